Background: an optimization exercise with open tools, aiming at small area. Do not read the settings as production practice. Function was checked by simulation only, so behaviour that the tests miss may differ from the original. Order is by start time. A run may have started before the one above it ended, and the first run may already hold edits. The series may have gaps, and a smaller design here may also do less where the tests do not look. Power figures rest on the tool's default switching activity, not on a simulated workload. The flow treats the clock pin as an ideal source, which a real chip does not have.

File: design/flow/config.mk
export PLATFORM = sky130hd
export DESIGN_NAME = register_read_stage
export DESIGN_NICKNAME = register_read_stage
export VERILOG_FILES = /design/flow/design.v
export SDC_FILE = /design/flow/constraint.sdc
export NUM_CORES = 4
export LEC_CHECK = 0
export CAP_MARGIN = 20
export CORE_MARGIN = 2
export CORE_UTILIZATION = 30
export PLACE_DENSITY = 0.45
export SLEW_MARGIN = 20
File: design/flow/constraint.sdc
create_clock -name core_clock -period 5.0 [get_ports {clk}]
set_input_delay 1.0000 -clock core_clock [delete_from_list [all_inputs] [get_ports {clk}]]
set_output_delay 1.0000 -clock core_clock [all_outputs]
set_load 0.01 [all_outputs]
File: design/flow/design.v
package cpu_pkg;
  localparam int XLEN     = 64;
  localparam int NUM_REGS = 32;
  localparam int CTRL_W   = 16;
  localparam logic [4:0] ZERO_REG = 5'd31;
endpackage
import cpu_pkg::*;
module regfile
(
  input  logic            clk,
  input  logic            reset_n,
  input  logic            we,
  input  logic [4:0]      waddr,
  input  logic [XLEN-1:0] wdata,
  input  logic [4:0]      raddr1,
  input  logic [4:0]      raddr2,
  output logic [XLEN-1:0] rdata1,
  output logic [XLEN-1:0] rdata2
);
  logic [XLEN-1:0]   regs [NUM_REGS-1];
  logic [NUM_REGS-2:0] written;
  always_ff @(posedge clk or negedge reset_n) begin
    if (!reset_n) begin
      written <= '0;
    end else if (we && (waddr != ZERO_REG)) begin
      written[waddr] <= 1'b1;
    end
  end
  always_ff @(posedge clk) begin
    if (we && (waddr != ZERO_REG)) begin
      regs[waddr] <= wdata;
    end
  end
  assign rdata1 = (raddr1 != ZERO_REG && written[raddr1]) ? regs[raddr1] : '0;
  assign rdata2 = (raddr2 != ZERO_REG && written[raddr2]) ? regs[raddr2] : '0;
endmodule
import cpu_pkg::*;
module register_read_stage
(
  input  logic              clk,
  input  logic              reset_n,
  input  logic              RegWriteWB,
  input  logic [4:0]        WriteRegWB,
  input  logic [XLEN-1:0]   FinalWriteData,
  input  logic              in_valid,
  input  logic [4:0]        Rn,
  input  logic [4:0]        Rm,
  input  logic [4:0]        Rd,
  input  logic              MemReadID,
  input  logic [CTRL_W-1:0] CtrlID,
  input  logic              flush,
  output logic [XLEN-1:0]   ReadData1EX,
  output logic [XLEN-1:0]   ReadData2EX,
  output logic [4:0]        RnEX,
  output logic [4:0]        RmEX,
  output logic [4:0]        RdEX,
  output logic              MemReadEX,
  output logic [CTRL_W-1:0] CtrlEX,
  output logic              ValidEX,
  output logic              stall
);
  logic              load_use;
  logic              live;       
  logic [4:0]        rd_q;
  logic              mem_read_q;
  logic [CTRL_W-1:0] ctrl_q;
  logic              valid_q;
  regfile u_regfile (
    .clk    (clk),
    .reset_n(reset_n),
    .we     (RegWriteWB),
    .waddr  (WriteRegWB),
    .wdata  (FinalWriteData),
    .raddr1 (RnEX),
    .raddr2 (RmEX),
    .rdata1 (ReadData1EX),
    .rdata2 (ReadData2EX)
  );
  assign RdEX      = live ? rd_q : ZERO_REG;
  assign MemReadEX = live & mem_read_q;
  assign CtrlEX    = live ? ctrl_q : '0;
  assign ValidEX   = live & valid_q;
  assign load_use = ValidEX && MemReadEX && (RdEX != ZERO_REG) && in_valid &&
                    ((RdEX == Rn) || (RdEX == Rm));
  assign stall = load_use && !flush;
  always_ff @(posedge clk or negedge reset_n) begin
    if (!reset_n) begin
      RnEX <= ZERO_REG;
      RmEX <= ZERO_REG;
      live <= 1'b0;
    end else begin
      RnEX <= Rn;
      RmEX <= Rm;
      live <= !(flush || load_use);
    end
  end
  always_ff @(posedge clk) begin
    rd_q       <= Rd;
    mem_read_q <= MemReadID;
    ctrl_q     <= CtrlID;
    valid_q    <= in_valid;
  end
endmodule
File: design/flow/run.sh
#!/bin/bash
# synth_recipe.tcl (not shown) runs the flow's synth.tcl, then flattens the netlist and writes it again
# the make line also repeats each setting of config.mk as NAME=value (left out here)
make -C /OpenROAD-flow-scripts/flow DESIGN_CONFIG=/design/flow/config.mk WORK_HOME=/design/flow/orfs CLKGATE_MAP_FILE= SYNTH_SCRIPT=/design/flow/synth_recipe.tcl finish
==> impl_metrics.toml, run 1 <==
[outcome]
outcome = "timing/DRC/antenna clean"

[synthesis]
syn_area_mm2 = 0.0946
syn-num-nets = 5168
yosysMostFrequentCell = "edfxtp_1"
synthTopCellsByCount = "edfxtp_1 (1984), mux4_2 (891), mux2i_1 (390)"
synth-edff-count = 1984
synth-seq-area-share_pct = 64.6
yosysTopAreaCell = "edfxtp_1"
synth_ff_type = "edfxtp_1"
syn_inst = 5058
synth_top_area_share_pct = 63.0
yosysWarnings = 2
syn_area_per_cell_um2 = 18.7
ys_types = 64
ys_seq_elements = 2049
yosys-top-cells-area = "edfxtp_1 (63%), mux4_2 (21%), mux2i_1 (4.1%)"
synth_async_sr_flop_share_pct = 2.05

[clock_tree]
cts_tree = "done"
cts_hold_buf = 0
cts_buffer_depth = 4
clockRootBuffer = "clkbuf_16"
htreeDepth = 4
numCtsBuffers = 233
insertion_delay_ns = 0.89
clock_sinks = 2049
cts.clk_slew.worst_paths_ns = 0.06

[place]
dp_hpwl_um = 199000
place_congestion = 0.768
dpl-instance-area_mm2 = 0.105
io_buffers = 267

[global_routing]
grt_pass1_wl_um = 493000
grt_usage_pct = 22.3
grt_overflow = 0
antenna_found_initial = 39
grt_pass1_vias = 58100
grt_max_degree = 91

[setup_path]
cp.arrival_ns = 3.92
crit_required_ns = 4.00
endpoint_kind = "output port"
slowest_delay_ns = 0.63
path_delay_family = "buffers and inverters"
crit_cells = 7
crit_top_cell = "mux4_2"
setup.worst_path.start_class = "register"
reg2reg_slack_ns = 2.96
crit_chain = "buf_12, buf_8, buf_16, mux4_2, mux4_2, o211a_1, clkdlybuf4s50_1"
reg2reg_from = "live$_DFF_PN0_"
cpMaxStageDelayCell = "dfstp_4"
cp_max_fo = 15
reg2reg_depth = 6
crit_type = "register to output port"
reg2reg_to = "live$_DFF_PN0_"
crit_buf_inv = 4

[power]
vdd_ir_drop_max_uv = 274
p_total_uw = 41000
p_per_area_mw_per_mm2 = 360
p_leak_uw = 0.0374

[timing]
tightest_slew_ns = 1.10
whs_ns = 0.104
fmax_mhz = 203
setup_viol = 0
post-route-period-util_pct = 98.5
finalSetupTns_ns = 0
period_minus_slack_ns = 4.92
max-slew-margin-rel_pct = 26.3
clock_skew_ns = 0.000735
hold_viol = 0
final_max_slew_viol_count = 0

[cells_and_area]
syn2layout_area_growth_pct = 20.7
utilization_pct = 36.3
nets = 5667
drive_above_1_share_pct = 31.3
multi_input_area_mm2 = 0.0322
fill_cells = 29200
final_area_mm2 = 0.114
seqCellArea_mm2 = 0.0611

[floorplan]
coreArea_mm2 = 0.314
dieArea_mm2 = 0.320
std_cell_rows = 206
dieWidth_um = 566
die_y_um = 566
io_pins = 268
start_util_pct = 30.1

[drt]
vias = 56800
post-route-drc-count = 0
wl_per_cell_um = 36.5
ant_nets = 0
first_pass_iters = 7
routed_via_density = 5.73
drt_iter0_drc = 5773
routed_wirelength_um = 362000

[job]
maxCapViolations = 0

[min_path]
holdCritPathClass = "primary input to asynchronous set/reset pin"
stage by stage:
step / worst slack, ns / cells
2_1_floorplan: -1.47 / 5058
3_3_place_gp: 0.231 / 9375
3_5_place_dp: 0.287 / 9375
4_1_cts: -0.151 / 9892
5_1_grt: -0.00136 / 9909
6_report: 0.0755 / 9914
power by group:
part           internal, µW  total (µW)  switching [µW]
clock network          9630       16800            7180
registers             19100       19300             184
logic                  2100        4910            2810
total                 30900       41000           10200
cell type report:
type / count / share of cell area (%)
clock buffers: 279 / 5.30
flip-flops and latches: 2049 / 53.6
repair buffers: 679 / 7.19
diodes: 11 / 0.0241
inverters: 7 / 0.0362
multi-input cells: 2587 / 28.2
clock inverters: 142 / 1.10
well taps: 4160 / 4.56
timing repair:
action                                  4_1_cts  5_1_grt
pin swaps                                    19        2
gates resized for setup                     317       18
gates cloned                                 30        1
setup buffers                                66        9
endpoints found under the setup margin      127       25
sequential cells by signal, indices dropped and copies added, names as in the netlist:
register / count
rd_q: 5
valid_q: 1
live: 1
mem_read_q: 1
RmEX: 5
u_regfile.written: 31
RnEX: 5
ctrl_q: 16
u_regfile.regs: 1984
cells by family (layout without fill, tap and decap cells):
| kind of cell | Yosys count | after routing | synth area share, % |
|---|---|---|---|
| compound gates | 677 | 677 | 4.92 |
| xor+xnor | 10 | 10 | 0.0926 |
| fa+ha+maj | 4 | 4 | 0.0529 |
| buf+inv | 422 | 1107 | 2.02 |
| flops | 2049 | 2049 | 64.6 |
| mux | 1288 | 1288 | 25.4 |
| other cells | 0 | 11 | 0 |
| simple gates | 608 | 608 | 2.89 |
worst max path at each step:
stage,startpoint,endpoint,slack [ns]
after global placement,RnEX[1]$_DFF_PN1_,ReadData1EX[48],0.23
after global routing,RmEX[0]$_DFF_PN1_,ReadData2EX[21],-0.001
after detailed placement,RnEX[1]$_DFF_PN1_,ReadData1EX[48],0.29
final,RmEX[0]$_DFF_PN1_,ReadData2EX[20],0.08
after floorplan,WriteRegWB[2],u_regfile.regs[7][0]$_DFFE_PP_,-1.47
after CTS,RnEX[1]$_DFF_PN1_,ReadData1EX[51],-0.15
worst register-to-register path: stages (launching register included):
cell	delay, ns
dfrtp_1	0.65
buf_4	0.27
or3b_2	0.45
a21oi_1	0.14
o311ai_0	0.13
o22ai_1	0.22
nor2_1	0.07
cell usage in the layout, fill, tap and decap left out, types with 11 or more instances in the layout:
cell / instances
nand2b_1: 12
a22oi_1: 48
buf_2: 40
clkbuf_1: 44
nand2_1: 325
and3_4: 13
a21o_1: 24
and2_1: 21
clkdlybuf4s50_1: 116
buf_6: 18
clkbuf_16: 236
a32oi_1: 31
a211oi_1: 13
clkinv_2: 48
mux4_2: 891
nand4_1: 50
mux2i_1: 389
clkinv_1: 61
o21a_2: 12
buf_12: 107
nor2_1: 80
bufbuf_16: 18
o221ai_1: 85
o211ai_1: 18
diode_2: 11
and3_1: 21
dlygate4sd2_1: 96
dfrtp_1: 32
buf_16: 41
dfxtp_1: 23
a21oi_1: 46
edfxtp_1: 1984
o21a_1: 60
o22ai_1: 59
a2111oi_0: 13
nor2_4: 23
buf_4: 223
o21ai_0: 191
o211a_1: 15
bufinv_16: 21
routing by layer:
layer	part of all wire, %	wire length (µm)	vias up	GRT usage (%)
met5	0.044	161	-	0
met4	3.0	10900	26	6.38
met3	6.5	23600	509	3.48
met2	49	176000	2346	37.1
met1	42	152000	31400	30.3
li1	-	-	22600	-
==> run 2: changes to the inputs <==
--- a/design/flow/design.v
+++ b/design/flow/design.v
@@ -4,35 +4,27 @@
   localparam int CTRL_W   = 16;
   localparam logic [4:0] ZERO_REG = 5'd31;
 endpackage
-import cpu_pkg::*;
-module regfile
+module rf_wbit
 (
-  input  logic            clk,
-  input  logic            reset_n,
-  input  logic            we,
-  input  logic [4:0]      waddr,
-  input  logic [XLEN-1:0] wdata,
-  input  logic [4:0]      raddr1,
-  input  logic [4:0]      raddr2,
-  output logic [XLEN-1:0] rdata1,
-  output logic [XLEN-1:0] rdata2
+  input  logic s,
+  input  logic sn,
+  input  logic d,
+  input  logic q,
+  output logic y
 );
-  logic [XLEN-1:0]   regs [NUM_REGS-1];
-  logic [NUM_REGS-2:0] written;
-  always_ff @(posedge clk or negedge reset_n) begin
-    if (!reset_n) begin
-      written <= '0;
-    end else if (we && (waddr != ZERO_REG)) begin
-      written[waddr] <= 1'b1;
-    end
-  end
-  always_ff @(posedge clk) begin
-    if (we && (waddr != ZERO_REG)) begin
-      regs[waddr] <= wdata;
-    end
-  end
-  assign rdata1 = (raddr1 != ZERO_REG && written[raddr1]) ? regs[raddr1] : '0;
-  assign rdata2 = (raddr2 != ZERO_REG && written[raddr2]) ? regs[raddr2] : '0;
+  assign y = (s & d) | (sn & q);
+endmodule
+module rf_rsel
+(
+  input  logic s0,
+  input  logic d0,
+  input  logic s1,
+  input  logic d1,
+  input  logic s2,
+  input  logic d2,
+  output logic y_n
+);
+  assign y_n = !((s0 & d0) | (s1 & d1) | (s2 & d2));
 endmodule
 import cpu_pkg::*;
 module register_read_stage
@@ -59,23 +51,76 @@
   output logic              ValidEX,
   output logic              stall
 );
+  localparam int NR = NUM_REGS - 1;    
+  localparam int NG = NR / 3;          
+  logic [XLEN-1:0] regs [NR];
+  logic [XLEN-1:0] regs_d [NR];
+  logic [NR-1:0]   written;
+  logic [NR-1:0]   wsel;
+  logic [NR-1:0]   wsel_n;
+  logic [NR-1:0]   rsel1;
+  logic [NR-1:0]   rsel2;
+  always_comb begin
+    for (int i = 0; i < NR; i++) begin
+      wsel[i]   = RegWriteWB && (WriteRegWB == 5'(i));
+      wsel_n[i] = !wsel[i];
+      rsel1[i]  = (RnEX == 5'(i)) && written[i];
+      rsel2[i]  = (RmEX == 5'(i)) && written[i];
+    end
+  end
+  always_ff @(posedge clk or negedge reset_n) begin
+    if (!reset_n) begin
+      written <= '0;
+    end else begin
+      written <= written | wsel;
+    end
+  end
+  for (genvar i = 0; i < NR; i++) begin : g_reg
+    for (genvar b = 0; b < XLEN; b++) begin : g_bit
+      rf_wbit u_w (
+        .s (wsel[i]),
+        .sn(wsel_n[i]),
+        .d (FinalWriteData[b]),
+        .q (regs[i][b]),
+        .y (regs_d[i][b])
+      );
+    end
+    always_ff @(posedge clk) begin
+      regs[i] <= regs_d[i];
+    end
+  end
+  logic [XLEN-1:0] grp1_n [NG];
+  logic [XLEN-1:0] grp2_n [NG];
+  for (genvar g = 0; g < NG; g++) begin : g_grp
+    for (genvar b = 0; b < XLEN; b++) begin : g_bit
+      rf_rsel u_r1 (
+        .s0(rsel1[3*g]),   .d0(regs[3*g][b]),
+        .s1(rsel1[3*g+1]), .d1(regs[3*g+1][b]),
+        .s2(rsel1[3*g+2]), .d2(regs[3*g+2][b]),
+        .y_n(grp1_n[g][b])
+      );
+      rf_rsel u_r2 (
+        .s0(rsel2[3*g]),   .d0(regs[3*g][b]),
+        .s1(rsel2[3*g+1]), .d1(regs[3*g+1][b]),
+        .s2(rsel2[3*g+2]), .d2(regs[3*g+2][b]),
+        .y_n(grp2_n[g][b])
+      );
+    end
+  end
+  always_comb begin
+    ReadData1EX = {XLEN{rsel1[NR-1]}} & regs[NR-1];
+    ReadData2EX = {XLEN{rsel2[NR-1]}} & regs[NR-1];
+    for (int g = 0; g < NG; g++) begin
+      ReadData1EX = ReadData1EX | ~grp1_n[g];
+      ReadData2EX = ReadData2EX | ~grp2_n[g];
+    end
+  end
   logic              load_use;
   logic              live;       
   logic [4:0]        rd_q;
   logic              mem_read_q;
   logic [CTRL_W-1:0] ctrl_q;
   logic              valid_q;
-  regfile u_regfile (
-    .clk    (clk),
-    .reset_n(reset_n),
-    .we     (RegWriteWB),
-    .waddr  (WriteRegWB),
-    .wdata  (FinalWriteData),
-    .raddr1 (RnEX),
-    .raddr2 (RmEX),
-    .rdata1 (ReadData1EX),
-    .rdata2 (ReadData2EX)
-  );
   assign RdEX      = live ? rd_q : ZERO_REG;
   assign MemReadEX = live & mem_read_q;
   assign CtrlEX    = live ? ctrl_q : '0;
--- a/design/flow/config.mk
+++ b/design/flow/config.mk
@@ -10,3 +10,5 @@
 export CORE_UTILIZATION = 30
 export PLACE_DENSITY = 0.45
 export SLEW_MARGIN = 20
+export SYNTH_HIERARCHICAL = 1
+export SYNTH_MINIMUM_KEEP_SIZE = 0
==> impl_metrics.toml, run 2 <==
[power]
netSwitchingFraction_pct = 28.2
p_per_area_mw_per_mm2 = 452
share_clk_of_total_power_pct = 38.3
power.internal_uw = 32200
p_leak_uw = 0.0416
p_total_uw = 44800
combPwrFrac_pct = 11.9
seqPwrFrac_pct = 49.8
vdd_ir_drop_max_uv = 428
p_switching_uw = 12600

[timing]
hold_viol = 0
period_minus_slack_ns = 5.18
max-slew-margin-rel_pct = 17.8
tightest_slew_ns = 1.23
post-route-period-util_pct = 104
rsz0062_at_grt = "true"
clock_skew_ns = 0.00336
final_max_slew_viol_count = 0
setup_viol = 26
fmax_mhz = 193
layout_setup_ws_ns = -0.182

[setup_path]
endpoint_kind = "output port"
crit_type = "register to output port"
reg2reg_slack_ns = 2.78
crit_required_ns = 4.00
reg2reg_from = "live$_DFF_PN0_"
reg2reg_to = "live$_DFF_PN0_"
cp_max_fo = 8
reg2reg_depth = 5
setup.worst_path.start_class = "register"
cp.arrival_ns = 4.18

[place]
dp_hpwl_um = 274000
pre_cts_ws_ns = 0.216
place_congestion = 0.889
place_inst = 10100
io_buffers = 267

[floorplan]
io_pins = 268
dieArea_mm2 = 0.259
die_y_um = 509
dieWidth_um = 509
std_cell_rows = 185
start_util_pct = 30.2
coreArea_mm2 = 0.254

[synthesis]
synth_async_sr_flop_share_pct = 2.05
synth_ff_type = "dfxtp_1"
syn_area_mm2 = 0.0766
ys_seq_elements = 2049
syn_area_per_cell_um2 = 12.5
synthTopCellsByCount = "dfxtp_1 (2007), a22o_1 (1984), a222oi_1 (1280)"
synth-edff-count = 0
yosysTopAreaCell = "dfxtp_1"
syn_inst = 6115
syn-num-nets = 6221
ys_types = 42
yosysMostFrequentCell = "dfxtp_1"
yosys-top-cells-area = "dfxtp_1 (52%), a22o_1 (23%), a222oi_1 (17%)"
synth-seq-area-share_pct = 53.8
yosysWarnings = 12
synth_top_area_share_pct = 52.4

[cells_and_area]
largest_reg_flops = 1984
layout_commonest_cell = "dfxtp_1"
finalNonFillerCells = 10800
top_regs = "regs: 1984 flops, written: 31 flops, ctrl_q: 16 flops"
syn2layout_area_growth_pct = 29.3
nets = 7382
mostFrequentLayoutCells = "dfxtp_1 (2007), a22o_1 (1984), a222oi_1 (1280)"
regMostFlops = "regs"
drive_above_1_share_pct = 16.6

[drt]
wl_per_cell_um = 45.9
routed_wirelength_um = 498000
vias = 82200
ant_nets = 0
drt_iter0_drc = 19500
post-route-drc-count = 0
first_pass_iters = 15
routed_via_density = 7.58

[global_routing]
grt_overflow = 0
grt_pass1_vias = 76900
antenna_found_initial = 53
grt_usage_pct = 36.4
grt_pass1_wl_um = 662000
grt_max_degree = 66

[clock_tree]
insertion_delay_ns = 0.90
cts_buffer_depth = 3
cts_tree = "done"
clock_sinks = 2049
cts.clk_slew.worst_paths_ns = 0.06
clockRootBuffer = "clkbuf_16"
htreeDepth = 4
numCtsBuffers = 223

[job]
maxCapViolations = 0

[outcome]
violations = "setup timing"
outcome = "complete, but fails checks"

[min_path]
holdCritPathClass = "primary input to asynchronous set/reset pin"
-- run 2: logic make-up (layout without fill, tap and decap cells) --
kind of cell | Yosys count | count (layout) | share of synthesized area (%)
simple gates | 609 | 645 | 4.42
compound gates | 3401 | 3401 | 41.4
xor+xnor | 2 | 2 | 0.0229
buf+inv | 54 | 1364 | 0.376
flops | 2049 | 2049 | 53.8
other cells | 0 | 18 | 0
-- run 2: final cells by class --
cell class | count | area, µm²
multi-input cells | 4048 | 36100
diodes | 18 | 45.0
inverters | 33 | 201
fillers | 24000 | 155000
flip-flops and latches | 2049 | 41300
clock buffers | 360 | 6850
clock inverters | 50 | 636
well taps | 3366 | 4210
repair buffers | 921 | 9720
-- run 2: worst max-delay path by stage --
stage,slack (ns),from,endpoint
4_1_cts,-0.14,RnEX[3]$_DFF_PN1_,ReadData1EX[2]
6_report,-0.18,RnEX[4]$_DFF_PN1_,ReadData1EX[1]
5_1_grt,-0.16,RnEX[1]$_DFF_PN1_,ReadData1EX[58]
3_5_place_dp,0.22,RnEX[0]$_DFF_PN1_,ReadData1EX[2]
3_3_place_gp,0.17,RmEX[2]$_DFF_PN1_,ReadData2EX[12]
2_1_floorplan,0.98,WriteRegWB[1],written[30]$_DFF_PN0_
-- run 2: critical path: stages, from the launching register on --
cell	delay, ns
dfstp_4	0.63
buf_12	0.15
buf_4	0.14
nor3b_4	0.08
and3_4	0.26
buf_4	0.23
a222oi_1	0.77
nand4_1	0.20
a2111o_1	0.47
dlygate4sd2_1	0.32
-- run 2: power groups by stage --
stage          Clock [µW]  Sequential (µW)  Combinational (µW)
6_report            17100            22300                5310
5_1_grt             17800            22600                5610
4_1_cts             17200            22100                5190
3_5_place_dp            0            22300                5110
3_3_place_gp            0            22200                4990
2_1_floorplan           0            21600                3180
-- run 2: what timing repair did --
item / in CTS / in global routing
endpoints found under the setup margin: 128 / 83
hold buffers: 0 / 0
setup buffers: 223 / 32
pin swaps: 271 / 176
resized for setup: 197 / 51
gates cloned: 37 / 2
-- run 2: through the flow --
step | instance area (µm²) | TNS, ns | utilization (%) | hold WS (ns)
floorplan | 76600 | 0 | - | 0.440
global placement | 88100 | 0 | 34.7 | 0.472
finish | 99100 | -0.929 | 39.0 | 0.206
detailed placement | 88000 | 0 | 34.7 | 0.476
CTS | 98700 | -0.552 | 38.9 | 0.166
global route | 99000 | -0.216 | 39.0 | 0.214
-- run 2: per-module statistics from Yosys, one instance, submodules excluded --
module | cells inside | times used | flops+latches
register_read_stage | 2851 | 1 | 2049
rf_wbit | 1 | 1984 | 0
rf_rsel | 1 | 1280 | 0
-- run 2: metal layers --
layer | track usage, % | up-vias | share of wire, %
li1 | - | 31300 | -
met1 | 46.0 | 41100 | 37
met2 | 50.9 | 7868 | 40
met3 | 15.4 | 1984 | 15
met4 | 22.1 | 36 | 7.3
met5 | 0.969 | - | 0.14
==> run 3: changes to the inputs <==
--- a/design/flow/design.v
+++ b/design/flow/design.v
@@ -58,21 +58,27 @@
   logic [NR-1:0]   written;
   logic [NR-1:0]   wsel;
   logic [NR-1:0]   wsel_n;
-  logic [NR-1:0]   rsel1;
-  logic [NR-1:0]   rsel2;
+  logic [NR-1:0]   written_d;
+  logic [NR-1:0]   rsel1;      
+  logic [NR-1:0]   rsel2;      
   always_comb begin
     for (int i = 0; i < NR; i++) begin
       wsel[i]   = RegWriteWB && (WriteRegWB == 5'(i));
       wsel_n[i] = !wsel[i];
-      rsel1[i]  = (RnEX == 5'(i)) && written[i];
-      rsel2[i]  = (RmEX == 5'(i)) && written[i];
     end
   end
+  assign written_d = written | wsel;
   always_ff @(posedge clk or negedge reset_n) begin
     if (!reset_n) begin
       written <= '0;
+      rsel1   <= '0;
+      rsel2   <= '0;
     end else begin
-      written <= written | wsel;
+      written <= written_d;
+      for (int i = 0; i < NR; i++) begin
+        rsel1[i] <= (Rn == 5'(i)) && written_d[i];
+        rsel2[i] <= (Rm == 5'(i)) && written_d[i];
+      end
     end
   end
   for (genvar i = 0; i < NR; i++) begin : g_reg
==> impl_metrics.toml, run 3 <==
[outcome]
outcome = "complete, but fails checks"
violations = "setup timing"

[clock_tree]
clock_sinks = 2111
cts.clk_slew.worst_paths_ns = 0.06
numCtsBuffers = 230
cts_tree = "done"
cts_buffer_depth = 3
htreeDepth = 4
clockRootBuffer = "clkbuf_16"
insertion_delay_ns = 0.91

[floorplan]
std_cell_rows = 187
dieWidth_um = 514
coreArea_mm2 = 0.259
dieArea_mm2 = 0.265
start_util_pct = 30.1
io_pins = 268
die_y_um = 514

[setup_path]
reg2reg_slack_ns = 3.00
reg2reg_depth = 5
endpoint_kind = "output port"
setup.worst_path.start_class = "register"
cp_max_fo = 26
crit_type = "register to output port"
crit_required_ns = 4.00
cp.arrival_ns = 4.13

[global_routing]
grt_pass1_wl_um = 614000
antenna_found_initial = 17
grt_max_degree = 72
grt_overflow = 0
grt_pass1_vias = 75500
grt_usage_pct = 32.3

[synthesis]
yosysTopAreaCell = "dfxtp_1"
synth_async_sr_flop_share_pct = 4.93
syn_inst = 6205
synth_top_area_share_pct = 51.4
syn_area_per_cell_um2 = 12.6
syn-num-nets = 6311
syn_area_mm2 = 0.0781
synthTopCellsByCount = "dfxtp_1 (2007), a22o_1 (1984), a222oi_1 (1280)"
ys_seq_elements = 2111
yosysWarnings = 12
yosys-top-cells-area = "dfxtp_1 (51%), a22o_1 (22%), a222oi_1 (16%)"
synth-edff-count = 0
synth_ff_type = "dfxtp_1"
ys_types = 50
yosysMostFrequentCell = "dfxtp_1"
synth-seq-area-share_pct = 54.8

[timing]
post-route-period-util_pct = 103
layout_setup_ws_ns = -0.132
final_max_slew_viol_count = 0
fmax_mhz = 195
tightest_slew_ns = 1.23
whs_ns = 0.223
clock_skew_ns = 0.0493
rsz0062_at_grt = "false"
period_minus_slack_ns = 5.13
hold_viol = 0
max-slew-margin-rel_pct = 18.0
setup_viol = 4

[cells_and_area]
mostFrequentLayoutCells = "dfxtp_1 (2007), a22o_1 (1984), a222oi_1 (1280)"
drive_above_1_share_pct = 11.5
regMostFlops = "regs"
layout_commonest_cell = "dfxtp_1"
syn2layout_area_growth_pct = 22.7
largest_reg_flops = 1984
nets = 7064
fill_cells = 24900

[power]
vdd_ir_drop_max_uv = 450
p_per_area_mw_per_mm2 = 474
p_leak_uw = 0.0390

[drt]
vias = 78600
routed_wirelength_um = 452000
ant_nets = 0
routed_via_density = 7.45
wl_per_cell_um = 42.8
first_pass_iters = 14
post-route-drc-count = 0
drt_iter0_drc = 17800

[place]
dp_hpwl_um = 252000
pre_cts_ws_ns = 0.896
place_congestion = 0.853
io_buffers = 267

[min_path]
holdCritPathClass = "primary input to asynchronous set/reset pin"

[job]
maxCapViolations = 0
## run 3: cell count changes after synthesis, moves of 10 or more
| cell | change |
|---|---|
| nor2_1 | +21 |
| nand2b_1 | -29 |
| nor2b_1 | -14 |
| inv_1 | +16 |
| buf_1 | +10 |
| and3_1 | -60 |
| nor3_1 | +48 |
| dfrtp_1 | +62 |
| inv_2 | +18 |
## run 3: final timing paths
| check | endpoint | from |
|---|---|---|
| min reg2reg | written[4]$_DFF_PN0_ | written[4]$_DFF_PN0_ |
| min | rsel2[30]$_DFF_PN0_ | reset_n |
| min in group core_clock | written[4]$_DFF_PN0_ | written[4]$_DFF_PN0_ |
| max in group asynchronous | rsel1[30]$_DFF_PN0_ | reset_n |
| max reg2reg | live$_DFF_PN0_ | live$_DFF_PN0_ |
| max | ReadData1EX[44] | rsel1[12]$_DFF_PN0_ |
## run 3: routing by layer
| metal | GRT usage, % | share of wire (%) | vias to the layer above |
|---|---|---|---|
| met5 | 0.292 | 0.0086 | - |
| met4 | 15.2 | 5.1 | 4 |
| met3 | 9.65 | 14 | 1259 |
| met2 | 47.1 | 42 | 6782 |
| met1 | 43.5 | 40 | 40000 |
| li1 | - | - | 30600 |
## run 3: through the flow
stage               utilization [%]  total power (µW)  TNS (ns)  std cells  instance area [µm²]
global placement               34.0             27600         0      10100                88200
detailed placement             34.0             27900         0      10100                88200
floorplan                         -             25300         0       6205                78100
CTS                            37.0             45300         0      10500                95900
finish                         37.0             45400    -0.252      10600                95900
global route                   37.0             46900         0      10500                95900
## run 3: power breakdown
part	total [µW]	leakage (µW)	internal (µW)	switching [µW]
registers	22800	0.0179	20100	2740
logic	4990	0.0173	2840	2140
clock network	17600	0.00379	10100	7560
## run 3: final cells by class
class	instances	area, µm²	share of cell area [%]
Antenna cell	8	20.0	0.0209
Clock buffer	325	6610	6.90
Clock inverter	91	1040	1.08
Inverter	67	329	0.343
Multi-Input combinational cell	3997	35200	36.7
Sequential cell	2111	43000	44.9
Tap cell	3402	4260	4.44
Timing Repair Buffer	551	5400	5.63
## run 3: critical path, cell delays in order (launching register included)
cell and delay (ns):
dfrtp_4 0.76, buf_4 0.41, a222oi_1 0.50, nand4_1 0.51, a2111o_1 0.48, clkdlybuf4s50_1 0.49
## run 3: kinds of logic after synthesis
family / share of synthesized area, %
xor gates and xnor gates: 0.0224
DFF: 54.8
AOI/OAI and AO/OA: 40.6
and+or+nand+nor: 4.11
buffers and inverters: 0.479
muxes: 0.0144
## run 3: repair_timing
item | CTS | global route
gates resized for setup | 0 | 0
setup buffers | 0 | 1
hold buffers | 0 | 0
setup endpoints to repair | 0 | 4
## run 3: per-module statistics from Yosys (local to each module, per instance)
module / copies in the design / flip-flops and latches / cells inside / cell area (µm²)
rf_rsel: 1280 / 0 / 1 / 10.0
rf_wbit: 1984 / 0 / 1 / 8.76
register_read_stage: 1 / 2111 / 2941 / 47900
==> run 4: changes to the inputs <==
==> design/flow/flow/run.sh (new file) <==
#!/bin/bash
# Layout flow: the standard ORFS flow (standard.sh), unchanged except for
# the clock tree synthesis arguments (larger sink clusters, no dummy loads)
# and the cell used to buffer the ports.
set -euo pipefail
export CTS_ARGS="-sink_clustering_enable -repair_clock_nets -dont_use_dummy_load -sink_clustering_size 20 -sink_clustering_max_diameter 100"
export BUFFER_PORTS_ARGS="-buffer_cell sky130_fd_sc_hd__buf_1"
bash standard.sh finish > standard.log 2>&1
==> design/flow/standard.sh (new file) <==
#!/bin/bash
# synth_recipe.tcl (not shown) runs the flow's synth.tcl, then flattens the netlist and writes it again
# the make line also repeats each setting of config.mk as NAME=value (left out here)
make -C /OpenROAD-flow-scripts/flow DESIGN_CONFIG=/design/flow/config.mk WORK_HOME=/design/flow/orfs CLKGATE_MAP_FILE= SYNTH_SCRIPT=/design/flow/synth_recipe.tcl "${@:-finish}"
--- a/design/flow/config.mk
+++ b/design/flow/config.mk
@@ -5,10 +5,10 @@
 export SDC_FILE = /design/flow/constraint.sdc
 export NUM_CORES = 4
 export LEC_CHECK = 0
-export CAP_MARGIN = 20
+export CAP_MARGIN = 10
 export CORE_MARGIN = 2
 export CORE_UTILIZATION = 30
 export PLACE_DENSITY = 0.45
-export SLEW_MARGIN = 20
+export SLEW_MARGIN = 10
 export SYNTH_HIERARCHICAL = 1
 export SYNTH_MINIMUM_KEEP_SIZE = 0
removed: design/flow/run.sh
==> impl_metrics.toml, run 4 <==
[setup_path]
path_delay_family = "compound AO/OA/AOI/OAI gates"
crit_type = "register to output port"
cpMaxStageDelayCell = "dfrtp_4"
cp_max_fo = 43
crit_chain = "buf_4, a222oi_1, nand4_1, a2111o_1, buf_1"
cp.arrival_ns = 3.85
endpoint_kind = "output port"
slowest_delay_ns = 0.82
crit_required_ns = 4.00
setup.worst_path.start_class = "register"
crit_buf_inv = 2

[power]
p_leak_uw = 0.0358
p_per_area_mw_per_mm2 = 423
vdd_ir_drop_max_uv = 322
p_total_uw = 37700

[timing]
tightest_slew_ns = 1.30
finalSetupTns_ns = 0
rsz0062_at_grt = "false"
setup_viol = 0
max-slew-margin-rel_pct = 13.6
hold_viol = 0
post-route-period-util_pct = 96.9
clock_skew_ns = 0.0279
period_minus_slack_ns = 4.85
final_max_slew_viol_count = 0
fmax_mhz = 206

[clock_tree]
cts_hold_buf = 0
htreeDepth = 3
cts.clk_slew.worst_paths_ns = 0.08
post_cts_buffers = 0
cts_tree = "done"
clock_sinks = 2111
cts_buffer_depth = 3
cts_resized = 0
clockRootBuffer = "clkbuf_16"
insertion_delay_ns = 0.83
numCtsBuffers = 118

[drt]
ant_nets = 0
post-route-drc-count = 0
vias = 77700
wl_per_cell_um = 44.3
first_pass_iters = 14
drt_iter0_drc = 18000
routed_via_density = 7.60
routed_wirelength_um = 453000

[global_routing]
grt_max_degree = 65
met2_usage_pct = 47.3
grt_pass1_wl_um = 611000
grt_overflow = 0
busiest_layer = "met2"
met1_usage_pct = 42.6
grt_pass1_vias = 74400
use_met3_pct = 9.14
antenna_found_initial = 22
grt_usage_pct = 32.3

[place]
place_congestion = 0.838
dpl-instance-area_mm2 = 0.0861
io_buffers = 267
dp_hpwl_um = 254000
place_inst = 10100

[outcome]
outcome = "timing/DRC/antenna clean"

[floorplan]
dieWidth_um = 514
start_util_pct = 30.1
coreArea_mm2 = 0.259
die_y_um = 514
io_pins = 268
std_cell_rows = 187
dieArea_mm2 = 0.265

[cells_and_area]
drive_above_1_share_pct = 7.92
utilization_pct = 34.4
largest_reg_flops = 1984
finalNonFillerCells = 10200
regMostFlops = "regs"
mostFrequentLayoutCells = "dfxtp_1 (2007), a22o_1 (1984), a222oi_1 (1280)"
fill_cells = 25500
syn2layout_area_growth_pct = 14.0
final_area_mm2 = 0.0891
nets = 6926
layout_commonest_cell = "dfxtp_1"

[synthesis]
synth_top_area_share_pct = 51.4
syn-num-nets = 6311
ys_seq_elements = 2111
synth-edff-count = 0
synth-seq-area-share_pct = 54.8
synthTopCellsByCount = "dfxtp_1 (2007), a22o_1 (1984), a222oi_1 (1280)"
yosysTopAreaCell = "dfxtp_1"
synth_async_sr_flop_share_pct = 4.93
syn_inst = 6205
syn_area_mm2 = 0.0781
ys_types = 50
yosysWarnings = 12
synth_ff_type = "dfxtp_1"
yosysMostFrequentCell = "dfxtp_1"
yosys-top-cells-area = "dfxtp_1 (51%), a22o_1 (22%), a222oi_1 (16%)"
syn_area_per_cell_um2 = 12.6

[job]
maxCapViolations = 0

[min_path]
holdCritPathClass = "primary input to asynchronous set/reset pin"
-- run 4: cell families (layout without fill, tap and decap cells) --
logic type / Yosys count / in the layout / share of synthesized area, %
XOR/XNOR: 2 / 2 / 0.0224
AO/OA/AOI/OAI: 3404 / 3404 / 40.6
buffers and inverters: 97 / 710 / 0.479
multiplexers: 1 / 1 / 0.0144
flip-flops: 2111 / 2111 / 54.8
AND/OR/NAND/NOR: 590 / 590 / 4.11
other: 0 / 5 / 0
-- run 4: power by group --
part,switching [µW],internal [µW]
logic,2160,2530
registers,2740,20100
clock network,5990,4170
total,10900,26800
-- run 4: metrics by stage --
stage	worst slack, ns	hold slack, ns
global route	0.192	0.230
detailed placement	1.02	0.446
finish	0.154	0.258
floorplan	1.04	0.428
CTS	0.149	0.203
global placement	1.06	0.440
-- run 4: layer usage --
metal | vias up | part of all wire [%]
li1 | 30100 | -
met1 | 39400 | 39
met2 | 6756 | 42
met3 | 1391 | 13
met4 | 14 | 6.2
met5 | - | 0.024
-- run 4: final timing paths --
kind                            slack (ns)  cells after the start                    to                  from
max in group asynchronous             3.81                      2    rsel1[0]$_DFF_PN0_               reset_n
worst min-delay path                  0.26                      1        live$_DFF_PN0_               reset_n
worst min register to register        0.46                      2  written[5]$_DFF_PN0_  written[5]$_DFF_PN0_
min in group core_clock               0.27                      1     ctrl_q[5]$_DFF_P_             CtrlID[5]
worst max register to register        3.03                      5        live$_DFF_PN0_        live$_DFF_PN0_
worst max-delay path                  0.15                      5       ReadData1EX[33]    rsel1[6]$_DFF_PN0_
-- run 4: final cells by class --
class,count,area [µm²],area share [%]
antenna,5,12.5,0.0140
clock buffer,118,2950,3.32
inverter,67,329,0.369
multi-input combinational,3997,35200,39.5
sequential,2111,43000,48.3
tap,3402,4260,4.78
timing repair buffer,525,3300,3.70
-- run 4: per-module statistics from Yosys, one instance, submodules excluded --
module               area (µm²)  cells inside  times used  flops+latches
rf_wbit                    8.76             1        1984              0
register_read_stage       47900          2941           1           2111
rf_rsel                    10.0             1        1280              0
==> run 5: changes to the inputs <==
==> design/flow/flow/run.sh (replaced) <==
#!/bin/bash
# Layout flow: the standard ORFS flow (standard.sh), unchanged except for
# the clock tree synthesis arguments (larger sink clusters, no dummy loads)
# and the cell used to buffer the ports.
set -euo pipefail
export CTS_ARGS="-sink_clustering_enable -repair_clock_nets -dont_use_dummy_load -sink_clustering_size 24 -sink_clustering_max_diameter 100"
export BUFFER_PORTS_ARGS="-buffer_cell sky130_fd_sc_hd__buf_1"
bash standard.sh finish > standard.log 2>&1
--- a/design/flow/config.mk
+++ b/design/flow/config.mk
@@ -5,10 +5,10 @@
 export SDC_FILE = /design/flow/constraint.sdc
 export NUM_CORES = 4
 export LEC_CHECK = 0
-export CAP_MARGIN = 10
+export CAP_MARGIN = 20
 export CORE_MARGIN = 2
 export CORE_UTILIZATION = 30
 export PLACE_DENSITY = 0.45
-export SLEW_MARGIN = 10
+export SLEW_MARGIN = 20
 export SYNTH_HIERARCHICAL = 1
 export SYNTH_MINIMUM_KEEP_SIZE = 0
==> impl_metrics.toml, run 5 <==
[floorplan]
die_y_um = 514
dieWidth_um = 514
dieArea_mm2 = 0.265
coreArea_mm2 = 0.259
start_util_pct = 30.1
io_pins = 268
std_cell_rows = 187

[place]
io_buffers = 267
dpl-instance-area_mm2 = 0.0861
pre_cts_ws_ns = 1.02
place_congestion = 0.838
dp_hpwl_um = 254000

[synthesis]
synth-seq-area-share_pct = 54.8
ys_types = 50
ys_seq_elements = 2111
syn_area_mm2 = 0.0781
syn_inst = 6205
yosysWarnings = 12
synth-edff-count = 0
yosysTopAreaCell = "dfxtp_1"
syn_area_per_cell_um2 = 12.6
yosys-top-cells-area = "dfxtp_1 (51%), a22o_1 (22%), a222oi_1 (16%)"
syn-num-nets = 6311
synthTopCellsByCount = "dfxtp_1 (2007), a22o_1 (1984), a222oi_1 (1280)"
synth_top_area_share_pct = 51.4
yosysMostFrequentCell = "dfxtp_1"
synth_async_sr_flop_share_pct = 4.93
synth_ff_type = "dfxtp_1"

[power]
share_clk_of_total_power_pct = 26.0
p_per_area_mw_per_mm2 = 418
combPwrFrac_pct = 12.6
netSwitchingFraction_pct = 29.0
p_total_uw = 37100
seqPwrFrac_pct = 61.4
p_switching_uw = 10800
power.internal_uw = 26400
p_leak_uw = 0.0356
vdd_ir_drop_max_uv = 313

[drt]
vias = 77600
ant_nets = 0
drt_iter0_drc = 17700
wl_per_cell_um = 44.2
first_pass_iters = 14
routed_wirelength_um = 452000
post-route-drc-count = 0
routed_via_density = 7.59

[clock_tree]
insertion_delay_ns = 0.85
cts_resized = 0
htreeDepth = 3
cts_hold_buf = 0
cts.clk_slew.worst_paths_ns = 0.09
cts_tree = "done"
clock_sinks = 2111
clockRootBuffer = "clkbuf_16"
numCtsBuffers = 106
cts_buffer_depth = 3
post_cts_buffers = 0

[setup_path]
reg2reg_slack_ns = 3.04
startpoint = "rsel1[6]$_DFF_PN0_"
cp.arrival_ns = 3.84
reg2reg_from = "live$_DFF_PN0_"
crit_type = "register to output port"
setup.worst_path.start_class = "register"
endpoint_kind = "output port"
crit_required_ns = 4.00
cp_max_fo = 43
reg2reg_to = "live$_DFF_PN0_"
reg2reg_depth = 5

[timing]
post-route-period-util_pct = 96.8
hold_viol = 0
clock_skew_ns = 0.0581
max-slew-margin-rel_pct = 10.9
finalSetupTns_ns = 0
layout_setup_ws_ns = 0.161
period_minus_slack_ns = 4.84
final_max_slew_viol_count = 0
fmax_mhz = 207
rsz0062_at_grt = "false"
tightest_slew_ns = 1.34
setup_viol = 0

[cells_and_area]
utilization_pct = 34.2
layout_commonest_cell = "dfxtp_1"
syn2layout_area_growth_pct = 13.6
final_area_mm2 = 0.0888
nets = 6914
seqCellArea_mm2 = 0.0430
multi_input_area_mm2 = 0.0352
fill_cells = 25500
regMostFlops = "regs"
mostFrequentLayoutCells = "dfxtp_1 (2007), a22o_1 (1984), a222oi_1 (1280)"
largest_reg_flops = 1984
drive_above_1_share_pct = 7.76

[global_routing]
grt_max_degree = 65
grt_overflow = 0
grt_usage_pct = 32.2
grt_pass1_wl_um = 610000
antenna_found_initial = 21
grt_pass1_vias = 74300

[outcome]
outcome = "timing/DRC/antenna clean"

[job]
maxCapViolations = 0

[min_path]
holdCritPathClass = "primary input to asynchronous set/reset pin"
==> run 5: changes by cell type in the layout (fill, tap and decap cells not counted), sizes merged <==
| cell | previous run | this run |
|---|---|---|
| clkbuf | 122 | 110 |
| diode | 5 | 9 |
==> run 5: kinds of logic after synthesis <==
kind of cell | share of synthesized area [%]
compound gates | 40.6
xor+xnor | 0.0224
buf+inv | 0.479
flops | 54.8
mux | 0.0144
simple gates | 4.11
==> run 5: worst max-delay path by stage <==
stage	end	slack, ns	cells past startpoint
detailed placement	regs[3][33]$_DFF_P_	1.02	7
CTS	ReadData1EX[33]	0.19	5
finish	ReadData1EX[33]	0.16	5
global route	ReadData1EX[33]	0.22	5
floorplan	rsel1[26]$_DFF_PN0_	1.04	6
global placement	regs[3][34]$_DFF_P_	1.06	7
==> run 5: worst max-delay path, stage by stage (launching register included) <==
cell	delay, ns
dfrtp_4	0.83
buf_4	0.51
a222oi_1	0.70
nand4_1	0.34
a2111o_1	0.43
buf_1	0.16
==> run 5: power groups by stage <==
stage | logic [µW] | clock network, µW | registers [µW]
finish | 4690 | 9650 | 22800
global route | 5020 | 10300 | 23100
CTS | 4630 | 9730 | 22600
detailed placement | 4620 | 0 | 22900
global placement | 4500 | 0 | 22800
floorplan | 3120 | 0 | 22200
==> run 5: final cells by class <==
type | count | area share, %
repair buffers | 525 | 3.71
well taps | 3402 | 4.79
multi-input cells | 3997 | 39.6
inverters | 67 | 0.371
diodes | 9 | 0.0254
clock buffers | 106 | 2.99
flip-flops and latches | 2111 | 48.5
==> run 5: Yosys stat by module, one instance, submodules excluded <==
module	copies in the design	flip-flops and latches	cell area [µm²]
rf_rsel	1280	0	10.0
register_read_stage	1	2111	47900
rf_wbit	1984	0	8.76
==> run 5: metal layers <==
metal	vias to the layer above	track usage [%]	routed length [µm]
met5	-	0.0913	158
met2	6747	47.5	189000
met3	1359	9.29	58600
li1	30000	-	-
met1	39400	42.4	176000
met4	22	17.0	27300
==> run 5: through the flow <==
step                      hold WS (ns)  cells
after floorplan                  0.428   6205
after global placement           0.440  10100
after CTS                        0.224  10200
after detailed placement         0.446  10100
after global routing             0.245  10200
final                            0.232  10200
==> run 6: changes to the inputs <==
==> design/flow/flow/run.sh (replaced) <==
#!/bin/bash
# Layout flow: the standard ORFS flow (standard.sh), unchanged except for
# the clock tree synthesis arguments (larger sink clusters, no dummy loads)
# and the cell used to buffer the ports.
set -euo pipefail
export CTS_ARGS="-sink_clustering_enable -repair_clock_nets -dont_use_dummy_load -sink_clustering_size 27 -sink_clustering_max_diameter 110"
export BUFFER_PORTS_ARGS="-buffer_cell sky130_fd_sc_hd__buf_1"
bash standard.sh finish > standard.log 2>&1
==> impl_metrics.toml, run 6 <==
[clock_tree]
post_cts_buffers = 0
cts_resized = 0
cts_buffer_depth = 3
cts.clk_slew.worst_paths_ns = 0.11
clock_sinks = 2111
numCtsBuffers = 93
cts_hold_buf = 0
insertion_delay_ns = 0.80
cts_tree = "done"
clockRootBuffer = "clkbuf_16"
htreeDepth = 3

[floorplan]
dieArea_mm2 = 0.265
start_util_pct = 30.1
die_y_um = 514
coreArea_mm2 = 0.259
dieWidth_um = 514
io_pins = 268
std_cell_rows = 187

[cells_and_area]
syn2layout_area_growth_pct = 13.2
layout_commonest_cell = "dfxtp_1"
largest_reg_flops = 1984
regMostFlops = "regs"
mostFrequentLayoutCells = "dfxtp_1 (2007), a22o_1 (1984), a222oi_1 (1280)"
drive_above_1_share_pct = 7.58
final_area_mm2 = 0.0884
nets = 6901
finalNonFillerCells = 10200

[drt]
routed_wirelength_um = 451000
post-route-drc-count = 0
drt_iter0_drc = 17700
wl_met2_um = 190000
vias = 77400
m1WireLength_um = 176000
topRoutingLayerUsed = "met5"
routed_via_density = 7.59
first_pass_iters = 13
ant_nets = 0
wl_met3_um = 58300
wl_per_cell_um = 44.3

[global_routing]
grt_pass1_wl_um = 610000
antenna_found_initial = 20
grt_usage_pct = 32.2
grt_overflow = 0
grt_max_degree = 65
grt_pass1_vias = 74100

[timing]
setup_viol = 0
max-slew-margin-rel_pct = 12.9
post-route-period-util_pct = 96.4
finalSetupTns_ns = 0
clock_skew_ns = 0.0505
whs_ns = 0.270
period_minus_slack_ns = 4.82
rsz0062_at_grt = "false"
fmax_mhz = 208
final_max_slew_viol_count = 0
hold_viol = 0
tightest_slew_ns = 1.31

[place]
dpl-instance-area_mm2 = 0.0861
place_congestion = 0.838
io_buffers = 267
dp_hpwl_um = 254000
place_inst = 10100

[min_path]
holdCritPathClass = "primary input to asynchronous set/reset pin"

[outcome]
outcome = "timing/DRC/antenna clean"

[setup_path]
endpoint_kind = "output port"
cp_max_fo = 43
setup.worst_path.start_class = "register"
cp.arrival_ns = 3.82
reg2reg_slack_ns = 3.03
startpoint = "rsel2[7]$_DFF_PN0_"
crit_end = "ReadData2EX[33]"
crit_required_ns = 4.00
reg2reg_depth = 5
reg2reg_from = "live$_DFF_PN0_"
reg2reg_to = "live$_DFF_PN0_"
crit_type = "register to output port"

[synthesis]
yosys-top-cells-area = "dfxtp_1 (51%), a22o_1 (22%), a222oi_1 (16%)"
yosysWarnings = 12
yosysTopAreaCell = "dfxtp_1"
syn-num-nets = 6311
ys_types = 50
synth_ff_type = "dfxtp_1"
synth_async_sr_flop_share_pct = 4.93
yosysMostFrequentCell = "dfxtp_1"
syn_area_mm2 = 0.0781
synth_top_area_share_pct = 51.4
synth-seq-area-share_pct = 54.8
ys_seq_elements = 2111
syn_area_per_cell_um2 = 12.6
synthTopCellsByCount = "dfxtp_1 (2007), a22o_1 (1984), a222oi_1 (1280)"
syn_inst = 6205
synth-edff-count = 0

[power]
p_leak_uw = 0.0355
p_per_area_mw_per_mm2 = 414
vdd_ir_drop_max_uv = 291

[job]
maxCapViolations = 0
## run 6: cell counts after synthesis
No cell type changed its count.
## run 6: worst max-delay path, stage by stage (launching register included)
cell,delay (ns)
dfrtp_4,0.80
buf_4,0.52
a222oi_1,0.64
nand4_1,0.35
a2111o_1,0.43
buf_1,0.16
## run 6: layout make-up
cell class | count | area, µm²
sequential | 2111 | 43000
inverter | 67 | 329
antenna | 6 | 15.0
tap | 3402 | 4260
fill | 25500 | 171000
multi-input combinational | 3997 | 35200
timing repair buffer | 525 | 3300
clock buffer | 93 | 2330
## run 6: cells by family (layout without fill, tap and decap cells)
| logic type | after synthesis | after routing | share of synthesized area, % |
|---|---|---|---|
| xor+xnor | 2 | 2 | 0.0224 |
| other cells | 0 | 6 | 0 |
| compound gates | 3404 | 3404 | 40.6 |
| flops | 2111 | 2111 | 54.8 |
| buf+inv | 97 | 685 | 0.479 |
| simple gates | 590 | 590 | 4.11 |
| mux | 1 | 1 | 0.0144 |
## run 6: metal layers
layer  up-vias  GRT usage (%)
met4        10           17.0
met3      1353           9.10
li1      30000              -
met5         -          0.548
met1     39300           42.4
met2      6703           47.5
## run 6: per-module statistics from Yosys (local to each module, per instance)
| module | flops+latches | cells inside | area, µm² | times used |
|---|---|---|---|---|
| rf_rsel | 0 | 1 | 10.0 | 1280 |
| register_read_stage | 2111 | 2941 | 47900 | 1 |
| rf_wbit | 0 | 1 | 8.76 | 1984 |
## run 6: power by group
| part | switching (µW) | internal, µW | leakage, µW |
|---|---|---|---|
| Sequential | 2740 | 20100 | 0.0179 |
| Combinational | 2160 | 2530 | 0.0164 |
| Clock | 5790 | 3350 | 0.00115 |
## run 6: how the worst min path moves through the flow
stage / startpoint / to / slack (ns)
finish: reset_n / written[25]$_DFF_PN0_ / 0.27
global route: reset_n / written[25]$_DFF_PN0_ / 0.29
CTS: reset_n / written[25]$_DFF_PN0_ / 0.23
detailed placement: written[5]$_DFF_PN0_ / written[5]$_DFF_PN0_ / 0.45
global placement: written[15]$_DFF_PN0_ / written[15]$_DFF_PN0_ / 0.44
floorplan: written[30]$_DFF_PN0_ / written[30]$_DFF_PN0_ / 0.43
## run 6: metrics by stage
stage,setup WS (ns),utilization (%),total power [µW]
final,0.181,34.1,36600
after global routing,0.244,34.1,37900
after CTS,0.208,34.1,36500
after detailed placement,1.02,33.2,27600
after global placement,1.06,33.2,27300
after floorplan,1.04,-,25300
==> run 7: changes to the inputs <==
==> design/flow/flow/run.sh (replaced) <==
#!/bin/bash
# Layout flow: the standard ORFS flow (standard.sh), unchanged except for
# the clock tree synthesis arguments (larger sink clusters, no dummy loads)
# and the cell used to buffer the ports.
set -euo pipefail
export CTS_ARGS="-sink_clustering_enable -repair_clock_nets -dont_use_dummy_load -sink_clustering_size 24 -sink_clustering_max_diameter 100"
export BUFFER_PORTS_ARGS="-buffer_cell sky130_fd_sc_hd__buf_1"
bash standard.sh finish > standard.log 2>&1
--- a/design/flow/config.mk
+++ b/design/flow/config.mk
@@ -7,8 +7,8 @@
 export LEC_CHECK = 0
 export CAP_MARGIN = 20
 export CORE_MARGIN = 2
-export CORE_UTILIZATION = 30
-export PLACE_DENSITY = 0.45
+export CORE_UTILIZATION = 40
+export PLACE_DENSITY = 0.55
 export SLEW_MARGIN = 20
 export SYNTH_HIERARCHICAL = 1
 export SYNTH_MINIMUM_KEEP_SIZE = 0
==> impl_metrics.toml, run 7 <==
[outcome]
outcome = "timing/DRC/antenna clean"

[setup_path]
reg2reg_slack_ns = 3.04
reg2reg_from = "live$_DFF_PN0_"
endpoint_kind = "output port"
setup.worst_path.start_class = "register"
cp_max_fo = 28
crit_required_ns = 4.00
reg2reg_to = "live$_DFF_PN0_"
cp.arrival_ns = 3.66
crit_type = "register to output port"
reg2reg_depth = 5

[power]
p_leak_uw = 0.0354
p_total_uw = 36700
vdd_ir_drop_max_uv = 260
p_per_area_mw_per_mm2 = 420

[global_routing]
grt_pass1_wl_um = 568000
antenna_found_initial = 14
use_met3_pct = 14.3
grt_pass1_vias = 73300
grt_usage_pct = 39.5
met2_usage_pct = 55.2
met1_usage_pct = 51.5
grt_overflow = 0
grt_max_degree = 59
busiest_layer = "met2"

[timing]
clock_skew_ns = 0.0515
period_minus_slack_ns = 4.66
post-route-period-util_pct = 93.1
setup_viol = 0
tightest_slew_ns = 1.26
fmax_mhz = 215
finalSetupTns_ns = 0
hold_viol = 0
final_max_slew_viol_count = 0
max-slew-margin-rel_pct = 16.0
rsz0062_at_grt = "false"

[drt]
wl_per_cell_um = 44.5
vias = 78000
first_pass_iters = 15
routed_wirelength_um = 415000
routed_via_density = 8.36
drt_iter0_drc = 20300
post-route-drc-count = 0
ant_nets = 0

[place]
dp_hpwl_um = 227000
place_congestion = 0.899
io_buffers = 267

[cells_and_area]
seqCellArea_mm2 = 0.0430
multi_input_area_mm2 = 0.0352
fill_cells = 17900
syn2layout_area_growth_pct = 11.8
largest_reg_flops = 1984
mostFrequentLayoutCells = "dfxtp_1 (2007), a22o_1 (1984), a222oi_1 (1280)"
nets = 6885
regMostFlops = "regs"
layout_commonest_cell = "dfxtp_1"
drive_above_1_share_pct = 7.33

[clock_tree]
cts_hold_buf = 0
post_cts_buffers = 0
htreeDepth = 3
insertion_delay_ns = 0.81
numCtsBuffers = 100
clock_sinks = 2111
cts_buffer_depth = 3
cts_resized = 0
cts.clk_slew.worst_paths_ns = 0.10
cts_tree = "done"
clockRootBuffer = "clkbuf_16"

[synthesis]
synth_ff_type = "dfxtp_1"
syn_inst = 6205
syn_area_mm2 = 0.0781
ys_types = 50
syn-num-nets = 6311
yosys-top-cells-area = "dfxtp_1 (51%), a22o_1 (22%), a222oi_1 (16%)"
synth_top_area_share_pct = 51.4
synth_async_sr_flop_share_pct = 4.93
yosysMostFrequentCell = "dfxtp_1"
synth-seq-area-share_pct = 54.8
syn_area_per_cell_um2 = 12.6
yosysWarnings = 12
synth-edff-count = 0
ys_seq_elements = 2111
yosysTopAreaCell = "dfxtp_1"
synthTopCellsByCount = "dfxtp_1 (2007), a22o_1 (1984), a222oi_1 (1280)"

[floorplan]
coreArea_mm2 = 0.195
io_pins = 268
start_util_pct = 40.2
die_y_um = 446
dieArea_mm2 = 0.199
std_cell_rows = 162
dieWidth_um = 446

[job]
maxCapViolations = 0

[min_path]
holdCritPathClass = "primary input to asynchronous set/reset pin"
[run 7: cell counts after synthesis]
No cell type changed its count.
[run 7: worst max path at each step]
| stage | start | cells after the start | to | slack (ns) |
|---|---|---|---|---|
| floorplan | WriteRegWB[1] | 6 | rsel1[26]$_DFF_PN0_ | 1.04 |
| global route | rsel1[24]$_DFF_PN0_ | 5 | ReadData1EX[3] | 0.41 |
| global placement | WriteRegWB[2] | 7 | regs[7][38]$_DFF_P_ | 1.04 |
| detailed placement | WriteRegWB[0] | 7 | regs[17][21]$_DFF_P_ | 0.99 |
| CTS | rsel1[2]$_DFF_PN0_ | 5 | ReadData1EX[2] | 0.52 |
| finish | rsel1[22]$_DFF_PN0_ | 5 | ReadData1EX[48] | 0.34 |
[run 7: critical path, cell delays in order, from the launching register on]
cell and delay (ns):
dfrtp_4 0.68, buf_4 0.41, a222oi_1 0.40, nand4_1 0.49, a2111o_1 0.66, buf_1 0.19
[run 7: per-layer routing]
layer  vias to the layer above  routed length [µm]
met5                         -                  82
met4                        10               28000
met3                      1556               65000
met2                      7616              168000
met1                     38800              154000
li1                      30000                   -
[run 7: stage by stage]
stage	setup slack, ns	util [%]	hold WS, ns	std cells	cell area [µm²]
3_5_place_dp	0.992	43.5	0.445	9216	84700
5_1_grt	0.408	44.9	0.281	9320	87300
3_3_place_gp	1.04	43.5	0.440	9216	84700
2_1_floorplan	1.04	-	0.428	6205	78100
6_report	0.343	44.9	0.295	9333	87400
4_1_cts	0.516	44.8	0.260	9316	87200
[run 7: Yosys stat by module, one instance, submodules excluded]
| module | cell area, µm² | flip-flops and latches | copies in the design |
|---|---|---|---|
| rf_rsel | 10.0 | 0 | 1280 |
| rf_wbit | 8.76 | 0 | 1984 |
| register_read_stage | 47900 | 2111 | 1 |
[run 7: cell families (layout without fill, tap and decap cells)]
group | after synthesis | in the layout | share of synthesized area [%]
mux | 1 | 1 | 0.0144
flops | 2111 | 2111 | 54.8
buf+inv | 97 | 669 | 0.479
simple gates | 590 | 590 | 4.11
xor+xnor | 2 | 2 | 0.0224
compound gates | 3404 | 3404 | 40.6
other cells | 0 | 14 | 0
[run 7: where the power goes]
group / switching, µW / total, µW / internal [µW]
registers: 2790 / 22800 / 20100
logic: 2080 / 4610 / 2530
clock network: 5690 / 9260 / 3580
[run 7: cell type report]
cell class                 instances  share of cell area, %
tap                             2542                   3.64
inverter                          67                  0.380
multi-input combinational       3997                   40.3
antenna                           14                 0.0401
clock buffer                     100                   2.86
timing repair buffer             502                   3.53
sequential                      2111                   49.3
==> run 8: changes to the inputs <==
==> design/flow/flow/run.sh (replaced) <==
#!/bin/bash
# Layout flow: the standard ORFS flow (standard.sh), unchanged except for
# the clock tree synthesis arguments (larger sink clusters, no dummy loads)
# and the cell used to buffer the ports.
set -euo pipefail
export CTS_ARGS="-sink_clustering_enable -repair_clock_nets -dont_use_dummy_load -sink_clustering_size 27 -sink_clustering_max_diameter 110"
export BUFFER_PORTS_ARGS="-buffer_cell sky130_fd_sc_hd__buf_1"
bash standard.sh finish > standard.log 2>&1
--- a/design/flow/config.mk
+++ b/design/flow/config.mk
@@ -7,8 +7,8 @@
 export LEC_CHECK = 0
 export CAP_MARGIN = 20
 export CORE_MARGIN = 2
-export CORE_UTILIZATION = 40
-export PLACE_DENSITY = 0.55
+export CORE_UTILIZATION = 48
+export PLACE_DENSITY = 0.62
 export SLEW_MARGIN = 20
 export SYNTH_HIERARCHICAL = 1
 export SYNTH_MINIMUM_KEEP_SIZE = 0
==> impl_metrics.toml, run 8 <==
[outcome]
outcome = "timing/DRC/antenna clean"

[cells_and_area]
mostFrequentLayoutCells = "dfxtp_1 (2007), a22o_1 (1984), a222oi_1 (1280)"
multi_input_area_mm2 = 0.0352
layout_commonest_cell = "dfxtp_1"
fill_cells = 14100
drive_above_1_share_pct = 7.14
regMostFlops = "regs"
syn2layout_area_growth_pct = 10.7
largest_reg_flops = 1984
nets = 6872
seqCellArea_mm2 = 0.0430

[synthesis]
synth-seq-area-share_pct = 54.8
synth_compound_area_share_pct = 40.6
yosysMostFrequentCell = "dfxtp_1"
synth_xor_area_share_pct = 0.0224
synth_ff_type = "dfxtp_1"
ys_types = 50
yosysTopAreaCell = "dfxtp_1"
syn_inst = 6205
synth_comb_area_leader = "compound AO/OA/AOI/OAI gates"
synth-simple-area-share_pct = 4.11
syn_area_per_cell_um2 = 12.6
muxShareOfSynthArea_pct = 0.0144
synth_top_area_share_pct = 51.4
synthTopCellsByCount = "dfxtp_1 (2007), a22o_1 (1984), a222oi_1 (1280)"
yosysWarnings = 12
ys_seq_elements = 2111
synth-edff-count = 0
synthAdderAreaFrac_pct = 0
yosys-top-cells-area = "dfxtp_1 (51%), a22o_1 (22%), a222oi_1 (16%)"
synth_async_sr_flop_share_pct = 4.93
syn-num-nets = 6311
syn_area_mm2 = 0.0781

[timing]
final_max_slew_viol_count = 0
max-slew-margin-rel_pct = 13.8
clock_skew_ns = 0.0129
finalSetupTns_ns = 0
rsz0062_at_grt = "false"
whs_ns = 0.306
period_minus_slack_ns = 4.59
hold_viol = 0
fmax_mhz = 218
setup_viol = 0
tightest_slew_ns = 1.29
post-route-period-util_pct = 91.8

[global_routing]
grt_pass1_vias = 73800
busiest_layer = "met2"
grt_overflow = 0
antenna_found_initial = 21
met2_usage_pct = 61.0
grt_usage_pct = 44.2
grt_pass1_wl_um = 543000
use_met3_pct = 17.3
grt_max_degree = 71
met1_usage_pct = 57.4

[setup_path]
reg2reg_slack_ns = 3.07
cp.arrival_ns = 3.59
crit_required_ns = 4.00
reg2reg_from = "live$_DFF_PN0_"
reg2reg_depth = 5
crit_type = "register to output port"
cp_max_fo = 37
setup.worst_path.start_class = "register"
reg2reg_to = "live$_DFF_PN0_"
endpoint_kind = "output port"

[clock_tree]
cts_tree = "done"
numCtsBuffers = 88
insertion_delay_ns = 0.78
cts_resized = 0
cts_hold_buf = 0
cts_buffer_depth = 3
cts.clk_slew.worst_paths_ns = 0.10
clock_sinks = 2111
clockRootBuffer = "clkbuf_16"
htreeDepth = 3
post_cts_buffers = 0

[min_path]
min_path_cells = 1
holdPathEnd = "ctrl_q[13]$_DFF_P_"
holdCritPathClass = "primary input to register"
min-delay-start = "CtrlID[13]"

[floorplan]
dieWidth_um = 407
die_y_um = 407
io_pins = 268
dieArea_mm2 = 0.166
std_cell_rows = 148
coreArea_mm2 = 0.162
start_util_pct = 48.2

[power]
p_switching_uw = 10200
p_per_area_mw_per_mm2 = 416
share_clk_of_total_power_pct = 24.0
p_total_uw = 36000
vdd_ir_drop_max_uv = 308
seqPwrFrac_pct = 63.3
p_leak_uw = 0.0353
netSwitchingFraction_pct = 28.4
power.internal_uw = 25800
combPwrFrac_pct = 12.7

[place]
io_buffers = 267
place_congestion = 0.920
dp_hpwl_um = 215000

[drt]
routed_via_density = 8.67
drt_iter0_drc = 20300
wl_per_cell_um = 43.6
ant_nets = 0
routed_wirelength_um = 390000
vias = 77500
post-route-drc-count = 0
first_pass_iters = 13

[job]
maxCapViolations = 0
[run 8: cell count changes in the layout (fill, tap and decap cells not counted), sizes merged]
cell,before,now
diode,14,5
clkbuf,102,89
[run 8: worst max-delay path, stage by stage (launching register included)]
cell	delay (ns)
dfrtp_4	0.83
buf_4	0.48
a222oi_1	0.54
nand4_1	0.40
a2111o_1	0.41
buf_1	0.14
[run 8: cell families after synthesis]
logic type                Yosys count
muxes                               1
AOI/OAI and AO/OA                3404
and+or+nand+nor                   590
xor gates and xnor gates            2
buffers and inverters              97
DFF                              2111
[run 8: worst max-delay path by stage]
stage | startpoint | end | slack (ns) | cells past startpoint
detailed placement | WriteRegWB[0] | rsel1[18]$_DFF_PN0_ | 1.27 | 6
global route | rsel2[24]$_DFF_PN0_ | ReadData2EX[25] | 0.45 | 5
CTS | rsel2[24]$_DFF_PN0_ | ReadData2EX[25] | 0.59 | 5
finish | rsel1[12]$_DFF_PN0_ | ReadData1EX[19] | 0.41 | 5
global placement | WriteRegWB[0] | regs[21][34]$_DFF_P_ | 1.32 | 7
floorplan | WriteRegWB[1] | rsel1[26]$_DFF_PN0_ | 1.04 | 6
[run 8: metal layers]
metal | vias up | share of wire (%) | wire, µm
met1 | 37600 | 36 | 139000
met4 | 30 | 7.6 | 29600
met3 | 1904 | 17 | 66300
met2 | 8013 | 40 | 154000
li1 | 30000 | - | -
met5 | - | 0.080 | 312
[run 8: power by group through the flow]
stage	logic [µW]	clock network, µW	registers [µW]
CTS	4450	8600	22600
global route	4870	9120	23100
detailed placement	4440	0	22900
global placement	4290	0	22800
finish	4570	8630	22800
floorplan	3120	0	22200
[run 8: stage by stage]
stage | util (%) | instances | worst slack [ns] | cell area (µm²)
floorplan | - | 6205 | 1.04 | 78100
global placement | 51.9 | 8850 | 1.32 | 84300
detailed placement | 51.9 | 8850 | 1.27 | 84300
CTS | 53.3 | 8938 | 0.585 | 86500
global route | 53.3 | 8942 | 0.446 | 86500
finish | 53.3 | 8944 | 0.410 | 86500
[run 8: layout make-up]
class / count / area share (%)
well taps: 2175 / 3.15
clock buffers: 88 / 2.55
flip-flops and latches: 2111 / 49.7
diodes: 5 / 0.0145
inverters: 67 / 0.380
multi-input cells: 3997 / 40.7
repair buffers: 501 / 3.49
[run 8: Yosys stat by module (local to each module, per instance)]
module	flip-flops and latches	times used	cell area, µm²	cells inside
rf_wbit	0	1984	8.76	1
register_read_stage	2111	1	47900	2941
rf_rsel	0	1280	10.0	1
==> run 9: changes to the inputs <==
--- a/design/flow/config.mk
+++ b/design/flow/config.mk
@@ -7,8 +7,8 @@
 export LEC_CHECK = 0
 export CAP_MARGIN = 20
 export CORE_MARGIN = 2
-export CORE_UTILIZATION = 48
-export PLACE_DENSITY = 0.62
+export CORE_UTILIZATION = 40
+export PLACE_DENSITY = 0.55
 export SLEW_MARGIN = 20
 export SYNTH_HIERARCHICAL = 1
 export SYNTH_MINIMUM_KEEP_SIZE = 0
==> impl_metrics.toml, run 9 <==
[cells_and_area]
syn2layout_area_growth_pct = 11.5
layout_commonest_cell = "dfxtp_1"
largest_reg_flops = 1984
drive_above_1_share_pct = 7.20
nets = 6875
mostFrequentLayoutCells = "dfxtp_1 (2007), a22o_1 (1984), a222oi_1 (1280)"
regMostFlops = "regs"

[timing]
rsz0062_at_grt = "false"
finalSetupTns_ns = 0
whs_ns = 0.297
fmax_mhz = 217
period_minus_slack_ns = 4.62
post-route-period-util_pct = 92.4
final_max_slew_viol_count = 0
clock_skew_ns = 0.0401
max-slew-margin-rel_pct = 19.1
hold_viol = 0
layout_setup_ws_ns = 0.382
tightest_slew_ns = 1.21
setup_viol = 0

[synthesis]
yosys-top-cells-area = "dfxtp_1 (51%), a22o_1 (22%), a222oi_1 (16%)"
synth_top_area_share_pct = 51.4
synth-seq-area-share_pct = 54.8
synthTopCellsByCount = "dfxtp_1 (2007), a22o_1 (1984), a222oi_1 (1280)"
synth_async_sr_flop_share_pct = 4.93
syn_inst = 6205
yosysWarnings = 12
synth_ff_type = "dfxtp_1"
syn_area_mm2 = 0.0781
ys_seq_elements = 2111
synth-edff-count = 0
syn-num-nets = 6311
yosysMostFrequentCell = "dfxtp_1"
yosysTopAreaCell = "dfxtp_1"
syn_area_per_cell_um2 = 12.6
ys_types = 50

[floorplan]
start_util_pct = 40.2
coreArea_mm2 = 0.195
io_pins = 268
std_cell_rows = 162
dieArea_mm2 = 0.199
die_y_um = 446
dieWidth_um = 446

[setup_path]
crit_type = "register to output port"
endpoint_kind = "output port"
crit_required_ns = 4.00
reg2reg_depth = 5
crit_cells = 5
setup.worst_path.start_class = "register"
cpMaxStageDelayCell = "dfrtp_4"
crit_chain = "buf_4, a222oi_1, nand4_1, a2111o_1, buf_1"
crit_buf_inv = 2
cp_max_fo = 28
path_delay_family = "compound AO/OA/AOI/OAI gates"
slowest_delay_ns = 0.68
cp.arrival_ns = 3.62

[clock_tree]
cts_resized = 0
cts_buffer_depth = 3
numCtsBuffers = 90
cts.clk_slew.worst_paths_ns = 0.11
clock_sinks = 2111
clockRootBuffer = "clkbuf_16"
cts_tree = "done"
cts_hold_buf = 0
htreeDepth = 3
insertion_delay_ns = 0.79
post_cts_buffers = 0

[power]
p_leak_uw = 0.0353
p_total_uw = 36300
p_per_area_mw_per_mm2 = 417
vdd_ir_drop_max_uv = 264

[global_routing]
grt_max_degree = 59
grt_pass1_vias = 73100
grt_pass1_wl_um = 567000
antenna_found_initial = 13
grt_overflow = 0
grt_usage_pct = 39.4

[place]
dp_hpwl_um = 227000
pre_cts_ws_ns = 0.992
place_congestion = 0.899
io_buffers = 267

[drt]
ant_nets = 0
routed_wirelength_um = 415000
first_pass_iters = 14
wl_per_cell_um = 44.5
routed_via_density = 8.36
drt_iter0_drc = 19800
post-route-drc-count = 0
vias = 77900

[job]
maxCapViolations = 0

[outcome]
outcome = "timing/DRC/antenna clean"

[min_path]
holdCritPathClass = "primary input to asynchronous set/reset pin"
## run 9: cell families after synthesis
family | Yosys count | share of synthesized area, %
AO/OA/AOI/OAI | 3404 | 40.6
XOR/XNOR | 2 | 0.0224
buffers and inverters | 97 | 0.479
flip-flops | 2111 | 54.8
multiplexers | 1 | 0.0144
AND/OR/NAND/NOR | 590 | 4.11
## run 9: metal layers
layer	vias up	global-route usage, %	wire length (µm)
li1	30000	-	-
met1	38700	51.4	154000
met2	7556	55.3	167000
met3	1596	14.2	64800
met4	16	24.0	29100
met5	-	0	165
## run 9: where the power goes
| part | leakage [µW] | switching (µW) | internal (µW) |
|---|---|---|---|
| Clock | 0.00111 | 5590 | 3250 |
| Sequential | 0.0179 | 2790 | 20100 |
| Combinational | 0.0163 | 2080 | 2530 |
## run 9: cell type report
class	count	area [µm²]
timing repair buffer	502	3080
inverter	67	332
antenna	7	17.5
multi-input combinational	3997	35200
fill	18000	108000
sequential	2111	43000
clock buffer	90	2250
tap	2542	3180
## run 9: worst paths after layout
kind                                         end                   from  slack (ns)
max                              ReadData1EX[48]    rsel1[22]$_DFF_PN0_        0.38
min                         written[4]$_DFF_PN0_                reset_n        0.30
max reg2reg                       live$_DFF_PN0_         live$_DFF_PN0_        3.02
min reg2reg                written[28]$_DFF_PN0_  written[28]$_DFF_PN0_        0.46
max in group asynchronous     rsel2[8]$_DFF_PN0_                reset_n        3.40
min in group core_clock       ctrl_q[14]$_DFF_P_             CtrlID[14]        0.31
## run 9: per-module statistics from Yosys (local to each module, per instance)
module,cells inside,flip-flops and latches
rf_wbit,1,0
register_read_stage,2941,2111
rf_rsel,1,0
## run 9: per-stage QoR
step,instances,area [µm²],util (%)
finish,9316,87100,44.8
CTS,9306,87000,44.7
global route,9310,87100,44.7
floorplan,6205,78100,-
detailed placement,9216,84700,43.5
global placement,9216,84700,43.5
==> run 10: changes to the inputs <==
==> design/flow/flow/run.sh (replaced) <==
#!/bin/bash
# Layout flow: the standard ORFS flow (standard.sh), unchanged except for
# the clock tree synthesis arguments (larger sink clusters, no dummy loads)
# and the cell used to buffer the ports.
set -euo pipefail
export CTS_ARGS="-sink_clustering_enable -repair_clock_nets -dont_use_dummy_load -sink_clustering_size 30 -sink_clustering_max_diameter 120"
export BUFFER_PORTS_ARGS="-buffer_cell sky130_fd_sc_hd__buf_1"
bash standard.sh finish > standard.log 2>&1
--- a/design/flow/config.mk
+++ b/design/flow/config.mk
@@ -7,8 +7,8 @@
 export LEC_CHECK = 0
 export CAP_MARGIN = 20
 export CORE_MARGIN = 2
-export CORE_UTILIZATION = 40
-export PLACE_DENSITY = 0.55
+export CORE_UTILIZATION = 48
+export PLACE_DENSITY = 0.62
 export SLEW_MARGIN = 20
 export SYNTH_HIERARCHICAL = 1
 export SYNTH_MINIMUM_KEEP_SIZE = 0
==> impl_metrics.toml, run 10 <==
[setup_path]
path_delay_family = "compound AO/OA/AOI/OAI gates"
setup.worst_path.start_class = "register"
crit_chain = "buf_4, a222oi_1, nand4_1, a2111o_1, buf_1"
endpoint_kind = "output port"
crit_buf_inv = 2
crit_required_ns = 4.00
cp.arrival_ns = 3.60
slowest_delay_ns = 0.84
cp_max_fo = 37
crit_type = "register to output port"
cpMaxStageDelayCell = "dfrtp_4"

[global_routing]
grt_pass1_wl_um = 542000
grt_overflow = 0
grt_usage_pct = 44.1
grt_max_degree = 71
grt_pass1_vias = 73700
antenna_found_initial = 17

[drt]
wl_met3_um = 66700
m1WireLength_um = 138000
routed_wirelength_um = 389000
routed_via_density = 8.67
post-route-drc-count = 0
ant_nets = 0
wl_met2_um = 155000
vias = 77500
first_pass_iters = 14
drt_iter0_drc = 20200
wl_per_cell_um = 43.5
topRoutingLayerUsed = "met5"

[power]
p_per_area_mw_per_mm2 = 413
share_clk_of_total_power_pct = 23.3
combPwrFrac_pct = 12.8
netSwitchingFraction_pct = 28.5
p_leak_uw = 0.0352
seqPwrFrac_pct = 63.9
power.internal_uw = 25500
p_total_uw = 35700
p_switching_uw = 10200
vdd_ir_drop_max_uv = 369

[cells_and_area]
nets = 6864
seqCellArea_mm2 = 0.0430
fill_cells = 14100
mostFrequentLayoutCells = "dfxtp_1 (2007), a22o_1 (1984), a222oi_1 (1280)"
multi_input_area_mm2 = 0.0352
regMostFlops = "regs"
syn2layout_area_growth_pct = 10.5
layout_commonest_cell = "dfxtp_1"
largest_reg_flops = 1984
drive_above_1_share_pct = 7.03

[floorplan]
coreArea_mm2 = 0.162
dieWidth_um = 407
std_cell_rows = 148
dieArea_mm2 = 0.166
die_y_um = 407
start_util_pct = 48.2
io_pins = 268

[synthesis]
ys_types = 50
syn_area_per_cell_um2 = 12.6
yosysTopAreaCell = "dfxtp_1"
yosysWarnings = 12
syn-num-nets = 6311
synth_ff_type = "dfxtp_1"
synthTopCellsByCount = "dfxtp_1 (2007), a22o_1 (1984), a222oi_1 (1280)"
syn_inst = 6205
synth-seq-area-share_pct = 54.8
synth_async_sr_flop_share_pct = 4.93
ys_seq_elements = 2111
yosys-top-cells-area = "dfxtp_1 (51%), a22o_1 (22%), a222oi_1 (16%)"
synth_top_area_share_pct = 51.4
yosysMostFrequentCell = "dfxtp_1"
synth-edff-count = 0
syn_area_mm2 = 0.0781

[timing]
clock_skew_ns = 0.00905
final_max_slew_viol_count = 0
setup_viol = 0
max-slew-margin-rel_pct = 12.1
fmax_mhz = 217
tightest_slew_ns = 1.32
period_minus_slack_ns = 4.60
rsz0062_at_grt = "false"
hold_viol = 0
layout_setup_ws_ns = 0.399
post-route-period-util_pct = 92.0
finalSetupTns_ns = 0

[job]
maxCapViolations = 0

[place]
io_buffers = 267
dp_hpwl_um = 215000
pre_cts_ws_ns = 1.27
place_congestion = 0.920

[clock_tree]
insertion_delay_ns = 0.76
cts_hold_buf = 0
clockRootBuffer = "clkbuf_16"
cts_resized = 0
cts.clk_slew.worst_paths_ns = 0.11
clock_sinks = 2111
cts_tree = "done"
post_cts_buffers = 0
numCtsBuffers = 80
cts_buffer_depth = 3
htreeDepth = 3

[outcome]
outcome = "timing/DRC/antenna clean"

[min_path]
holdCritPathClass = "primary input to register"
-- run 10: cell count changes in the layout (fill, tap and decap cells not counted), sizes merged --
cell,change
diode,+2
clkbuf,-11
-- run 10: final timing paths --
| path | startpoint | slack [ns] | end | depth (start not counted) |
|---|---|---|---|---|
| max in group asynchronous | reset_n | 3.50 | rsel1[21]$_DFF_PN0_ | 2 |
| worst max register to register | live$_DFF_PN0_ | 3.07 | live$_DFF_PN0_ | 5 |
| min in group asynchronous | reset_n | 0.40 | live$_DFF_PN0_ | 1 |
| worst min register to register | written[12]$_DFF_PN0_ | 0.47 | written[12]$_DFF_PN0_ | 2 |
| worst max-delay path | rsel2[12]$_DFF_PN0_ | 0.40 | ReadData2EX[40] | 5 |
| worst min-delay path | Rd[3] | 0.32 | rd_q[3]$_DFF_P_ | 1 |
-- run 10: through the flow --
| stage | util, % | instance area (µm²) | hold slack (ns) | instances |
|---|---|---|---|---|
| finish | 53.2 | 86300 | 0.318 | 8940 |
| global route | 53.2 | 86300 | 0.306 | 8934 |
| CTS | 53.2 | 86300 | 0.300 | 8930 |
| detailed placement | 51.9 | 84300 | 0.441 | 8850 |
| global placement | 51.9 | 84300 | 0.440 | 8850 |
| floorplan | - | 78100 | 0.428 | 6205 |
-- run 10: layout make-up --
cell class | count | area share [%]
antenna | 9 | 0.0261
clock buffer | 80 | 2.32
inverter | 67 | 0.381
multi-input combinational | 3997 | 40.8
sequential | 2111 | 49.8
tap | 2175 | 3.15
timing repair buffer | 501 | 3.50
-- run 10: layer usage --
metal | GRT usage [%] | up-vias
met5 | 0.747 | -
met4 | 27.2 | 28
met3 | 17.1 | 1851
met2 | 61.2 | 8068
met1 | 57.3 | 37700
li1 | - | 29900
-- run 10: kinds of logic (layout without fill, tap and decap cells) --
group | Yosys count | after routing | synth area share [%]
flip-flops | 2111 | 2111 | 54.8
XOR/XNOR | 2 | 2 | 0.0224
AND/OR/NAND/NOR | 590 | 590 | 4.11
AO/OA/AOI/OAI | 3404 | 3404 | 40.6
buffers and inverters | 97 | 648 | 0.479
other | 0 | 9 | 0
multiplexers | 1 | 1 | 0.0144
-- run 10: worst register-to-register path, stage by stage, from the launching register on --
cell	delay [ns]
dfrtp_1	0.79
and2_2	0.29
o2111ai_1	0.19
a2111oi_2	0.25
a22oi_1	0.16
nor2b_4	0.15
-- run 10: Yosys stat by module, one instance, submodules excluded --
module / flip-flops and latches / copies in the design / area (µm²)
rf_rsel: 0 / 1280 / 10.0
register_read_stage: 2111 / 1 / 47900
rf_wbit: 0 / 1984 / 8.76
-- run 10: power groups by stage --
stage / combinational (µW) / clock [µW] / sequential (µW)
3_5_place_dp: 4440 / 0 / 22900
6_report: 4560 / 8290 / 22800
5_1_grt: 4870 / 8770 / 23100
2_1_floorplan: 3120 / 0 / 22200
4_1_cts: 4450 / 8250 / 22600
3_3_place_gp: 4290 / 0 / 22800
==> run 11: changes to the inputs <==
==> design/flow/flow/run.sh (replaced) <==
#!/bin/bash
# Layout flow: the standard ORFS flow (standard.sh), unchanged except for
# the clock tree synthesis arguments (larger sink clusters, no dummy loads)
# and the cell used to buffer the ports.
set -euo pipefail
export CTS_ARGS="-sink_clustering_enable -repair_clock_nets -dont_use_dummy_load -sink_clustering_size 27 -sink_clustering_max_diameter 110"
export BUFFER_PORTS_ARGS="-buffer_cell sky130_fd_sc_hd__buf_1"
bash standard.sh finish > standard.log 2>&1
--- a/design/flow/config.mk
+++ b/design/flow/config.mk
@@ -7,8 +7,8 @@
 export LEC_CHECK = 0
 export CAP_MARGIN = 20
 export CORE_MARGIN = 2
-export CORE_UTILIZATION = 48
-export PLACE_DENSITY = 0.62
+export CORE_UTILIZATION = 55
+export PLACE_DENSITY = 0.7
 export SLEW_MARGIN = 20
 export SYNTH_HIERARCHICAL = 1
 export SYNTH_MINIMUM_KEEP_SIZE = 0
==> impl_metrics.toml, run 11 <==
[drt]
first_pass_iters = 14
ant_nets = 0
drt_iter0_drc = 22000
routed_wirelength_um = 375000
post-route-drc-count = 0
wl_per_cell_um = 43.3
routed_via_density = 9.16
vias = 79200

[global_routing]
grt_max_degree = 77
grt_usage_pct = 48.6
grt_overflow = 0
grt_pass1_wl_um = 527000
grt_pass1_vias = 74900
antenna_found_initial = 16

[setup_path]
reg2reg_from = "live$_DFF_PN0_"
cp.arrival_ns = 3.58
cpMaxStageDelayCell = "dfrtp_4"
cp_max_fo = 41
path_delay_family = "compound AO/OA/AOI/OAI gates"
setup.worst_path.start_class = "register"
crit_buf_inv = 2
crit_chain = "buf_4, a222oi_1, nand4_1, a2111o_1, buf_1"
crit_type = "register to output port"
startpoint = "rsel1[5]$_DFF_PN0_"
endpoint_kind = "output port"
crit_required_ns = 4.00
slowest_delay_ns = 0.81

[timing]
post-route-period-util_pct = 91.5
hold_viol = 0
period_minus_slack_ns = 4.58
final_max_slew_viol_count = 0
fmax_mhz = 218
finalSetupTns_ns = 0
tightest_slew_ns = 1.32
rsz0062_at_grt = "false"
setup_viol = 0
layout_setup_ws_ns = 0.423
clock_skew_ns = 0.0369
max-slew-margin-rel_pct = 11.9

[power]
p_per_area_mw_per_mm2 = 419
vdd_ir_drop_max_uv = 301
p_leak_uw = 0.0351

[floorplan]
start_util_pct = 55.3
dieArea_mm2 = 0.145
std_cell_rows = 138
die_y_um = 381
dieWidth_um = 381
coreArea_mm2 = 0.141
io_pins = 268

[clock_tree]
post_cts_buffers = 0
cts_tree = "done"
clockRootBuffer = "clkbuf_16"
cts_hold_buf = 0
cts_buffer_depth = 3
insertion_delay_ns = 0.78
cts.clk_slew.worst_paths_ns = 0.10
numCtsBuffers = 88
htreeDepth = 3
cts_resized = 0
clock_sinks = 2111

[cells_and_area]
drive_above_1_share_pct = 6.85
layout_commonest_cell = "dfxtp_1"
largest_reg_flops = 1984
mostFrequentLayoutCells = "dfxtp_1 (2007), a22o_1 (1984), a222oi_1 (1280)"
nets = 6849
final_area_mm2 = 0.0859
regMostFlops = "regs"
fill_cells = 11500
syn2layout_area_growth_pct = 9.96

[synthesis]
synth_comb_area_leader = "compound AO/OA/AOI/OAI gates"
yosysMostFrequentCell = "dfxtp_1"
yosysTopAreaCell = "dfxtp_1"
synth_compound_area_share_pct = 40.6
synthAdderAreaFrac_pct = 0
synth_ff_type = "dfxtp_1"
synth_top_area_share_pct = 51.4
synth-edff-count = 0
syn-num-nets = 6311
syn_area_mm2 = 0.0781
synthTopCellsByCount = "dfxtp_1 (2007), a22o_1 (1984), a222oi_1 (1280)"
synth_async_sr_flop_share_pct = 4.93
yosysWarnings = 12
synth-simple-area-share_pct = 4.11
syn_inst = 6205
synth-seq-area-share_pct = 54.8
synth_xor_area_share_pct = 0.0224
ys_types = 50
yosys-top-cells-area = "dfxtp_1 (51%), a22o_1 (22%), a222oi_1 (16%)"
ys_seq_elements = 2111
syn_area_per_cell_um2 = 12.6
muxShareOfSynthArea_pct = 0.0144

[place]
dpl-instance-area_mm2 = 0.0836
dp_hpwl_um = 205000
pre_cts_ws_ns = 1.02
place_congestion = 0.924
io_buffers = 267

[min_path]
holdCritPathClass = "primary input to register"
min-delay-start = "CtrlID[9]"

[job]
maxCapViolations = 0

[outcome]
outcome = "timing/DRC/antenna clean"
==> run 11: cell types whose count changed in the layout (fill, tap and decap cells not counted) <==
| cell | delta |
|---|---|
| buf_4 | -14 |
| diode_2 | +9 |
| buf_12 | -8 |
| clkbuf_16 | +8 |
| buf_1 | -2 |
| clkbuf_2 | +2 |
| clkbuf_4 | -1 |
| inv_4 | -1 |
| inv_6 | +1 |
==> run 11: logic make-up (layout without fill, tap and decap cells) <==
logic type | count (synthesis) | in the layout
and+or+nand+nor | 590 | 590
buffers and inverters | 97 | 633
xor gates and xnor gates | 2 | 2
AOI/OAI and AO/OA | 3404 | 3404
muxes | 1 | 1
DFF | 2111 | 2111
other | 0 | 18
==> run 11: per-stage QoR <==
step / power (µW) / utilization, % / std cells / hold slack [ns]
after global routing: 37000 / 60.8 / 8632 / 0.307
after CTS: 35500 / 60.8 / 8630 / 0.315
after detailed placement: 27400 / 59.2 / 8542 / 0.445
after global placement: 27100 / 59.2 / 8541 / 0.437
final: 36000 / 60.8 / 8649 / 0.333
after floorplan: 25300 / - / 6205 / 0.428
==> run 11: cell type report <==
| cell class | instances | area [µm²] | area share (%) |
|---|---|---|---|
| diodes | 18 | 45.0 | 0.0524 |
| clock buffers | 88 | 2200 | 2.56 |
| inverters | 67 | 332 | 0.386 |
| multi-input cells | 3997 | 35200 | 41.0 |
| flip-flops and latches | 2111 | 43000 | 50.1 |
| well taps | 1890 | 2360 | 2.75 |
| repair buffers | 478 | 2750 | 3.20 |
==> run 11: final timing paths <==
check | slack (ns) | to | cells after the start
setup reg to reg | 2.89 | live$_DFF_PN0_ | 5
min in group asynchronous | 0.37 | rsel2[28]$_DFF_PN0_ | 1
hold / removal | 0.33 | ctrl_q[9]$_DFF_P_ | 1
max in group asynchronous | 3.63 | rsel1[25]$_DFF_PN0_ | 2
setup / recovery | 0.42 | ReadData1EX[10] | 5
hold reg to reg | 0.47 | written[17]$_DFF_PN0_ | 2
==> run 11: layer usage <==
metal  GRT usage, %  part of all wire (%)
met1           61.2                    34
met4           31.2                   8.1
met2           67.1                    39
met3           21.7                    19
met5           1.55                  0.13
==> run 11: Yosys stat by module, one instance, submodules excluded <==
module | cells inside | copies in the design | cell area, µm² | flops+latches
rf_rsel | 1 | 1280 | 10.0 | 0
register_read_stage | 2941 | 1 | 47900 | 2111
rf_wbit | 1 | 1984 | 8.76 | 0
==> run 11: power by group <==
group | internal (µW) | switching, µW
registers | 20100 | 2790
clock network | 3180 | 5390
logic | 2520 | 2050
==> run 12: changes to the inputs <==
==> design/flow/flow/run.sh (replaced) <==
#!/bin/bash
# Layout flow: the standard ORFS flow (standard.sh), unchanged except for
# the clock tree synthesis arguments (larger sink clusters, no dummy loads)
# and the cell used to buffer the ports.
set -euo pipefail
export CTS_ARGS="-sink_clustering_enable -repair_clock_nets -dont_use_dummy_load -sink_clustering_size 30 -sink_clustering_max_diameter 120"
export BUFFER_PORTS_ARGS="-buffer_cell sky130_fd_sc_hd__buf_1"
bash standard.sh finish > standard.log 2>&1
==> impl_metrics.toml, run 12 <==
[global_routing]
met2_usage_pct = 67.1
grt_usage_pct = 48.6
grt_overflow = 0
grt_pass1_wl_um = 526000
grt_max_degree = 77
grt_pass1_vias = 74800
use_met3_pct = 21.6
antenna_found_initial = 22
met1_usage_pct = 61.0
busiest_layer = "met2"

[clock_tree]
cts_hold_buf = 0
htreeDepth = 3
cts_buffer_depth = 3
insertion_delay_ns = 0.79
clock_sinks = 2111
clockRootBuffer = "clkbuf_16"
cts_tree = "done"
numCtsBuffers = 80
post_cts_buffers = 0
cts.clk_slew.worst_paths_ns = 0.11
cts_resized = 0

[timing]
hold_viol = 0
post-route-period-util_pct = 93.5
layout_setup_ws_ns = 0.323
tightest_slew_ns = 1.30
fmax_mhz = 214
period_minus_slack_ns = 4.68
finalSetupTns_ns = 0
max-slew-margin-rel_pct = 13.4
setup_viol = 0
rsz0062_at_grt = "false"
whs_ns = 0.309
final_max_slew_viol_count = 0
clock_skew_ns = 0.0313

[power]
p_per_area_mw_per_mm2 = 415
vdd_ir_drop_max_uv = 333
p_leak_uw = 0.0351

[cells_and_area]
seqCellArea_mm2 = 0.0430
syn2layout_area_growth_pct = 9.83
nets = 6844
layout_commonest_cell = "dfxtp_1"
largest_reg_flops = 1984
multi_input_area_mm2 = 0.0352
regMostFlops = "regs"
fill_cells = 11500
mostFrequentLayoutCells = "dfxtp_1 (2007), a22o_1 (1984), a222oi_1 (1280)"
drive_above_1_share_pct = 6.78

[place]
dp_hpwl_um = 205000
place_congestion = 0.924
io_buffers = 267
pre_cts_ws_ns = 1.02

[synthesis]
syn-num-nets = 6311
ys_types = 50
synth_async_sr_flop_share_pct = 4.93
ys_seq_elements = 2111
synth_ff_type = "dfxtp_1"
synthTopCellsByCount = "dfxtp_1 (2007), a22o_1 (1984), a222oi_1 (1280)"
yosysTopAreaCell = "dfxtp_1"
synth-seq-area-share_pct = 54.8
syn_inst = 6205
yosysWarnings = 12
syn_area_mm2 = 0.0781
syn_area_per_cell_um2 = 12.6
synth_top_area_share_pct = 51.4
yosysMostFrequentCell = "dfxtp_1"
yosys-top-cells-area = "dfxtp_1 (51%), a22o_1 (22%), a222oi_1 (16%)"
synth-edff-count = 0

[floorplan]
coreArea_mm2 = 0.141
start_util_pct = 55.3
die_y_um = 381
io_pins = 268
std_cell_rows = 138
dieArea_mm2 = 0.145
dieWidth_um = 381

[drt]
routed_via_density = 9.11
post-route-drc-count = 0
first_pass_iters = 14
routed_wirelength_um = 373000
vias = 78800
ant_nets = 0
drt_iter0_drc = 22600
wl_per_cell_um = 43.2

[setup_path]
crit_buf_inv = 1
endpoint_kind = "output port"
path_delay_family = "compound AO/OA/AOI/OAI gates"
crit_required_ns = 4.00
crit_chain = "a222oi_1, nand4_1, a2111o_1, buf_1"
slowest_delay_ns = 0.79
cp.arrival_ns = 3.68
crit_type = "register to output port"
cpMaxStageDelayCell = "dfrtp_4"
reg2reg_from = "live$_DFF_PN0_"
setup.worst_path.start_class = "register"
cp_max_fo = 64
startpoint = "rsel2[18]$_DFF_PN0_"

[outcome]
outcome = "timing/DRC/antenna clean"

[job]
maxCapViolations = 0

[min_path]
min-delay-start = "CtrlID[9]"
holdCritPathClass = "primary input to register"
## run 12: cell counts after synthesis
No cell type changed its count.
## run 12: cell families after synthesis
kind of cell / Yosys count / synth area share, %
AOI/OAI and AO/OA: 3404 / 40.6
DFF: 2111 / 54.8
and+or+nand+nor: 590 / 4.11
buffers and inverters: 97 / 0.479
xor gates and xnor gates: 2 / 0.0224
muxes: 1 / 0.0144
## run 12: final cells by class
class	count	share of cell area, %
Clock buffer	80	2.33
Inverter	67	0.383
Tap cell	1890	2.76
Sequential cell	2111	50.1
Multi-Input combinational cell	3997	41.0
Antenna cell	24	0.0700
Timing Repair Buffer	481	3.30
## run 12: modules after synthesis, one instance, submodules excluded
module               cells  flops+latches
register_read_stage   2941           2111
rf_rsel                  1              0
rf_wbit                  1              0
## run 12: metrics by stage
step	area [µm²]	std cells	util, %	power, µW
finish	85800	8650	60.8	35600
global placement	83600	8541	59.2	27100
floorplan	78100	6205	-	25300
CTS	85600	8622	60.6	35200
global route	85800	8628	60.7	36600
detailed placement	83600	8542	59.2	27400
## run 12: final timing paths
kind | endpoint | slack, ns | depth (start not counted)
setup / recovery | ReadData2EX[59] | 0.32 | 4
max in group asynchronous | rsel1[25]$_DFF_PN0_ | 3.63 | 2
setup reg to reg | live$_DFF_PN0_ | 2.90 | 5
hold reg to reg | written[17]$_DFF_PN0_ | 0.47 | 2
min in group asynchronous | rsel1[28]$_DFF_PN0_ | 0.38 | 1
hold / removal | ctrl_q[9]$_DFF_P_ | 0.31 | 1
## run 12: layer usage
layer | up-vias | routed length [µm]
met5 | - | 411
met4 | 28 | 30500
met3 | 2254 | 67500
met2 | 8561 | 147000
met1 | 38000 | 128000
li1 | 29900 | -
## run 12: report_power, final
part | internal [µW] | switching, µW
Sequential | 20100 | 2790
Combinational | 2520 | 2050
Clock | 2910 | 5320
## run 12: worst reg2reg max path, stage by stage, from the launching register on
cell and delay [ns]:
dfrtp_1 0.81, and2_2 0.30, o2111ai_1 0.20, a2111oi_2 0.30, a22oi_1 0.22, nor2b_4 0.17

[afterwards: timing with drivers on the ports]
In the flow no input, the clock included, has a driving cell. The finished layouts below were timed again as built, in two steps.
Step 1: set_driving_cell puts a clkbuf_16 on clk and a buf_2 on each other input, an assumption about the parent block.
Step 2 times the ports against the registers' clock, not the clock port: input delays grow and output delays shrink by t, the midpoint of the rising clock arrivals with the driver on.
Three values: ideal, step 1, step 2; two values: the first two.
| run | t, ns | setup WS [ns] | worst setup path after step 2 | latest minus earliest clock arrival (ns) |
|---|---|---|---|---|
| run 1 | 1.002 | 0.075 / -0.033 / 0.701 | input to output | 0.076 / 0.076 |
| run 2 | 0.989 | -0.182 / -0.280 / 0.701 | input to output | 0.068 / 0.068 |
| run 3 | 0.995 | -0.132 / -0.234 / 0.761 | register to output | 0.054 / 0.054 |
| run 4 | 0.908 | 0.154 / 0.053 / 0.863 | input to register | 0.088 / 0.088 |
| run 5 | 0.918 | 0.161 / 0.056 / 0.809 | input to register | 0.124 / 0.124 |
| run 6 | 0.890 | 0.181 / 0.082 / 0.850 | input to register | 0.143 / 0.143 |
| run 7 | 0.887 | 0.343 / 0.242 / 0.707 | input to register | 0.071 / 0.071 |
| run 8 | 0.854 | 0.410 / 0.320 / 1.097 | input to register | 0.054 / 0.054 |
| run 9 | 0.846 | 0.382 / 0.281 / 0.656 | input to register | 0.104 / 0.104 |
| run 10 | 0.837 | 0.399 / 0.310 / 1.097 | input to register | 0.058 / 0.059 |
| run 11 | 0.853 | 0.423 / 0.329 / 0.767 | input to register | 0.073 / 0.073 |
| run 12 | 0.858 | 0.323 / 0.229 / 0.801 | input to register | 0.073 / 0.074 |
